Source: an optimization exercise on an open RTL-to-GDS flow (aim: small area and a short achievable clock period). Production flows keep margins and buffers that such runs may drop. At most, simulation tests tie the RTL to the original design; equivalence was not proved. Order is by start time. A run may have started before the one above it ended, and the first run may already hold edits. The series may have gaps, and a smaller design here may also do less where the tests do not look. No functional check of the RTL was part of runs 2, 4 to 6 and 8. Power is estimated from default activity; no workload was simulated.

[flow/design.v]
module wb_regfile #(
    parameter int XLEN = 32,
    parameter int NREG = 32
) (
    input  logic                    clk,
    input  logic                    rst,
    input  logic [3:0]              wb_in_wb,
    input  logic [XLEN-1:0]         wb_in_data_in,
    input  logic [XLEN-1:0]         wb_in_alu_result,
    input  logic [$clog2(NREG)-1:0] wb_in_rd_addr,
    input  logic [$clog2(NREG)-1:0] rs1_addr,
    input  logic [$clog2(NREG)-1:0] rs2_addr,
    output logic [XLEN-1:0]         rs1_data,
    output logic [XLEN-1:0]         rs2_data,
    output logic                    fwd_en,
    output logic [$clog2(NREG)-1:0] fwd_addr,
    output logic [XLEN-1:0]         fwd_data,
    output logic [$clog2(NREG)-1:0] last_wr_addr,
    output logic [XLEN-1:0]         last_wr_data,
    output logic [31:0]             retired
);
    localparam int AW = $clog2(NREG);
    logic reg_write;
    logic mem_to_reg;
    logic valid;
    logic we;
    logic [XLEN-1:0] wdata;
    logic [XLEN-1:0] regs_q [NREG-1:1];
    logic [AW-1:0]   last_wr_addr_q;
    logic [XLEN-1:0] last_wr_data_q;
    logic [31:0]     retired_q;
    logic [31:0]     retired_d;
    assign reg_write  = wb_in_wb[0];
    assign mem_to_reg = wb_in_wb[1];
    assign valid      = wb_in_wb[2];
    assign wdata = mem_to_reg ? wb_in_data_in : wb_in_alu_result;
    assign we    = reg_write & (wb_in_rd_addr != '0) & rst;
    assign fwd_en   = we;
    assign fwd_addr = wb_in_rd_addr;
    assign fwd_data = wdata;
    assign retired_d = retired_q + 32'd1;
    function automatic logic [XLEN-1:0] read_port(input logic [AW-1:0] addr);
        logic [XLEN-1:0] val;
        val = '0;
        if (addr != '0) begin
            if (we && (addr == wb_in_rd_addr)) begin
                val = wdata;
            end else begin
                for (int i = 1; i < NREG; i++) begin
                    if (addr == AW'(i)) begin
                        val = regs_q[i];
                    end
                end
            end
        end
        read_port = val;
    endfunction
    always_comb begin
        rs1_data = read_port(rs1_addr);
        rs2_data = read_port(rs2_addr);
    end
    always_ff @(posedge clk) begin
        if (!rst) begin
            for (int i = 1; i < NREG; i++) begin
                regs_q[i] <= '0;
            end
            last_wr_addr_q <= '0;
            last_wr_data_q <= '0;
            retired_q      <= '0;
        end else begin
            if (we) begin
                for (int i = 1; i < NREG; i++) begin
                    if (wb_in_rd_addr == AW'(i)) begin
                        regs_q[i] <= wdata;
                    end
                end
                last_wr_addr_q <= wb_in_rd_addr;
                last_wr_data_q <= wdata;
            end
            if (valid) begin
                retired_q <= retired_d;
            end
        end
    end
    assign last_wr_addr = last_wr_addr_q;
    assign last_wr_data = last_wr_data_q;
    assign retired      = retired_q;
endmodule
[flow/run.sh]
#!/bin/bash
# synth_recipe.tcl (not shown) runs the flow's synth.tcl, then flattens the netlist and writes it again
# the make line also repeats each setting of config.mk as NAME=value (left out here)
make -C /OpenROAD-flow-scripts/flow DESIGN_CONFIG=/design/flow/config.mk WORK_HOME=/design/flow/orfs CLKGATE_MAP_FILE= SYNTH_SCRIPT=/design/flow/synth_recipe.tcl finish
[flow/config.mk]
export PLATFORM = sky130hd
export DESIGN_NAME = wb_regfile
export DESIGN_NICKNAME = wb_regfile
export VERILOG_FILES = /design/flow/design.v
export SDC_FILE = /design/flow/constraint.sdc
export NUM_CORES = 4
export LEC_CHECK = 0
export CAP_MARGIN = 20
export CORE_MARGIN = 2
export CORE_UTILIZATION = 20
export PLACE_DENSITY = 0.35
export SLEW_MARGIN = 20
[flow/constraint.sdc]
create_clock -name core_clock -period 10.0 [get_ports {clk}]
set_input_delay 2.0000 -clock core_clock [delete_from_list [all_inputs] [get_ports {clk}]]
set_output_delay 2.0000 -clock core_clock [all_outputs]
set_load 0.01 [all_outputs]
==> parameters.txt, run 1 <==
Parameter                              Value

Global route
  Largest net degree at the start of global routing ... 92
  Total gr overflow ... 0
  Vias in the first global route ... between 50000 and 60000
  Global-route wire length before repair ... between 500000 and 600000 um
  Number of antenna violations at the first check in global routing ... 38
  Total routing resource utilization after global routing ... between 20 and 30%

Placement
  Post-DP Area ... 63300 um2
  Pre-CTS setup slack ... 957 ps
  Quantity of I/O buffers inserted on ports ... about 250
  GP Congestion ... about 1.0
  HPWL Detailed ... a little under 300000 um

Yosys
  Ranking of synthesized cells by area ... sky130_fd_sc_hd__dfxtp_1 39%, sky130_fd_sc_hd__o211a_1 19%, sky130_fd_sc_hd__nand2_1 8.4%, sky130_fd_sc_hd__a22oi_1 5.4%, sky130_fd_sc_hd__clkbuf_1 3.3%
  Sequential area share after synthesis ... between 30% and 40%
  Count leader, synth ... sky130_fd_sc_hd__nand2_1
  Async S/R FF share, synth ... 0%
  Area fraction of the dominant cell type after synthesis ... about two fifths
  #FFs+latches synth ... between 1000 and 1500
  Post-synth EDFFs ... 0
  Gate count after technology mapping ... between 6000 and 7000
  Synth area leader ... sky130_fd_sc_hd__dfxtp_1
  Main synth FF type ... sky130_fd_sc_hd__dfxtp_1
  Ys Warns ... 2
  Post-Syn Nets ... 6437
  Netlist Area Pre-Place ... 55000 um2
  Average cell area after synthesis ... 8.67 um2
  Most frequent cells after synthesis ... 1233 x sky130_fd_sc_hd__nand2_1, 1061 x sky130_fd_sc_hd__dfxtp_1, 1027 x sky130_fd_sc_hd__o211a_1
  Netlist cell types ... approximately 110

Clock tree
  H-tree depth ... 4
  CTS resizes ... 0
  Cts bufs inserted ... between 100 and 150
  Largest buffer count on any clock path ... 3
  Postcts setup bufs ... 0
  Root cell of the clock tree ... sky130_fd_sc_hd__clkbuf_16
  Clk sinks ... 1061
  Worst-skew pair later-pin latency ... roughly 840 ps
  Hold buffers post-CTS ... 0
  Clock-pin slew on the worst setup and hold paths ... approximately 50 ps
  TritonCTS clock tree ... done

Route
  Average vias per placed instance ... 6.03
  Total DRC errors in the routed layout ... 0
  Total Wirelength ... approximately 420000 um
  Number of optimization iterations in the first detailed-route pass ... 10
  Wire per inst ... 41.1 um
  Vias after detailed routing ... ~60000
  Iter 0 DRT Violations ... between 10000 and 15000
  Antenna Nets Post-Route ... 0

STA
  Crit path setup slack, layout ... between 600 and 700 ps
  Number of failing setup endpoints in the final timing report ... 0
  Total Neg Setup Slack ... 0 ps
  Worst hold slack ... about 500 ps
  Fin crit period ... 9320 ps
  Final count of pins violating max slew ... 0
  Maximum achievable frequency ... between 100 and 150 MHz
  Least-Margin Pin Slew ... approximately 1400 ps
  Relative slew slack ... about 8.4%
  Final setup skew ... 5.91 ps
  Final Hold Fails ... 0
  RSZ-0062 raised after global routing ... no
  Final worst path period share ... between 90 and 100%

Finish
  Area of all placed cells without fillers ... between 60000 and 70000 um2
  Nets ... approximately 6500
  Final core utilization ... about a quarter
  Fraction of final layout cells sized beyond drive strength 1 ... between 10 and 15%
  Number of fillers in the final layout ... 29416
  Relative area change from synthesis to final layout ... 23.1%

Worst setup path
  Sequence of cells on the critical path ... buf_2, nand2_1, buf_4, nor2_4, buf_4, a22oi_1, nand4_1, or3_1, nor4_1, a221oi_1, buf_4, clkdlybuf4s50_1
  Data arrival, critical path ... roughly 7300 ps
  Kind of end point of the critical path ... output port
  Required @ worst endpoint ... roughly 8000 ps
  Kind of critical path ... primary input to output port
  Library cell appearing most often on the critical path ... sky130_fd_sc_hd__buf_4
  Largest stage delay on the critical path ... 930 ps
  Worst Setup Start Kind ... primary input
  Worst path slowest cell ... sky130_fd_sc_hd__nor2_4
  Number of buffer and inverter instances along the worst setup path ... 5
  Crit path max fanout ... 20
  CP top delay family ... buffers and inverters

Floorplan
  Boundary Pins ... approximately 260
  Starting density of the core ... ~20%
  Die Footprint ... 279000 um2
  Die extent in y ... between 500 and 600 um
  Overall die width ... 529 um
  Floorplan core area ... around 270000 um2
  Floorplan row count ... between 150 and 200

Run
  Maximum Capacitance Violations ... 0

Hold path
  Class of the tightest hold or removal check ... flop to flop

Run status
  Result of the run ... finished clean

Pwr
  Power per standard cell area ... 158 nW/um2
  Lkg Pwr ... approximately 35 nW
  Peak supply drop ... 190 uV
metrics by stage:
| stage | total power, mW | instances |
|---|---|---|
| floorplan | 4.88 | 6351 |
| finish | 10.7 | 10154 |
| global placement | 5.63 | 9882 |
| global route | 10.9 | 10129 |
| detailed placement | 5.64 | 9886 |
| CTS | 10.7 | 10120 |
kinds of logic after synthesis:
kind of cell | Yosys count | synth area share, %
AOI/OAI and AO/OA | 2431 | 37.1
and+or+nand+nor | 1970 | 16.1
DFF | 1061 | 38.6
buffers and inverters | 763 | 6.01
muxes | 90 | 1.66
xor gates and xnor gates | 35 | 0.557
adders and majority gates | 1 | 0.0227
layout by cell type, fill, tap and decap left out, types with 27 or more instances in the layout:
| cell type | instances |
|---|---|
| sky130_fd_sc_hd__a211oi_1 | 27 |
| sky130_fd_sc_hd__a21oi_1 | 214 |
| sky130_fd_sc_hd__a221oi_1 | 126 |
| sky130_fd_sc_hd__a222oi_1 | 40 |
| sky130_fd_sc_hd__a22o_1 | 78 |
| sky130_fd_sc_hd__a22oi_1 | 399 |
| sky130_fd_sc_hd__a31oi_1 | 35 |
| sky130_fd_sc_hd__and2_1 | 34 |
| sky130_fd_sc_hd__and3_1 | 27 |
| sky130_fd_sc_hd__buf_4 | 380 |
| sky130_fd_sc_hd__clkbuf_1 | 36 |
| sky130_fd_sc_hd__clkbuf_16 | 136 |
| sky130_fd_sc_hd__clkdlybuf4s50_1 | 242 |
| sky130_fd_sc_hd__dfxtp_1 | 1061 |
| sky130_fd_sc_hd__diode_2 | 33 |
| sky130_fd_sc_hd__inv_1 | 50 |
| sky130_fd_sc_hd__mux2i_1 | 47 |
| sky130_fd_sc_hd__mux2i_4 | 32 |
| sky130_fd_sc_hd__nand2_1 | 1228 |
| sky130_fd_sc_hd__nand3_1 | 77 |
| sky130_fd_sc_hd__nand4_1 | 75 |
| sky130_fd_sc_hd__nor2_1 | 180 |
| sky130_fd_sc_hd__nor2_4 | 69 |
| sky130_fd_sc_hd__nor2b_1 | 27 |
| sky130_fd_sc_hd__nor3_1 | 72 |
| sky130_fd_sc_hd__o211a_1 | 1027 |
| sky130_fd_sc_hd__o211ai_1 | 30 |
| sky130_fd_sc_hd__o21ai_0 | 170 |
| sky130_fd_sc_hd__o221ai_1 | 39 |
| sky130_fd_sc_hd__o22ai_1 | 41 |
sequential cells by signal (all words and copies together) (netlist names):
signal and flops:
regs_q 992, last_wr_data_q 32, retired_q 32, last_wr_addr_q 5
worst reg2reg max path: cells and delay by family, from the launching register on:
| family | cells | cell delay, ps |
|---|---|---|
| XOR/XNOR | 1 | 160 |
| flip-flops | 1 | 420 |
| AND/OR/NAND/NOR | 6 | 1790 |
final timing paths:
| path | start | end | slack (ps) | cells past startpoint |
|---|---|---|---|---|
| setup / recovery | rs2_addr[4] | rs2_data[7] | 680 | 12 |
| hold / removal | last_wr_data_q[3]$_SDFFE_PN0P_ | last_wr_data_q[3]$_SDFFE_PN0P_ | 500 | 1 |
| setup reg to reg | retired_q[3]$_SDFFE_PN0P_ | retired_q[29]$_SDFFE_PN0P_ | 7530 | 7 |
| hold reg to reg | last_wr_data_q[3]$_SDFFE_PN0P_ | last_wr_data_q[3]$_SDFFE_PN0P_ | 500 | 1 |
cell type report:
| class | instances | area, um2 | area share (%) |
|---|---|---|---|
| Tap cell | 3589 | 4490 | 6.63 |
| Inverter | 53 | 200 | 0.295 |
| Clock inverter | 45 | 593 | 0.875 |
| Clock buffer | 189 | 3770 | 5.57 |
| Sequential cell | 1061 | 21200 | 31.3 |
| Timing Repair Buffer | 657 | 5900 | 8.70 |
| Multi-Input combinational cell | 4527 | 31500 | 46.5 |
| Antenna cell | 33 | 82.6 | 0.122 |
routing by layer:
metal | track usage (%) | wire length (um)
met1 | 36.6 | 167000
met2 | 41.8 | 172000
met3 | 9.32 | 49100
met4 | 16.8 | 28800
met5 | 0.502 | 397
where the power goes:
part | internal [mW] | switching (mW)
combinational | 0.330 | 0.969
sequential | 4.27 | 0.0417
clock | 2.88 | 2.21
total | 7.48 | 3.22
==> run 2, diff against run 1 <==
==> flow/design.v (replaced) <==
module wb_regfile #(
    parameter int XLEN = 32,
    parameter int NREG = 32
) (
    input  logic                    clk,
    input  logic                    rst,
    input  logic [3:0]              wb_in_wb,
    input  logic [XLEN-1:0]         wb_in_data_in,
    input  logic [XLEN-1:0]         wb_in_alu_result,
    input  logic [$clog2(NREG)-1:0] wb_in_rd_addr,
    input  logic [$clog2(NREG)-1:0] rs1_addr,
    input  logic [$clog2(NREG)-1:0] rs2_addr,
    output logic [XLEN-1:0]         rs1_data,
    output logic [XLEN-1:0]         rs2_data,
    output logic                    fwd_en,
    output logic [$clog2(NREG)-1:0] fwd_addr,
    output logic [XLEN-1:0]         fwd_data,
    output logic [$clog2(NREG)-1:0] last_wr_addr,
    output logic [XLEN-1:0]         last_wr_data,
    output logic [31:0]             retired
);
    localparam int AW = $clog2(NREG);
    logic reg_write;
    logic mem_to_reg;
    logic valid;
    logic we;
    logic [XLEN-1:0] wdata;
    logic [XLEN-1:0] wdata_r;      
    logic [NREG-1:1] wen;          
    logic [NREG-1:1] ld;           
    logic [NREG-1:1] sel1, sel2;   
    logic            hit1, hit2;   
    logic [XLEN*NREG-1:XLEN] regs_q;
    logic [AW-1:0]   last_wr_addr_q;
    logic [XLEN-1:0] last_wr_data_q;
    logic [31:0]     retired_q;
    assign reg_write  = wb_in_wb[0];
    assign mem_to_reg = wb_in_wb[1];
    assign valid      = wb_in_wb[2];
    assign wdata   = mem_to_reg ? wb_in_data_in : wb_in_alu_result;
    assign wdata_r = wdata & {XLEN{rst}};
    assign we      = reg_write & (wb_in_rd_addr != '0) & rst;
    assign fwd_en   = we;
    assign fwd_addr = wb_in_rd_addr;
    assign fwd_data = wdata;
    assign hit1 = we & (rs1_addr == wb_in_rd_addr);
    assign hit2 = we & (rs2_addr == wb_in_rd_addr);
    for (genvar i = 1; i < NREG; i++) begin : g_reg
        assign wen[i]  = we & (wb_in_rd_addr == AW'(i));
        assign ld[i]   = wen[i] | ~rst;
        assign sel1[i] = (rs1_addr == AW'(i)) & ~wen[i];
        assign sel2[i] = (rs2_addr == AW'(i)) & ~wen[i];
        always_ff @(posedge clk) begin
            if (ld[i]) regs_q[XLEN*i +: XLEN] <= wdata_r;
        end
    end
    always_comb begin
        rs1_data = wdata & {XLEN{hit1}};
        rs2_data = wdata & {XLEN{hit2}};
        for (int i = 1; i < NREG; i++) begin
            rs1_data = rs1_data | (regs_q[XLEN*i +: XLEN] & {XLEN{sel1[i]}});
            rs2_data = rs2_data | (regs_q[XLEN*i +: XLEN] & {XLEN{sel2[i]}});
        end
    end
    always_ff @(posedge clk) begin
        if (!rst) begin
            last_wr_addr_q <= '0;
            last_wr_data_q <= '0;
            retired_q      <= '0;
        end else begin
            if (we) begin
                last_wr_addr_q <= wb_in_rd_addr;
                last_wr_data_q <= wdata;
            end
            if (valid) begin
                retired_q <= retired_q + 32'd1;
            end
        end
    end
    assign last_wr_addr = last_wr_addr_q;
    assign last_wr_data = last_wr_data_q;
    assign retired      = retired_q;
endmodule
==> flow/flow/run.sh (new file) <==
#!/bin/bash
# The standard layout (standard.sh: ORFS synthesis through finish), with
# plain buf_2 cells as the port buffers and a clock tree of larger sink clusters
# without dummy loads. Each tool's output goes to standard.log.
set -euo pipefail
bash standard.sh \
  "BUFFER_PORTS_ARGS=-buffer_cell sky130_fd_sc_hd__buf_2" \
  "CTS_ARGS=-sink_clustering_enable -repair_clock_nets -buf_list sky130_fd_sc_hd__clkbuf_8 -sink_clustering_size 12 -sink_clustering_max_diameter 50 -dont_use_dummy_load" \
  finish > standard.log 2>&1
==> flow/standard.sh (new file) <==
#!/bin/bash
# synth_recipe.tcl (not shown) runs the flow's synth.tcl, then flattens the netlist and writes it again
# the make line also repeats each setting of config.mk as NAME=value (left out here)
make -C /OpenROAD-flow-scripts/flow DESIGN_CONFIG=/design/flow/config.mk WORK_HOME=/design/flow/orfs CLKGATE_MAP_FILE= SYNTH_SCRIPT=/design/flow/synth_recipe.tcl "${@:-finish}"
--- a/flow/config.mk
+++ b/flow/config.mk
@@ -7,6 +7,8 @@
 export LEC_CHECK = 0
 export CAP_MARGIN = 20
 export CORE_MARGIN = 2
-export CORE_UTILIZATION = 20
-export PLACE_DENSITY = 0.35
+export CORE_UTILIZATION = 60
+export CTS_BUF_LIST = sky130_fd_sc_hd__clkbuf_8
+export PLACE_DENSITY = 0.75
+export SETUP_SLACK_MARGIN = 4.5
 export SLEW_MARGIN = 20
removed: flow/run.sh
==> parameters.txt, run 2 <==
Parameter                              Value

Yosys
  Area fraction of the dominant cell type after synthesis ... about two thirds
  Netlist cell types ... just over 60
  Post-Syn Nets ... around 3100
  Main synth FF type ... sky130_fd_sc_hd__edfxtp_1
  Async S/R FF share, synth ... 0%
  Area share of xor/xnor cells in the synthesized design ... less than 1%
  Synth area leader ... sky130_fd_sc_hd__edfxtp_1
  Most frequent cells after synthesis ... 992 x sky130_fd_sc_hd__edfxtp_1, 296 x sky130_fd_sc_hd__a22oi_1, 236 x sky130_fd_sc_hd__a22o_1
  Ranking of synthesized cells by area ... sky130_fd_sc_hd__edfxtp_1 66%, sky130_fd_sc_hd__a22oi_1 4.9%, sky130_fd_sc_hd__a22o_1 4.6%, sky130_fd_sc_hd__a221oi_1 3.8%, sky130_fd_sc_hd__dfxtp_1 3.1%
  Average cell area after synthesis ... 14.8 um2
  Count leader, synth ... sky130_fd_sc_hd__edfxtp_1
  Proportion of synthesized area in mux cells ... less than 1%
  Synthesized-area fraction occupied by ao, oa, aoi and oai cells ... between 10% and 20%
  Synthesized-area fraction occupied by and/or/nand/nor cells ... ~7%
  Gate count after technology mapping ... 3057
  Sequential area share after synthesis ... between 60% and 70%
  Netlist Area Pre-Place ... 45200 um2
  #FFs+latches synth ... between 1000 and 1500
  Post-synth EDFFs ... 992
  Ys Warns ... 1
  Adder and majority gate portion of the synthesized area ... less than 1%
  Dominant combinational cell family by area after synthesis ... compound AO/OA/AOI/OAI gates

Clock tree
  Root cell of the clock tree ... sky130_fd_sc_hd__clkbuf_8
  Cts bufs inserted ... 106
  H-tree depth ... 3
  Clk sinks ... about 1100
  Hold buffers post-CTS ... 0
  Largest buffer count on any clock path ... 3

Run status
  Err ... [ERROR GRT-0232] Routing congestion too high. Check the congestion heatmap in the GUI.
  Result of the run ... stopped before the end
  Last step reached ... 5_1_grt

Floorplan
  Overall die width ... between 200 and 300 um
  Starting density of the core ... roughly three fifths
  Boundary Pins ... ~260
  Floorplan row count ... 100
  Die extent in y ... approximately 280 um

Placement
  Quantity of I/O buffers inserted on ports ... around 250
  HPWL Detailed ... 96800 um
  GP Congestion ... between 0.9 and 1
  Post-DP Area ... 48800 um2
  Pre-CTS setup slack ... ~2300 ps
  Number of placed instances, taps included ... 4140

Global route
  Total routing resource utilization after global routing ... between 70% and 80%
  Total gr overflow ... 4
  Largest net degree at the start of global routing ... 73
## run 2: what timing repair did
action / in CTS
setup buffers: 220
resized for setup: 421
setup endpoints to repair: 73
pin swaps: 131
cloned: 55
## run 2: cells by family after synthesis
group                      Yosys count
DFF                               1061
AOI/OAI and AO/OA                 1059
and+or+nand+nor                    571
buffers and inverters              293
xor gates and xnor gates            39
adders and majority gates            1
muxes                               33
## run 2: worst max-delay path by stage
stage / end / slack (ps) / cells past startpoint
after CTS: rs2_data[28] / 3600 / 10
after detailed placement: rs1_data[28] / 2310 / 9
after global placement: rs1_data[1] / 2400 / 9
after floorplan: rs1_data[5] / 4080 / 9
## run 2: stage by stage
stage,hold WS [ps],util (%)
floorplan,481,-
CTS,454,74.7
global placement,442,65.4
detailed placement,443,65.5
## run 2: layer usage
metal / global-route usage (%) / overflow
met1: 76.1 / 0
met5: 49.7 / 0
met4: 68.2 / 1
met2: 83.0 / 2
met3: 70.5 / 1
## run 2: power by group through the flow
stage / Combinational [mW] / Clock [mW] / Sequential (mW)
CTS: 1.07 / 2.30 / 5.52
detailed placement: 0.909 / 0 / 5.61
global placement: 0.891 / 0 / 5.58
floorplan: 0.466 / 0 / 5.54
==> run 3, diff against run 2 <==
--- a/flow/design.v
+++ b/flow/design.v
@@ -54,13 +54,14 @@
             if (ld[i]) regs_q[XLEN*i +: XLEN] <= wdata_r;
         end
     end
-    always_comb begin
-        rs1_data = wdata & {XLEN{hit1}};
-        rs2_data = wdata & {XLEN{hit2}};
-        for (int i = 1; i < NREG; i++) begin
-            rs1_data = rs1_data | (regs_q[XLEN*i +: XLEN] & {XLEN{sel1[i]}});
-            rs2_data = rs2_data | (regs_q[XLEN*i +: XLEN] & {XLEN{sel2[i]}});
+    for (genvar b = 0; b < XLEN; b++) begin : g_rd
+        logic [NREG-1:0] col;
+        assign col[0] = wdata[b];
+        for (genvar i = 1; i < NREG; i++) begin : g_col
+            assign col[i] = regs_q[XLEN*i + b];
         end
+        wb_regfile_andor #(.N(NREG)) u_rd1 (.d(col), .s({sel1, hit1}), .y(rs1_data[b]));
+        wb_regfile_andor #(.N(NREG)) u_rd2 (.d(col), .s({sel2, hit2}), .y(rs2_data[b]));
     end
     always_ff @(posedge clk) begin
         if (!rst) begin
@@ -81,3 +82,12 @@
     assign last_wr_data = last_wr_data_q;
     assign retired      = retired_q;
 endmodule
+module wb_regfile_andor #(
+    parameter int N = 32
+) (
+    input  logic [N-1:0] d,
+    input  logic [N-1:0] s,
+    output logic         y
+);
+    assign y = |(d & s);
+endmodule
--- a/flow/config.mk
+++ b/flow/config.mk
@@ -7,8 +7,9 @@
 export LEC_CHECK = 0
 export CAP_MARGIN = 20
 export CORE_MARGIN = 2
-export CORE_UTILIZATION = 60
+export CORE_UTILIZATION = 45
 export CTS_BUF_LIST = sky130_fd_sc_hd__clkbuf_8
-export PLACE_DENSITY = 0.75
+export PLACE_DENSITY = 0.62
 export SETUP_SLACK_MARGIN = 4.5
 export SLEW_MARGIN = 20
+export SYNTH_HIERARCHICAL = 1
==> parameters.txt, run 3 <==
Parameter                              Value

Floorplan
  Floorplan core area ... between 90000 and 100000 um2
  Overall die width ... approximately 320 um
  Boundary Pins ... around 260
  Floorplan row count ... between 100 and 150
  Die Footprint ... 102000 um2
  Starting density of the core ... ~45%
  Die extent in y ... roughly 320 um

Global route
  Largest net degree at the start of global routing ... 62
  Total routing resource utilization after global routing ... roughly a third
  Total gr overflow ... 0
  Vias in the first global route ... 34603
  Number of antenna violations at the first check in global routing ... 7
  Global-route wire length before repair ... approximately 250000 um

STA
  Crit path setup slack, layout ... 3270 ps
  Total Neg Setup Slack ... 0 ps
  Final setup skew ... 34.8 ps
  Least-Margin Pin Slew ... roughly 1100 ps
  RSZ-0062 raised after global routing ... yes
  Final Hold Fails ... 0
  Worst hold slack ... roughly 450 ps
  Relative slew slack ... between 20% and 30%
  Fin crit period ... 6730 ps
  Final count of pins violating max slew ... 0
  Maximum achievable frequency ... between 100 and 150 MHz
  Final worst path period share ... between 60% and 70%
  Number of failing setup endpoints in the final timing report ... 0

Finish
  Flip-flop count of the largest register, all copies and words added ... approximately 1000
  Highest-count cells in the layout ignoring fill and taps ... 992 x sky130_fd_sc_hd__edfxtp_1, 856 x sky130_fd_sc_hd__a22oi_1, 269 x sky130_fd_sc_hd__nand4_1
  Number of fillers in the final layout ... between 7000 and 8000
  Largest registers in the final layout ... regs_q: 992 flops, last_wr_data_q: 32 flops, retired_q: 32 flops
  Fraction of final layout cells sized beyond drive strength 1 ... between 20 and 30%
  Largest register by flop count ... regs_q
  Relative area change from synthesis to final layout ... 21.6%
  Most frequent standard cell in the layout excluding fill and tap cells ... sky130_fd_sc_hd__edfxtp_1
  Area of the multi-input gates ... 15300 um2
  Nets ... 3586
  Sequential cell area ... 31200 um2

Route
  Iter 0 DRT Violations ... about 5800
  Average vias per placed instance ... 7.41
  Total Wirelength ... approximately 180000 um
  Antenna Nets Post-Route ... 0
  Total DRC errors in the routed layout ... 0
  Wire per inst ... approximately 38 um
  Number of optimization iterations in the first detailed-route pass ... 6
  Vias after detailed routing ... 35485

Yosys
  Ranking of synthesized cells by area ... sky130_fd_sc_hd__edfxtp_1 67%, sky130_fd_sc_hd__a22oi_1 16%, sky130_fd_sc_hd__nand4_1 3.8%, sky130_fd_sc_hd__dfxtp_1 3.1%, sky130_fd_sc_hd__a22oi_2 1.8%
  Sequential area share after synthesis ... between 60% and 70%
  Average cell area after synthesis ... 14.9 um2
  Count leader, synth ... sky130_fd_sc_hd__edfxtp_1
  Post-Syn Nets ... just over 3000
  Post-synth EDFFs ... slightly below 1000
  #FFs+latches synth ... roughly 1100
  Netlist Area Pre-Place ... roughly 45000 um2
  Ys Warns ... 7
  Netlist cell types ... 44
  Gate count after technology mapping ... between 2000 and 3000
  Async S/R FF share, synth ... 0%
  Main synth FF type ... sky130_fd_sc_hd__edfxtp_1
  Area fraction of the dominant cell type after synthesis ... 66.7%
  Most frequent cells after synthesis ... 992 x sky130_fd_sc_hd__edfxtp_1, 961 x sky130_fd_sc_hd__a22oi_1, 269 x sky130_fd_sc_hd__nand4_1
  Synth area leader ... sky130_fd_sc_hd__edfxtp_1

Pwr
  Lkg Pwr ... between 15 and 20 nW
  Peak supply drop ... 93.6 uV
  Power per standard cell area ... around 170 nW/um2

Placement
  HPWL Detailed ... between 90000 and 100000 um
  Quantity of I/O buffers inserted on ports ... around 250
  Pre-CTS setup slack ... ~2400 ps
  GP Congestion ... roughly 0.9

Clock tree
  Cts bufs inserted ... ~110
  TritonCTS clock tree ... done
  Clk sinks ... about 1100
  Root cell of the clock tree ... sky130_fd_sc_hd__clkbuf_8
  Clock-pin slew on the worst setup and hold paths ... about 60 ps
  H-tree depth ... 3
  Worst-skew pair later-pin latency ... around 710 ps
  Hold buffers post-CTS ... 0
  Largest buffer count on any clock path ... 3

Worst setup path
  Worst path slowest cell ... sky130_fd_sc_hd__or4_4
  Worst Setup Start Kind ... primary input
  Kind of critical path ... primary input to output port
  CP top delay family ... simple AND/OR/NAND/NOR gates
  Required @ worst endpoint ... approximately 8000 ps
  Data arrival, critical path ... 4730 ps
  Crit path max fanout ... 32
  Kind of end point of the critical path ... output port
  Sequence of cells on the critical path ... buf_12, and3b_2, buf_6, nand4_1, and3_4, buf_12, a22oi_2, nand4_1, or4_4, buf_2
  Largest stage delay on the critical path ... 700 ps
  Number of buffer and inverter instances along the worst setup path ... 4

Hold path
  Class of the tightest hold or removal check ... flop to flop

Run status
  Result of the run ... finished clean

Run
  Maximum Capacitance Violations ... 0
## run 3: cell count changes after synthesis, sizes merged, moves of 98 or more
cell	before	now
a22o	236	0
a221oi	199	0
a22oi	296	1025
clkbuf	127	29
nand4	116	271
a222oi	127	0
## run 3: kinds of logic (layout without fill, tap and decap cells)
logic type / count (synthesis) / after routing / share of synthesized area, %
flops: 1061 / 1061 / 69.8
xor+xnor: 22 / 22 / 0.431
other cells: 0 / 5 / 0
mux: 34 / 34 / 0.762
fa+ha+maj: 1 / 1 / 0.0280
compound gates: 1125 / 1125 / 19.4
buf+inv: 125 / 632 / 1.49
simple gates: 623 / 623 / 8.13
## run 3: worst paths after layout
check | from | end | slack (ps) | cells past startpoint
max reg2reg | retired_q[2]$_SDFFE_PN0P_ | retired_q[20]$_SDFFE_PN0P_ | 7980 | 4
min reg2reg | last_wr_addr_q[4]$_SDFFE_PN0P_ | last_wr_addr_q[4]$_SDFFE_PN0P_ | 450 | 2
max | wb_in_rd_addr[3] | rs1_data[28] | 3270 | 10
min | last_wr_addr_q[4]$_SDFFE_PN0P_ | last_wr_addr_q[4]$_SDFFE_PN0P_ | 450 | 2
## run 3: layout make-up
type,instances,area share [%]
repair buffers,481,8.26
clock buffers,113,2.86
well taps,1287,2.97
inverters,38,0.281
diodes,5,0.0230
multi-input cells,1805,28.2
flip-flops and latches,1061,57.4
## run 3: tightest hold or removal path, stage by stage, from the launching register on
cell and delay (ps):
sky130_fd_sc_hd__dfxtp_1 300, sky130_fd_sc_hd__nand2_1 50, sky130_fd_sc_hd__a21oi_1 50
## run 3: metrics by stage
| stage | utilization (%) | power [mW] | std cells | area, um2 |
|---|---|---|---|---|
| after floorplan | - | 5.96 | 2991 | 45500 |
| after global placement | 49.9 | 6.37 | 4554 | 49100 |
| after detailed placement | 50.0 | 6.43 | 4559 | 49200 |
| after CTS | 53.9 | 8.88 | 4730 | 53000 |
| after global routing | 55.2 | 9.21 | 4788 | 54300 |
| final | 55.2 | 8.98 | 4790 | 54300 |
## run 3: routing by layer
metal  global-route usage [%]  part of all wire [%]
met2                     53.1                    45
met4                     18.6                   6.2
met3                     11.9                    15
met5                        0                 0.011
met1                     42.2                    34
## run 3: power by group
| group | internal (mW) | switching, mW | total, mW |
|---|---|---|---|
| clock network | 0.995 | 1.43 | 2.43 |
| logic | 0.338 | 0.698 | 1.04 |
| registers | 5.30 | 0.218 | 5.52 |
## run 3: what timing repair did
action | in CTS | in global routing
setup endpoints to repair | 95 | 65
gates resized for setup | 328 | 168
hold endpoints to repair | 0 | 0
pin swaps | 132 | 117
cloned | 24 | 6
setup buffers | 34 | 49
==> run 4, diff against run 3 <==
--- a/flow/design.v
+++ b/flow/design.v
@@ -43,13 +43,27 @@
     assign fwd_en   = we;
     assign fwd_addr = wb_in_rd_addr;
     assign fwd_data = wdata;
-    assign hit1 = we & (rs1_addr == wb_in_rd_addr);
-    assign hit2 = we & (rs2_addr == wb_in_rd_addr);
+    logic       rd_nz;
+    logic [1:0] rd_z;
+    logic       nrw;           
+    wb_regfile_nor  #(.W(3)) u_rdz0 (.a(wb_in_rd_addr[2:0]), .y(rd_z[0]));
+    wb_regfile_nor  #(.W(2)) u_rdz1 (.a(wb_in_rd_addr[4:3]), .y(rd_z[1]));
+    wb_regfile_nand #(.W(2)) u_rdnz (.a(rd_z), .y(rd_nz));
+    assign nrw = ~(reg_write & rst);
+    wb_regfile_hit u_hit1 (.a(rs1_addr), .rd(wb_in_rd_addr), .nrw(nrw), .rd_nz(rd_nz), .hit(hit1));
+    wb_regfile_hit u_hit2 (.a(rs2_addr), .rd(wb_in_rd_addr), .nrw(nrw), .rd_nz(rd_nz), .hit(hit2));
+    logic       nwe;           
+    logic [3:0] nw_lo, n1_lo, n2_lo;
+    logic [7:0] nw_hi, n1_hi, n2_hi;
+    assign nwe = ~(reg_write & rst);
+    wb_regfile_predec u_dec_w (.a(wb_in_rd_addr), .n_lo(nw_lo), .n_hi(nw_hi));
+    wb_regfile_predec u_dec_1 (.a(rs1_addr),      .n_lo(n1_lo), .n_hi(n1_hi));
+    wb_regfile_predec u_dec_2 (.a(rs2_addr),      .n_lo(n2_lo), .n_hi(n2_hi));
     for (genvar i = 1; i < NREG; i++) begin : g_reg
-        assign wen[i]  = we & (wb_in_rd_addr == AW'(i));
-        assign ld[i]   = wen[i] | ~rst;
-        assign sel1[i] = (rs1_addr == AW'(i)) & ~wen[i];
-        assign sel2[i] = (rs2_addr == AW'(i)) & ~wen[i];
+        wb_regfile_nor #(.W(3)) u_wen  (.a({nw_lo[i%4], nw_hi[i/4], nwe}),    .y(wen[i]));
+        wb_regfile_nor #(.W(3)) u_sel1 (.a({n1_lo[i%4], n1_hi[i/4], wen[i]}), .y(sel1[i]));
+        wb_regfile_nor #(.W(3)) u_sel2 (.a({n2_lo[i%4], n2_hi[i/4], wen[i]}), .y(sel2[i]));
+        assign ld[i] = wen[i] | ~rst;
         always_ff @(posedge clk) begin
             if (ld[i]) regs_q[XLEN*i +: XLEN] <= wdata_r;
         end
@@ -89,5 +103,88 @@
     input  logic [N-1:0] s,
     output logic         y
 );
+    logic [3:0]  h;
+    logic [1:0]  k;
+    for (genvar j = 0; j < 4; j++) begin : g_or8
+        wb_regfile_andor8 u_or8 (.d(d[8*j +: 8]), .s(s[8*j +: 8]), .y(h[j]));
+    end
+    for (genvar j = 0; j < 2; j++) begin : g_nor
+        wb_regfile_nor #(.W(2)) u_nor (.a(h[2*j +: 2]), .y(k[j]));
+    end
+    wb_regfile_nand #(.W(2)) u_out (.a(k), .y(y));
+endmodule
+module wb_regfile_andor8 (
+    input  logic [7:0] d,
+    input  logic [7:0] s,
+    output logic       y
+);
     assign y = |(d & s);
 endmodule
+module wb_regfile_hit (
+    input  logic [4:0] a,
+    input  logic [4:0] rd,
+    input  logic       nrw,
+    input  logic       rd_nz,
+    output logic       hit
+);
+    logic [4:0] x;
+    logic [1:0] t;
+    for (genvar b = 0; b < 5; b++) begin : g_x
+        wb_regfile_xor u_x (.a(a[b]), .b(rd[b]), .y(x[b]));
+    end
+    wb_regfile_nor #(.W(3)) u_t0 (.a(x[2:0]), .y(t[0]));
+    wb_regfile_nor #(.W(3)) u_t1 (.a({x[4:3], nrw}), .y(t[1]));
+    wb_regfile_and #(.W(3)) u_hit (.a({t, rd_nz}), .y(hit));
+endmodule
+module wb_regfile_xor (
+    input  logic a,
+    input  logic b,
+    output logic y
+);
+    assign y = a ^ b;
+endmodule
+module wb_regfile_and #(
+    parameter int W = 2
+) (
+    input  logic [W-1:0] a,
+    output logic         y
+);
+    assign y = &a;
+endmodule
+module wb_regfile_predec (
+    input  logic [4:0] a,
+    output logic [3:0] n_lo,
+    output logic [7:0] n_hi
+);
+    for (genvar j = 0; j < 4; j++) begin : g_lo
+        assign n_lo[j] = ~(a[1:0] == 2'(j));
+    end
+    for (genvar k = 0; k < 8; k++) begin : g_hi
+        assign n_hi[k] = ~(a[4:2] == 3'(k));
+    end
+endmodule
+module wb_regfile_aoi #(
+    parameter int W = 2
+) (
+    input  logic [W-1:0] d,
+    input  logic [W-1:0] s,
+    output logic         y
+);
+    assign y = ~|(d & s);
+endmodule
+module wb_regfile_nand #(
+    parameter int W = 2
+) (
+    input  logic [W-1:0] a,
+    output logic         y
+);
+    assign y = ~&a;
+endmodule
+module wb_regfile_nor #(
+    parameter int W = 2
+) (
+    input  logic [W-1:0] a,
+    output logic         y
+);
+    assign y = ~|a;
+endmodule
==> flow/flow/run.sh (replaced) <==
#!/bin/bash
# The standard layout (standard.sh: ORFS synthesis through finish), with
# plain buf_1 cells as the port buffers and a clock tree of larger sink clusters
# without dummy loads. Each tool's output goes to standard.log.
set -euo pipefail
bash standard.sh \
  "BUFFER_PORTS_ARGS=-buffer_cell sky130_fd_sc_hd__buf_1" \
  "CTS_ARGS=-sink_clustering_enable -repair_clock_nets -buf_list sky130_fd_sc_hd__clkbuf_8 -sink_clustering_size 16 -sink_clustering_max_diameter 50 -dont_use_dummy_load" \
  finish > standard.log 2>&1
==> parameters.txt, run 4 <==
Parameter                              Value

Run status
  Result of the run ... finished clean

Placement
  HPWL Detailed ... around 92000 um
  GP Congestion ... roughly 0.84
  Quantity of I/O buffers inserted on ports ... around 250

Finish
  Flip-flop count of the largest register, all copies and words added ... 992
  Largest registers in the final layout ... regs_q: 992 flops, last_wr_data_q: 32 flops, retired_q: 32 flops
  Final core utilization ... a little under three fifths
  Most frequent standard cell in the layout excluding fill and tap cells ... sky130_fd_sc_hd__edfxtp_1
  Nets ... 3717
  Highest-count cells in the layout ignoring fill and taps ... 992 x sky130_fd_sc_hd__edfxtp_1, 891 x sky130_fd_sc_hd__a22oi_1, 262 x sky130_fd_sc_hd__nand4_1
  Fraction of final layout cells sized beyond drive strength 1 ... between 20% and 30%
  Largest register by flop count ... regs_q
  Relative area change from synthesis to final layout ... 21.2%

Clock tree
  Largest buffer count on any clock path ... 3
  Clock-pin slew on the worst setup and hold paths ... roughly 60 ps
  H-tree depth ... 3
  Worst-skew pair later-pin latency ... ~760 ps
  TritonCTS clock tree ... done
  Root cell of the clock tree ... sky130_fd_sc_hd__clkbuf_8
  Hold buffers post-CTS ... 0
  Clk sinks ... ~1100
  Cts bufs inserted ... roughly 100

Yosys
  Netlist cell types ... 35
  Gate count after technology mapping ... 3093
  Post-Syn Nets ... between 3000 and 4000
  Main synth FF type ... sky130_fd_sc_hd__edfxtp_1
  Post-synth EDFFs ... roughly 990
  Netlist Area Pre-Place ... 44900 um2
  Sequential area share after synthesis ... between 60% and 70%
  #FFs+latches synth ... 1061
  Area fraction of the dominant cell type after synthesis ... approximately 66%
  Most frequent cells after synthesis ... 1025 x sky130_fd_sc_hd__a22oi_1, 992 x sky130_fd_sc_hd__edfxtp_1, 262 x sky130_fd_sc_hd__nand4_1
  Count leader, synth ... sky130_fd_sc_hd__a22oi_1
  Ys Warns ... 7
  Ranking of synthesized cells by area ... sky130_fd_sc_hd__edfxtp_1 66%, sky130_fd_sc_hd__a22oi_1 17%, sky130_fd_sc_hd__nand4_1 3.7%, sky130_fd_sc_hd__dfxtp_1 3.1%, sky130_fd_sc_hd__nor3_2 2.2%
  Average cell area after synthesis ... around 15 um2
  Synth area leader ... sky130_fd_sc_hd__edfxtp_1
  Async S/R FF share, synth ... 0%

Worst setup path
  Number of buffer and inverter instances along the worst setup path ... 6
  Crit path max fanout ... 5
  Worst path slowest cell ... sky130_fd_sc_hd__or3b_4
  Largest stage delay on the critical path ... about 460 ps
  CP top delay family ... simple AND/OR/NAND/NOR gates
  Total stage count of the critical path ... 13
  Required @ worst endpoint ... about 8000 ps
  Kind of critical path ... primary input to output port
  Data arrival, critical path ... between 4000 and 5000 ps
  Worst Reg2Reg Path Length in Cells ... 5
  Library cell appearing most often on the critical path ... sky130_fd_sc_hd__buf_12
  Worst Setup Start Kind ... primary input
  Kind of end point of the critical path ... output port
  Sequence of cells on the critical path ... buf_12, or3b_4, nor3_4, buf_6, nor3_4, buf_12, buf_12, buf_4, a22oi_2, nand4_1, nor2_2, nand2_2, buf_6

Pwr
  Power per standard cell area ... between 150 and 200 nW/um2
  Lkg Pwr ... roughly 17 nW
  Peak supply drop ... 105 uV

Floorplan
  Starting density of the core ... 45.5%
  Die Footprint ... between 100000 and 150000 um2
  Overall die width ... between 300 and 400 um
  Boundary Pins ... 256
  Die extent in y ... 320 um
  Floorplan row count ... between 100 and 150
  Floorplan core area ... just under 100000 um2

Route
  Total Wirelength ... 178000 um
  Number of optimization iterations in the first detailed-route pass ... 7
  Wire per inst ... between 30 and 40 um
  Total DRC errors in the routed layout ... 0
  Average vias per placed instance ... 7.18
  Vias after detailed routing ... about 35000
  Antenna Nets Post-Route ... 0
  Iter 0 DRT Violations ... a little under 6000

Run
  Maximum Capacitance Violations ... 0

STA
  Number of failing setup endpoints in the final timing report ... 0
  Total Neg Setup Slack ... 0 ps
  Maximum achievable frequency ... 160 MHz
  Fin crit period ... between 6000 and 7000 ps
  Final setup skew ... 38.1 ps
  RSZ-0062 raised after global routing ... yes
  Relative slew slack ... a little over a quarter
  Final Hold Fails ... 0
  Final worst path period share ... around 63%
  Final count of pins violating max slew ... 0
  Least-Margin Pin Slew ... ~1100 ps
  Worst hold slack ... approximately 460 ps

Hold path
  Hold path depth ... 2
  Class of the tightest hold or removal check ... flop to flop

Global route
  Total gr overflow ... 0
  Vias in the first global route ... approximately 33000
  Total routing resource utilization after global routing ... 32.7%
  Number of antenna violations at the first check in global routing ... 9
  Global-route wire length before repair ... 238000 um
  Largest net degree at the start of global routing ... 73
-- run 4: cell types whose count changed in the layout (fill, tap and decap cells not counted), sizes merged, moves of 12 or more --
| cell | change |
|---|---|
| nor2 | +80 |
| nor4 | -16 |
| or4 | -61 |
| nand2b | +27 |
| buf | +12 |
| a211oi | -13 |
| nor3 | +58 |
| nand2 | +53 |
| o21ai | -16 |
-- run 4: worst reg2reg max path: cells and delay by family (launching register included) --
kind / cells / cell delay [ps]
flops: 1 / 440
simple gates: 3 / 1340
compound gates: 1 / 140
fa+ha+maj: 1 / 230
-- run 4: worst paths after layout --
| check | start | end | slack (ps) |
|---|---|---|---|
| setup / recovery | wb_in_rd_addr[4] | rs1_data[3] | 3740 |
| hold / removal | last_wr_addr_q[4]$_SDFFE_PN0P_ | last_wr_addr_q[4]$_SDFFE_PN0P_ | 460 |
| setup reg to reg | retired_q[0]$_SDFFE_PN0P_ | retired_q[20]$_SDFFE_PN0P_ | 7790 |
| hold reg to reg | last_wr_addr_q[4]$_SDFFE_PN0P_ | last_wr_addr_q[4]$_SDFFE_PN0P_ | 460 |
-- run 4: Yosys stat by module, one instance, submodules excluded, a selection --
module / flops+latches / times used / area (um2) / cells inside
wb_regfile: 1061 / 1 / 33500 / 1473
wb_regfile_predec: 0 / 3 / 82.6 / 12
wb_regfile_andor8: 0 / 256 / 36.3 / 5
wb_regfile_xor: 0 / 10 / 8.76 / 1
-- run 4: cell type report --
class	instances	area (um2)
multi-input combinational	1925	15500
antenna	6	15.0
inverter	40	150
fill	7784	44100
sequential	1061	31200
tap	1287	1610
clock buffer	101	1390
timing repair buffer	502	4550
-- run 4: stage by stage --
step	cells	setup WS, ps	instance area (um2)	total power [mW]
3_3_place_gp	4690	2750	48700	6.40
2_1_floorplan	3093	4310	45400	5.95
3_5_place_dp	4691	2680	48700	6.43
4_1_cts	4857	3830	52800	8.75
5_1_grt	4919	3700	54400	9.09
6_report	4922	3740	54400	8.85
-- run 4: cell families after synthesis --
family                   count (synthesis)  share of synthesized area (%)
AO/OA/AOI/OAI                         1098                           18.0
flip-flops                            1061                           69.4
buffers and inverters                  110                           1.25
XOR/XNOR                                21                          0.410
multiplexers                            34                          0.758
adder cells (fa/ha/maj)                  1                         0.0279
AND/OR/NAND/NOR                        768                           10.1
-- run 4: power by group --
| part | switching, mW | internal, mW |
|---|---|---|
| sequential | 0.204 | 5.30 |
| combinational | 0.763 | 0.294 |
| clock | 1.39 | 0.894 |
-- run 4: routing by layer --
metal  global-route usage, %  up-vias  routed length, um
met3                    9.06      498              25200
li1                        -    14269                  -
met5                       0        -                 52
met2                    48.0     2891              77200
met4                    17.7        8              11100
met1                    44.2    17654              63900
-- run 4: timing repair --
action / CTS / global route
endpoints found under the setup margin: 95 / 66
pin swaps: 147 / 153
gates cloned: 15 / 16
gates resized for setup: 470 / 217
setup buffers: 50 / 43
==> run 5, diff against run 4 <==
--- a/flow/design.v
+++ b/flow/design.v
@@ -28,6 +28,7 @@
     logic [XLEN-1:0] wdata_r;      
     logic [NREG-1:1] wen;          
     logic [NREG-1:1] ld;           
+    logic [NREG-1:1] nld;          
     logic [NREG-1:1] sel1, sel2;   
     logic            hit1, hit2;   
     logic [XLEN*NREG-1:XLEN] regs_q;
@@ -63,9 +64,14 @@
         wb_regfile_nor #(.W(3)) u_wen  (.a({nw_lo[i%4], nw_hi[i/4], nwe}),    .y(wen[i]));
         wb_regfile_nor #(.W(3)) u_sel1 (.a({n1_lo[i%4], n1_hi[i/4], wen[i]}), .y(sel1[i]));
         wb_regfile_nor #(.W(3)) u_sel2 (.a({n2_lo[i%4], n2_hi[i/4], wen[i]}), .y(sel2[i]));
-        assign ld[i] = wen[i] | ~rst;
+        assign ld[i]  = wen[i] | ~rst;
+        assign nld[i] = ~ld[i];
+        logic [XLEN-1:0] d;
+        for (genvar b = 0; b < XLEN; b++) begin : g_bit
+            wb_regfile_ao22 u_hold (.a1(ld[i]), .a2(wdata_r[b]), .b1(nld[i]), .b2(regs_q[XLEN*i + b]), .y(d[b]));
+        end
         always_ff @(posedge clk) begin
-            if (ld[i]) regs_q[XLEN*i +: XLEN] <= wdata_r;
+            regs_q[XLEN*i +: XLEN] <= d;
         end
     end
     for (genvar b = 0; b < XLEN; b++) begin : g_rd
@@ -136,6 +142,15 @@
     wb_regfile_nor #(.W(3)) u_t1 (.a({x[4:3], nrw}), .y(t[1]));
     wb_regfile_and #(.W(3)) u_hit (.a({t, rd_nz}), .y(hit));
 endmodule
+module wb_regfile_ao22 (
+    input  logic a1,
+    input  logic a2,
+    input  logic b1,
+    input  logic b2,
+    output logic y
+);
+    assign y = (a1 & a2) | (b1 & b2);
+endmodule
 module wb_regfile_xor (
     input  logic a,
     input  logic b,
==> parameters.txt, run 5 <==
Parameter                              Value

Run status
  Result of the run ... finished clean

STA
  Maximum achievable frequency ... 157 MHz
  Final Hold Fails ... 0
  Total Neg Setup Slack ... 0 ps
  Final count of pins violating max slew ... 0
  Worst hold slack ... 457 ps
  Least-Margin Pin Slew ... ~1100 ps
  RSZ-0062 raised after global routing ... yes
  Fin crit period ... 6390 ps
  Number of failing setup endpoints in the final timing report ... 0
  Relative slew slack ... between 20% and 30%
  Final worst path period share ... a little under two thirds
  Final setup skew ... ~29 ps

Route
  Wire per inst ... between 30 and 40 um
  Total Wirelength ... around 210000 um
  Average vias per placed instance ... ~7.5
  Antenna Nets Post-Route ... 0
  Total DRC errors in the routed layout ... 0
  Iter 0 DRT Violations ... 7757
  Number of optimization iterations in the first detailed-route pass ... 6
  Vias after detailed routing ... 45112

Clock tree
  Hold buffers post-CTS ... 0
  H-tree depth ... 3
  Clock-pin slew on the worst setup and hold paths ... 50 ps
  Largest buffer count on any clock path ... 3
  Cts bufs inserted ... 112
  TritonCTS clock tree ... done
  Root cell of the clock tree ... sky130_fd_sc_hd__clkbuf_8
  Worst-skew pair later-pin latency ... about 800 ps
  Clk sinks ... approximately 1100

Yosys
  Main synth FF type ... sky130_fd_sc_hd__dfxtp_1
  Synth area leader ... sky130_fd_sc_hd__dfxtp_1
  Post-synth EDFFs ... 0
  #FFs+latches synth ... 1061
  Area fraction of the dominant cell type after synthesis ... roughly half
  Ys Warns ... 7
  Count leader, synth ... sky130_fd_sc_hd__dfxtp_1
  Sequential area share after synthesis ... 48.5%
  Netlist cell types ... 36
  Most frequent cells after synthesis ... 1061 x sky130_fd_sc_hd__dfxtp_1, 1025 x sky130_fd_sc_hd__a22oi_1, 992 x sky130_fd_sc_hd__a22o_1
  Average cell area after synthesis ... approximately 11 um2
  Gate count after technology mapping ... 4122
  Ranking of synthesized cells by area ... sky130_fd_sc_hd__dfxtp_1 48%, sky130_fd_sc_hd__a22o_1 20%, sky130_fd_sc_hd__a22oi_1 18%, sky130_fd_sc_hd__nand4_1 3.8%, sky130_fd_sc_hd__nor3_2 2.2%
  Async S/R FF share, synth ... 0%
  Post-Syn Nets ... 4208
  Netlist Area Pre-Place ... around 44000 um2

Placement
  HPWL Detailed ... around 110000 um
  Number of placed instances, taps included ... approximately 5800
  GP Congestion ... 0.908
  Quantity of I/O buffers inserted on ports ... around 250

Floorplan
  Starting density of the core ... 45.4%
  Floorplan row count ... 114
  Die extent in y ... 316 um
  Boundary Pins ... ~260
  Die Footprint ... ~100000 um2
  Overall die width ... roughly 320 um
  Floorplan core area ... 96600 um2

Worst setup path
  Kind of end point of the critical path ... output port
  Required @ worst endpoint ... around 8000 ps
  Kind of critical path ... primary input to output port
  Crit path max fanout ... 8
  Worst Setup Start Kind ... primary input
  Data arrival, critical path ... approximately 4400 ps

Global route
  Vias in the first global route ... ~40000
  Global-route wire length before repair ... 293000 um
  Busiest metal layer after global routing ... met2
  Total gr overflow ... 0
  Global routing usage on met1 ... a little over half
  Grt met3 use ... about 14%
  Largest net degree at the start of global routing ... between 70 and 80
  Number of antenna violations at the first check in global routing ... 6
  Total routing resource utilization after global routing ... between 30% and 40%
  GRT met2 Usage ... between 50% and 60%

Pwr
  Power per standard cell area ... between 150 and 200 nW/um2
  Lkg Pwr ... around 20 nW
  Peak supply drop ... 105 uV
  Post-layout total power ... around 8.8 mW

Finish
  Fraction of final layout cells sized beyond drive strength 1 ... 21.2%
  Most frequent standard cell in the layout excluding fill and tap cells ... sky130_fd_sc_hd__dfxtp_1
  Final core utilization ... a little under three fifths
  Final standard cell count with taps included and fillers excluded ... approximately 6000
  Flip-flop count of the largest register, all copies and words added ... 992
  Relative area change from synthesis to final layout ... 23.6%
  Largest registers in the final layout ... regs_q: 992 flops, last_wr_data_q: 32 flops, retired_q: 32 flops
  Largest register by flop count ... regs_q
  Nets ... ~4800
  Highest-count cells in the layout ignoring fill and taps ... 1061 x sky130_fd_sc_hd__dfxtp_1, 992 x sky130_fd_sc_hd__a22o_1, 852 x sky130_fd_sc_hd__a22oi_1

Hold path
  Class of the tightest hold or removal check ... flop to flop

Run
  Maximum Capacitance Violations ... 0
[run 5: where the power goes]
group	switching [mW]	internal, mW
clock	1.51	0.987
combinational	0.875	0.517
sequential	0.323	4.62
[run 5: cell type report]
class	instances	area, um2
diodes	3	7.51
inverters	71	267
clock buffers	112	1540
multi-input cells	2921	24300
fillers	8295	42400
well taps	1276	1600
flip-flops and latches	1061	21200
repair buffers	570	5200
[run 5: worst max-delay path, cell delays in order]
cell and delay [ps]:
sky130_fd_sc_hd__buf_12 100, sky130_fd_sc_hd__buf_8 100, sky130_fd_sc_hd__or3b_4 420, sky130_fd_sc_hd__buf_6 140, sky130_fd_sc_hd__nor3_4 300, sky130_fd_sc_hd__nor3_4 170
sky130_fd_sc_hd__buf_12 190, sky130_fd_sc_hd__a22oi_1 190, sky130_fd_sc_hd__nand4_1 210, sky130_fd_sc_hd__nor2_4 270, sky130_fd_sc_hd__nand2_2 110, sky130_fd_sc_hd__buf_1 140
[run 5: cells by family after synthesis]
group	share of synthesized area, %
compound gates	38.3
flops	48.5
simple gates	10.4
buf+inv	1.55
mux	0.777
xor+xnor	0.420
fa+ha+maj	0.0286
[run 5: stage by stage]
stage                     cell area (um2)  worst slack [ps]
after floorplan                     44300              4310
after global placement              47900              2750
after detailed placement            47900              2730
after CTS                           52400              3750
after global routing                54100              3610
final                               54100              3610
[run 5: layer usage]
metal  wire [um]  vias up
li1            -    18544
met1       82100    21940
met2       86500     3862
met3       31000      758
met4       13400        8
met5          90        -
[run 5: per-module statistics from Yosys, one instance, submodules excluded, a selection]
| module | flops+latches | copies in the design | area (um2) | cells |
|---|---|---|---|---|
| wb_regfile_xor | 0 | 10 | 8.76 | 1 |
| wb_regfile_predec | 0 | 3 | 82.6 | 12 |
| wb_regfile_ao22 | 0 | 992 | 8.76 | 1 |
| wb_regfile_andor8 | 0 | 256 | 36.3 | 5 |
| wb_regfile | 1061 | 1 | 23800 | 1510 |
[run 5: repair_timing]
item / 4_1_cts / 5_1_grt
pin swaps: 187 / 195
setup endpoints to repair: 91 / 65
setup buffers: 72 / 41
resized for setup: 449 / 282
gates cloned: 18 / 15
[run 5: worst paths after layout]
| kind | startpoint | end | slack (ps) | cells past startpoint |
|---|---|---|---|---|
| worst max-delay path | wb_in_rd_addr[3] | rs1_data[20] | 3610 | 12 |
| worst min-delay path | last_wr_addr_q[4]$_SDFFE_PN0P_ | last_wr_addr_q[4]$_SDFFE_PN0P_ | 460 | 2 |
| worst max register to register | retired_q[3]$_SDFFE_PN0P_ | retired_q[26]$_SDFFE_PN0P_ | 7690 | 4 |
| worst min register to register | last_wr_addr_q[4]$_SDFFE_PN0P_ | last_wr_addr_q[4]$_SDFFE_PN0P_ | 460 | 2 |
==> run 6, diff against run 5 <==
--- a/flow/design.v
+++ b/flow/design.v
@@ -171,11 +171,17 @@
     output logic [3:0] n_lo,
     output logic [7:0] n_hi
 );
+    logic [4:0] na;
+    for (genvar b = 0; b < 5; b++) begin : g_inv
+        wb_regfile_nand #(.W(1)) u_inv (.a(a[b]), .y(na[b]));
+    end
     for (genvar j = 0; j < 4; j++) begin : g_lo
-        assign n_lo[j] = ~(a[1:0] == 2'(j));
+        wb_regfile_nand #(.W(2)) u_lo (
+            .a({j[1] ? a[1] : na[1], j[0] ? a[0] : na[0]}), .y(n_lo[j]));
     end
     for (genvar k = 0; k < 8; k++) begin : g_hi
-        assign n_hi[k] = ~(a[4:2] == 3'(k));
+        wb_regfile_nand #(.W(3)) u_hi (
+            .a({k[2] ? a[4] : na[4], k[1] ? a[3] : na[3], k[0] ? a[2] : na[2]}), .y(n_hi[k]));
     end
 endmodule
 module wb_regfile_aoi #(
==> parameters.txt, run 6 <==
Parameter                              Value

Yosys
  Sequential area share after synthesis ... 48.5%
  Netlist cell types ... 34
  Most frequent cells after synthesis ... 1061 x sky130_fd_sc_hd__dfxtp_1, 1025 x sky130_fd_sc_hd__a22oi_1, 992 x sky130_fd_sc_hd__a22o_1
  Average cell area after synthesis ... about 11 um2
  Gate count after technology mapping ... just over 4000
  Count leader, synth ... sky130_fd_sc_hd__dfxtp_1
  Ranking of synthesized cells by area ... sky130_fd_sc_hd__dfxtp_1 49%, sky130_fd_sc_hd__a22o_1 20%, sky130_fd_sc_hd__a22oi_1 18%, sky130_fd_sc_hd__nand4_1 3.8%, sky130_fd_sc_hd__nor3_2 2.2%
  Area fraction of the dominant cell type after synthesis ... between 40% and 50%
  Synth area leader ... sky130_fd_sc_hd__dfxtp_1
  Post-synth EDFFs ... 0
  Netlist Area Pre-Place ... ~44000 um2
  #FFs+latches synth ... 1061
  Async S/R FF share, synth ... 0%
  Post-Syn Nets ... approximately 4200
  Main synth FF type ... sky130_fd_sc_hd__dfxtp_1
  Ys Warns ... 7

Worst setup path
  FF-to-FF End ... retired_q[31]$_SDFFE_PN0P_
  Kind of end point of the critical path ... output port
  Internal reg-to-reg setup slack ... 7620 ps
  Crit path max fanout ... 8
  Worst R2R Start ... retired_q[3]$_SDFFE_PN0P_
  Data arrival, critical path ... roughly 4300 ps
  Required @ worst endpoint ... roughly 8000 ps
  Kind of critical path ... primary input to output port
  Worst Setup Start Kind ... primary input
  Worst Reg2Reg Path Length in Cells ... 4

Clock tree
  H-tree depth ... 3
  Clk sinks ... roughly 1100
  Root cell of the clock tree ... sky130_fd_sc_hd__clkbuf_8
  Clock-pin slew on the worst setup and hold paths ... about 50 ps
  TritonCTS clock tree ... done
  Largest buffer count on any clock path ... 3
  Cts bufs inserted ... 112
  Worst-skew pair later-pin latency ... 820 ps
  Hold buffers post-CTS ... 0

STA
  Number of failing setup endpoints in the final timing report ... 0
  Fin crit period ... about 6300 ps
  RSZ-0062 raised after global routing ... yes
  Total Neg Setup Slack ... 0 ps
  Least-Margin Pin Slew ... roughly 1100 ps
  Final worst path period share ... about 63%
  Final Hold Fails ... 0
  Relative slew slack ... between 20% and 30%
  Maximum achievable frequency ... approximately 160 MHz
  Final count of pins violating max slew ... 0
  Final setup skew ... 35.2 ps

Floorplan
  Boundary Pins ... 256
  Floorplan row count ... approximately 110
  Die extent in y ... ~320 um
  Starting density of the core ... about 45%
  Die Footprint ... approximately 100000 um2
  Overall die width ... about 320 um
  Floorplan core area ... around 97000 um2

Global route
  Largest net degree at the start of global routing ... between 70 and 80
  Total routing resource utilization after global routing ... 42.3%
  Global-route wire length before repair ... a little over 300000 um
  Total gr overflow ... 0
  Vias in the first global route ... approximately 43000
  Number of antenna violations at the first check in global routing ... 12

Hold path
  Terminating pin of the worst hold path ... last_wr_addr_q[4]$_SDFFE_PN0P_
  Critical hold path startpoint ... last_wr_addr_q[4]$_SDFFE_PN0P_
  Hold path depth ... 2
  Class of the tightest hold or removal check ... flop to flop

Pwr
  Total internal power ... around 6.1 mW
  Power per standard cell area ... between 150 and 200 nW/um2
  Switching power of the nets ... about 2.8 mW
  Peak supply drop ... between 100 and 150 uV
  Sequential share of power ... 55.4%
  Post-layout total power ... 8.91 mW
  Lkg Pwr ... approximately 21 nW
  Share of total power in combinational logic ... between 10% and 20%
  Switching portion of total power ... a little under a third
  Power share of the clock group ... between 20% and 30%

Finish
  Number of fillers in the final layout ... 8047
  Nets ... between 4000 and 5000
  Highest-count cells in the layout ignoring fill and taps ... 1061 x sky130_fd_sc_hd__dfxtp_1, 992 x sky130_fd_sc_hd__a22o_1, 866 x sky130_fd_sc_hd__a22oi_1
  Relative area change from synthesis to final layout ... 27.0%
  Largest registers in the final layout ... regs_q: 992 flops, last_wr_data_q: 32 flops, retired_q: 32 flops
  Largest register by flop count ... regs_q
  Final standard cell count with taps included and fillers excluded ... around 6100
  Most frequent standard cell in the layout excluding fill and tap cells ... sky130_fd_sc_hd__dfxtp_1
  Fraction of final layout cells sized beyond drive strength 1 ... between 20 and 25%
  Final core utilization ... a little under three fifths
  Flip-flop count of the largest register, all copies and words added ... 992

Route
  Wire per inst ... roughly 37 um
  Total Wirelength ... roughly 230000 um
  Vias after detailed routing ... 46433
  Total DRC errors in the routed layout ... 0
  Antenna Nets Post-Route ... 0
  Number of optimization iterations in the first detailed-route pass ... 9
  Average vias per placed instance ... 7.64
  Iter 0 DRT Violations ... between 7000 and 8000

Placement
  HPWL Detailed ... ~120000 um
  Number of placed instances, taps included ... approximately 5800
  GP Congestion ... around 0.94
  Quantity of I/O buffers inserted on ports ... around 250

Run status
  Result of the run ... finished clean

Run
  Maximum Capacitance Violations ... 0
run 6: changes by cell type in the layout (fill, tap and decap cells not counted), moves of 13 or more:
cell and change:
sky130_fd_sc_hd__clkbuf_16 +13, sky130_fd_sc_hd__buf_12 +15, sky130_fd_sc_hd__clkbuf_2 -14, sky130_fd_sc_hd__a22oi_1 +14, sky130_fd_sc_hd__nand3_4 +18, sky130_fd_sc_hd__buf_6 +32
sky130_fd_sc_hd__a22oi_2 -14
run 6: worst max-delay path by stage:
stage	from	end	slack, ps	cells after the start
after global placement	wb_in_rd_addr[1]	rs1_data[28]	2620	11
after floorplan	rst	rs1_data[10]	4300	8
final	rst	rs1_data[28]	3690	12
after detailed placement	wb_in_rd_addr[4]	rs1_data[16]	2610	11
after CTS	wb_in_rd_addr[0]	rs1_data[26]	3930	12
after global routing	rst	rs1_data[28]	3720	12
run 6: logic make-up (layout without fill, tap and decap cells):
kind of cell | Yosys count | count (layout) | share of synthesized area, %
XOR/XNOR | 21 | 21 | 0.420
other | 0 | 6 | 0
adder cells (fa/ha/maj) | 1 | 1 | 0.0286
flip-flops | 1061 | 1061 | 48.5
buffers and inverters | 156 | 814 | 1.67
AO/OA/AOI/OAI | 2090 | 2090 | 38.3
multiplexers | 34 | 34 | 0.777
AND/OR/NAND/NOR | 774 | 778 | 10.2
run 6: metrics by stage:
step           instance area (um2)  hold WS, ps  setup slack [ps]
2_1_floorplan                44300          463              4300
3_3_place_gp                 47800          447              2620
3_5_place_dp                 47800          448              2610
4_1_cts                      53200          463              3930
5_1_grt                      55600          494              3720
6_report                     55600          467              3690
run 6: power by group through the flow:
stage / registers, mW / clock network (mW) / logic (mW)
floorplan: 4.93 / 0 / 0.692
global placement: 4.99 / 0 / 1.18
detailed placement: 4.99 / 0 / 1.19
CTS: 4.91 / 2.48 / 1.33
global route: 4.98 / 2.63 / 1.51
finish: 4.94 / 2.49 / 1.48
run 6: what timing repair did:
item                                    4_1_cts  5_1_grt
gates resized for setup                     637      291
pin swaps                                   210      216
endpoints found under the setup margin       90       65
cloned                                       16       27
setup buffers                                97       61
hold endpoints to repair                      0        0
run 6: routing by layer:
metal / track usage [%] / up-vias / part of all wire [%]
li1: - / 18661 / -
met1: 53.4 / 22572 / 36
met4: 26.2 / 16 / 7.6
met5: 0 / - / 0.047
met2: 61.4 / 4143 / 42
met3: 15.1 / 1041 / 15
run 6: layout make-up:
class	count	area (um2)	area share, %
diodes	6	15.0	0.0270
clock buffers	112	1540	2.77
inverters	86	414	0.745
multi-input cells	2924	24700	44.4
flip-flops and latches	1061	21200	38.2
well taps	1276	1600	2.87
repair buffers	616	6090	11.0
run 6: modules after synthesis (local to each module, per instance), excerpt:
module / area (um2) / cells inside
wb_regfile_andor8: 36.3 / 5
wb_regfile_ao22: 8.76 / 1
wb_regfile_xor: 8.76 / 1
wb_regfile: 23800 / 1510
run 6: worst max-delay path, stage by stage:
cell	delay [ps]
sky130_fd_sc_hd__clkbuf_16	140
sky130_fd_sc_hd__buf_12	110
sky130_fd_sc_hd__nand2_8	110
sky130_fd_sc_hd__nor3_4	380
sky130_fd_sc_hd__nor3_4	90
sky130_fd_sc_hd__buf_12	160
sky130_fd_sc_hd__buf_12	150
sky130_fd_sc_hd__a22oi_2	150
sky130_fd_sc_hd__nand4_1	420
sky130_fd_sc_hd__nor2_4	340
sky130_fd_sc_hd__nand2_2	100
sky130_fd_sc_hd__buf_6	130
==> run 7, diff against run 6 <==
--- a/flow/design.v
+++ b/flow/design.v
@@ -28,7 +28,6 @@
     logic [XLEN-1:0] wdata_r;      
     logic [NREG-1:1] wen;          
     logic [NREG-1:1] ld;           
-    logic [NREG-1:1] nld;          
     logic [NREG-1:1] sel1, sel2;   
     logic            hit1, hit2;   
     logic [XLEN*NREG-1:XLEN] regs_q;
@@ -44,15 +43,8 @@
     assign fwd_en   = we;
     assign fwd_addr = wb_in_rd_addr;
     assign fwd_data = wdata;
-    logic       rd_nz;
-    logic [1:0] rd_z;
-    logic       nrw;           
-    wb_regfile_nor  #(.W(3)) u_rdz0 (.a(wb_in_rd_addr[2:0]), .y(rd_z[0]));
-    wb_regfile_nor  #(.W(2)) u_rdz1 (.a(wb_in_rd_addr[4:3]), .y(rd_z[1]));
-    wb_regfile_nand #(.W(2)) u_rdnz (.a(rd_z), .y(rd_nz));
-    assign nrw = ~(reg_write & rst);
-    wb_regfile_hit u_hit1 (.a(rs1_addr), .rd(wb_in_rd_addr), .nrw(nrw), .rd_nz(rd_nz), .hit(hit1));
-    wb_regfile_hit u_hit2 (.a(rs2_addr), .rd(wb_in_rd_addr), .nrw(nrw), .rd_nz(rd_nz), .hit(hit2));
+    assign hit1 = we & (rs1_addr == wb_in_rd_addr);
+    assign hit2 = we & (rs2_addr == wb_in_rd_addr);
     logic       nwe;           
     logic [3:0] nw_lo, n1_lo, n2_lo;
     logic [7:0] nw_hi, n1_hi, n2_hi;
@@ -64,14 +56,9 @@
         wb_regfile_nor #(.W(3)) u_wen  (.a({nw_lo[i%4], nw_hi[i/4], nwe}),    .y(wen[i]));
         wb_regfile_nor #(.W(3)) u_sel1 (.a({n1_lo[i%4], n1_hi[i/4], wen[i]}), .y(sel1[i]));
         wb_regfile_nor #(.W(3)) u_sel2 (.a({n2_lo[i%4], n2_hi[i/4], wen[i]}), .y(sel2[i]));
-        assign ld[i]  = wen[i] | ~rst;
-        assign nld[i] = ~ld[i];
-        logic [XLEN-1:0] d;
-        for (genvar b = 0; b < XLEN; b++) begin : g_bit
-            wb_regfile_ao22 u_hold (.a1(ld[i]), .a2(wdata_r[b]), .b1(nld[i]), .b2(regs_q[XLEN*i + b]), .y(d[b]));
-        end
+        assign ld[i] = wen[i] | ~rst;
         always_ff @(posedge clk) begin
-            regs_q[XLEN*i +: XLEN] <= d;
+            if (ld[i]) regs_q[XLEN*i +: XLEN] <= wdata_r;
         end
     end
     for (genvar b = 0; b < XLEN; b++) begin : g_rd
@@ -126,62 +113,16 @@
 );
     assign y = |(d & s);
 endmodule
-module wb_regfile_hit (
-    input  logic [4:0] a,
-    input  logic [4:0] rd,
-    input  logic       nrw,
-    input  logic       rd_nz,
-    output logic       hit
-);
-    logic [4:0] x;
-    logic [1:0] t;
-    for (genvar b = 0; b < 5; b++) begin : g_x
-        wb_regfile_xor u_x (.a(a[b]), .b(rd[b]), .y(x[b]));
-    end
-    wb_regfile_nor #(.W(3)) u_t0 (.a(x[2:0]), .y(t[0]));
-    wb_regfile_nor #(.W(3)) u_t1 (.a({x[4:3], nrw}), .y(t[1]));
-    wb_regfile_and #(.W(3)) u_hit (.a({t, rd_nz}), .y(hit));
-endmodule
-module wb_regfile_ao22 (
-    input  logic a1,
-    input  logic a2,
-    input  logic b1,
-    input  logic b2,
-    output logic y
-);
-    assign y = (a1 & a2) | (b1 & b2);
-endmodule
-module wb_regfile_xor (
-    input  logic a,
-    input  logic b,
-    output logic y
-);
-    assign y = a ^ b;
-endmodule
-module wb_regfile_and #(
-    parameter int W = 2
-) (
-    input  logic [W-1:0] a,
-    output logic         y
-);
-    assign y = &a;
-endmodule
 module wb_regfile_predec (
     input  logic [4:0] a,
     output logic [3:0] n_lo,
     output logic [7:0] n_hi
 );
-    logic [4:0] na;
-    for (genvar b = 0; b < 5; b++) begin : g_inv
-        wb_regfile_nand #(.W(1)) u_inv (.a(a[b]), .y(na[b]));
-    end
     for (genvar j = 0; j < 4; j++) begin : g_lo
-        wb_regfile_nand #(.W(2)) u_lo (
-            .a({j[1] ? a[1] : na[1], j[0] ? a[0] : na[0]}), .y(n_lo[j]));
+        assign n_lo[j] = ~(a[1:0] == 2'(j));
     end
     for (genvar k = 0; k < 8; k++) begin : g_hi
-        wb_regfile_nand #(.W(3)) u_hi (
-            .a({k[2] ? a[4] : na[4], k[1] ? a[3] : na[3], k[0] ? a[2] : na[2]}), .y(n_hi[k]));
+        assign n_hi[k] = ~(a[4:2] == 3'(k));
     end
 endmodule
 module wb_regfile_aoi #(
==> flow/flow/run.sh (replaced) <==
#!/bin/bash
# The standard layout (standard.sh: ORFS synthesis through finish), with
# plain buf_2 cells as the port buffers and a clock tree of larger sink clusters
# without dummy loads. Each tool's output goes to standard.log.
set -euo pipefail
bash standard.sh \
  "BUFFER_PORTS_ARGS=-buffer_cell sky130_fd_sc_hd__buf_2" \
  "CTS_ARGS=-sink_clustering_enable -repair_clock_nets -buf_list sky130_fd_sc_hd__clkbuf_8 -sink_clustering_size 12 -sink_clustering_max_diameter 50 -dont_use_dummy_load" \
  finish > standard.log 2>&1
==> parameters.txt, run 7 <==
Parameter                              Value

Hold path
  Hold path depth ... 2
  Class of the tightest hold or removal check ... flop to flop
  Critical hold path startpoint ... last_wr_addr_q[3]$_SDFFE_PN0P_
  Terminating pin of the worst hold path ... last_wr_addr_q[3]$_SDFFE_PN0P_

Pwr
  Total internal power ... 6.53 mW
  Lkg Pwr ... around 17 nW
  Switching portion of total power ... 26.3%
  Peak supply drop ... ~120 uV
  Share of total power in combinational logic ... 10.9%
  Sequential share of power ... approximately 62%
  Power per standard cell area ... ~170 nW/um2
  Switching power of the nets ... 2.34 mW
  Power share of the clock group ... around 27%

Yosys
  Count leader, synth ... sky130_fd_sc_hd__a22oi_1
  Main synth FF type ... sky130_fd_sc_hd__edfxtp_1
  Netlist cell types ... 39
  Average cell area after synthesis ... 14.6 um2
  Async S/R FF share, synth ... 0%
  Area fraction of the dominant cell type after synthesis ... 66.3%
  Synth area leader ... sky130_fd_sc_hd__edfxtp_1
  Netlist Area Pre-Place ... 44900 um2
  Sequential area share after synthesis ... a little over two thirds
  Ys Warns ... 7
  Gate count after technology mapping ... 3085
  Post-Syn Nets ... 3171
  Most frequent cells after synthesis ... 1025 x sky130_fd_sc_hd__a22oi_1, 992 x sky130_fd_sc_hd__edfxtp_1, 263 x sky130_fd_sc_hd__nand4_1
  #FFs+latches synth ... 1061
  Ranking of synthesized cells by area ... sky130_fd_sc_hd__edfxtp_1 66%, sky130_fd_sc_hd__a22oi_1 17%, sky130_fd_sc_hd__nand4_1 3.7%, sky130_fd_sc_hd__dfxtp_1 3.1%, sky130_fd_sc_hd__nor3_2 2.1%
  Post-synth EDFFs ... between 900 and 1000

Finish
  Relative area change from synthesis to final layout ... 18.5%
  Area of all placed cells without fillers ... approximately 53000 um2
  Final core utilization ... 54.0%
  Largest register by flop count ... regs_q
  Fraction of final layout cells sized beyond drive strength 1 ... a little over a quarter
  Number of fillers in the final layout ... a little over 8000
  Nets ... about 3700
  Highest-count cells in the layout ignoring fill and taps ... 992 x sky130_fd_sc_hd__edfxtp_1, 924 x sky130_fd_sc_hd__a22oi_1, 263 x sky130_fd_sc_hd__nand4_1
  Largest registers in the final layout ... regs_q: 992 flops, last_wr_data_q: 32 flops, retired_q: 32 flops
  Final standard cell count with taps included and fillers excluded ... a little under 5000
  Sequential cell area ... a little over 30000 um2
  Flip-flop count of the largest register, all copies and words added ... approximately 990
  Area of the multi-input gates ... about 15000 um2
  Most frequent standard cell in the layout excluding fill and tap cells ... sky130_fd_sc_hd__edfxtp_1

Worst setup path
  Worst R2R Start ... retired_q[3]$_SDFFE_PN0P_
  Data arrival, critical path ... roughly 4300 ps
  Critical path launch point ... wb_in_rd_addr[3]
  Kind of end point of the critical path ... output port
  Internal reg-to-reg setup slack ... approximately 8000 ps
  Library cell appearing most often on the critical path ... sky130_fd_sc_hd__buf_12
  Number of buffer and inverter instances along the worst setup path ... 4
  Worst path slowest cell ... sky130_fd_sc_hd__or4_4
  Worst Setup Start Kind ... primary input
  Worst Reg2Reg Path Length in Cells ... 4
  Kind of critical path ... primary input to output port
  Largest stage delay on the critical path ... ~540 ps
  FF-to-FF End ... retired_q[22]$_SDFFE_PN0P_
  Crit path max fanout ... 32
  Required @ worst endpoint ... around 8000 ps
  Sequence of cells on the critical path ... buf_12, or4_4, o21bai_4, buf_4, nor4_4, buf_12, a22oi_1, nand4_1, nor2_2, nand2_4, buf_2
  CP top delay family ... simple AND/OR/NAND/NOR gates

Run status
  Result of the run ... finished clean

Global route
  Total gr overflow ... 0
  Vias in the first global route ... 32661
  Largest net degree at the start of global routing ... 71
  Total routing resource utilization after global routing ... between 30% and 40%
  Number of antenna violations at the first check in global routing ... 5
  Global-route wire length before repair ... around 220000 um

STA
  Maximum achievable frequency ... between 150 and 200 MHz
  Final setup skew ... ~30 ps
  Relative slew slack ... about a fifth
  Worst hold slack ... around 450 ps
  Final Hold Fails ... 0
  RSZ-0062 raised after global routing ... yes
  Total Neg Setup Slack ... 0 ps
  Final worst path period share ... 63.3%
  Number of failing setup endpoints in the final timing report ... 0
  Least-Margin Pin Slew ... around 1200 ps
  Final count of pins violating max slew ... 0
  Fin crit period ... around 6300 ps

Clock tree
  Hold buffers post-CTS ... 0
  Root cell of the clock tree ... sky130_fd_sc_hd__clkbuf_8
  Largest buffer count on any clock path ... 3
  TritonCTS clock tree ... done
  H-tree depth ... 3
  Worst-skew pair later-pin latency ... 750 ps
  Clock-pin slew on the worst setup and hold paths ... around 60 ps
  Cts bufs inserted ... 110
  Clk sinks ... 1061

Floorplan
  Boundary Pins ... 256
  Die Footprint ... 102000 um2
  Floorplan core area ... between 90000 and 100000 um2
  Overall die width ... 320 um
  Floorplan row count ... 115
  Die extent in y ... roughly 320 um
  Starting density of the core ... 45.5%

Run
  Maximum Capacitance Violations ... 0

Placement
  Post-DP Area ... 48800 um2
  HPWL Detailed ... around 87000 um
  Number of placed instances, taps included ... between 4000 and 5000
  GP Congestion ... 0.838
  Quantity of I/O buffers inserted on ports ... between 200 and 300

Route
  Total Wirelength ... 165000 um
  Wire per inst ... about 34 um
  Number of optimization iterations in the first detailed-route pass ... 6
  Average vias per placed instance ... between 7 and 8
  Total DRC errors in the routed layout ... 0
  Iter 0 DRT Violations ... 5667
  Vias after detailed routing ... ~35000
  Antenna Nets Post-Route ... 0
-- run 7: cell count changes after synthesis, moves of 8 or more --
cell / before / now
sky130_fd_sc_hd__nand2b_1: 32 / 40
sky130_fd_sc_hd__o21ai_0: 42 / 31
sky130_fd_sc_hd__or3b_1: 0 / 9
sky130_fd_sc_hd__nand3b_1: 0 / 9
sky130_fd_sc_hd__dfxtp_1: 1061 / 69
sky130_fd_sc_hd__clkbuf_1: 23 / 14
sky130_fd_sc_hd__nand2_1: 91 / 82
sky130_fd_sc_hd__edfxtp_1: 0 / 992
sky130_fd_sc_hd__a22o_1: 992 / 0
sky130_fd_sc_hd__o21ai_1: 0 / 9
sky130_fd_sc_hd__nand3_1: 72 / 54
sky130_fd_sc_hd__inv_1: 85 / 37
-- run 7: tightest hold or removal path: cells and delay by family (launching register included) --
kind,cells,cell delay (ps)
DFF,1,310
and+or+nand+nor,2,110
-- run 7: how the worst max path moves through the flow --
stage / endpoint / slack (ps) / depth (start not counted)
6_report: rs2_data[12] / 3670 / 11
5_1_grt: rs2_data[11] / 3710 / 11
4_1_cts: rs1_data[25] / 3750 / 10
3_5_place_dp: rs1_data[6] / 3190 / 10
3_3_place_gp: rs1_data[6] / 3200 / 10
2_1_floorplan: rs1_data[0] / 4090 / 8
-- run 7: logic make-up (layout without fill, tap and decap cells) --
| family | Yosys count | after routing | share of synthesized area [%] |
|---|---|---|---|
| XOR/XNOR | 22 | 22 | 0.429 |
| buffers and inverters | 107 | 587 | 1.35 |
| flip-flops | 1061 | 1061 | 69.4 |
| adder cells (fa/ha/maj) | 1 | 1 | 0.0278 |
| AND/OR/NAND/NOR | 766 | 769 | 10.1 |
| other | 0 | 7 | 0 |
| multiplexers | 36 | 36 | 0.802 |
| AO/OA/AOI/OAI | 1092 | 1092 | 17.9 |
-- run 7: repair_timing --
action                                  in CTS  in global routing
hold endpoints to repair                     0                  0
gates cloned                                 5                 16
setup buffers                               25                 33
endpoints found under the setup margin      85                 67
resized for setup                          309                182
pin swaps                                  118                147
-- run 7: per-stage QoR --
step	power, mW	setup slack (ps)
global route	9.10	3710
global placement	6.38	3200
finish	8.87	3670
floorplan	5.94	4090
detailed placement	6.41	3190
CTS	8.79	3750
-- run 7: cell type report --
class / instances / area share [%]
Antenna cell: 7 / 0.0329
Timing Repair Buffer: 439 / 6.84
Inverter: 38 / 0.268
Clock buffer: 110 / 2.84
Multi-Input combinational cell: 1920 / 28.5
Tap cell: 1287 / 3.02
Sequential cell: 1061 / 58.5
-- run 7: metal layers --
| metal | global-route usage (%) | routed length, um | share of wire, % |
|---|---|---|---|
| met1 | 43.0 | 63000 | 38 |
| met2 | 44.6 | 71600 | 43 |
| met3 | 7.63 | 23000 | 14 |
| met4 | 13.1 | 7050 | 4.3 |
| met5 | 0 | 74 | 0.045 |
-- run 7: power groups by stage --
| stage | Combinational, mW | Sequential, mW | Clock, mW |
|---|---|---|---|
| final | 0.970 | 5.49 | 2.40 |
| after global routing | 0.999 | 5.54 | 2.57 |
| after CTS | 0.896 | 5.48 | 2.41 |
| after detailed placement | 0.833 | 5.58 | 0 |
| after global placement | 0.826 | 5.55 | 0 |
| after floorplan | 0.399 | 5.54 | 0 |
-- run 7: Yosys stat by module (local to each module, per instance), a selection --
module | area (um2) | copies in the design
wb_regfile_predec | 82.6 | 3
wb_regfile | 33700 | 1
wb_regfile_andor8 | 36.3 | 256
==> run 8, diff against run 7 <==
==> flow/design.v: back to that of run 6 <==
==> flow/flow/run.sh (replaced) <==
#!/bin/bash
# The standard layout (standard.sh: ORFS synthesis through finish), with
# plain buf_1 cells as the port buffers and a clock tree of larger sink clusters
# without dummy loads. Each tool's output goes to standard.log.
set -euo pipefail
bash standard.sh \
  "BUFFER_PORTS_ARGS=-buffer_cell sky130_fd_sc_hd__buf_1" \
  "CTS_ARGS=-sink_clustering_enable -repair_clock_nets -buf_list sky130_fd_sc_hd__clkbuf_8 -sink_clustering_size 16 -sink_clustering_max_diameter 50 -dont_use_dummy_load" \
  finish > standard.log 2>&1
--- a/flow/config.mk
+++ b/flow/config.mk
@@ -7,9 +7,9 @@
 export LEC_CHECK = 0
 export CAP_MARGIN = 20
 export CORE_MARGIN = 2
-export CORE_UTILIZATION = 45
+export CORE_UTILIZATION = 52
 export CTS_BUF_LIST = sky130_fd_sc_hd__clkbuf_8
-export PLACE_DENSITY = 0.62
+export PLACE_DENSITY = 0.7
 export SETUP_SLACK_MARGIN = 4.5
 export SLEW_MARGIN = 20
 export SYNTH_HIERARCHICAL = 1
==> parameters.txt, run 8 <==
Parameter                              Value

Global route
  Number of antenna violations at the first check in global routing ... 17
  Total gr overflow ... 0
  Busiest metal layer after global routing ... met2
  Total routing resource utilization after global routing ... around 46%
  Vias in the first global route ... around 43000
  Largest net degree at the start of global routing ... 55
  GRT met2 Usage ... about 64%
  Grt met3 use ... around a fifth
  Global routing usage on met1 ... approximately three fifths
  Global-route wire length before repair ... approximately 300000 um

STA
  Final Hold Fails ... 0
  Fin crit period ... approximately 6700 ps
  Total Neg Setup Slack ... 0 ps
  Final worst path period share ... 67.2%
  RSZ-0062 raised after global routing ... yes
  Relative slew slack ... ~33%
  Worst hold slack ... 460 ps
  Final count of pins violating max slew ... 0
  Maximum achievable frequency ... between 100 and 150 MHz
  Final setup skew ... 71.9 ps
  Least-Margin Pin Slew ... around 1000 ps
  Number of failing setup endpoints in the final timing report ... 0

Finish
  Area of all placed cells without fillers ... about 55000 um2
  Largest register by flop count ... regs_q
  Flip-flop count of the largest register, all copies and words added ... roughly 1000
  Final core utilization ... between 60% and 70%
  Sequential cell area ... roughly 21000 um2
  Nets ... 4913
  Highest-count cells in the layout ignoring fill and taps ... 1061 x sky130_fd_sc_hd__dfxtp_1, 992 x sky130_fd_sc_hd__a22o_1, 862 x sky130_fd_sc_hd__a22oi_1
  Number of fillers in the final layout ... 6428
  Largest registers in the final layout ... regs_q: 992 flops, last_wr_data_q: 32 flops, retired_q: 32 flops
  Fraction of final layout cells sized beyond drive strength 1 ... between 20% and 30%
  Final standard cell count with taps included and fillers excluded ... ~6000
  Area of the multi-input gates ... 24500 um2
  Relative area change from synthesis to final layout ... 25.2%
  Most frequent standard cell in the layout excluding fill and tap cells ... sky130_fd_sc_hd__dfxtp_1

Placement
  Post-DP Area ... 47600 um2
  Quantity of I/O buffers inserted on ports ... roughly 250
  GP Congestion ... between 0.9 and 1
  Number of placed instances, taps included ... ~5600
  HPWL Detailed ... 114000 um

Pwr
  Switching power of the nets ... ~2.7 mW
  Peak supply drop ... 117 uV
  Share of total power in combinational logic ... roughly 16%
  Switching portion of total power ... a little under a third
  Lkg Pwr ... just over 20 nW
  Power share of the clock group ... between 20% and 30%
  Power per standard cell area ... ~160 nW/um2
  Sequential share of power ... between 50% and 60%
  Total internal power ... ~6.1 mW

Yosys
  Synth area leader ... sky130_fd_sc_hd__dfxtp_1
  Ranking of synthesized cells by area ... sky130_fd_sc_hd__dfxtp_1 49%, sky130_fd_sc_hd__a22o_1 20%, sky130_fd_sc_hd__a22oi_1 18%, sky130_fd_sc_hd__nand4_1 3.8%, sky130_fd_sc_hd__nor3_2 2.2%
  Main synth FF type ... sky130_fd_sc_hd__dfxtp_1
  Async S/R FF share, synth ... 0%
  Netlist Area Pre-Place ... around 44000 um2
  Gate count after technology mapping ... just over 4000
  Ys Warns ... 7
  Count leader, synth ... sky130_fd_sc_hd__dfxtp_1
  Post-Syn Nets ... approximately 4200
  Netlist cell types ... 34
  Most frequent cells after synthesis ... 1061 x sky130_fd_sc_hd__dfxtp_1, 1025 x sky130_fd_sc_hd__a22oi_1, 992 x sky130_fd_sc_hd__a22o_1
  #FFs+latches synth ... around 1100
  Post-synth EDFFs ... 0
  Area fraction of the dominant cell type after synthesis ... between 40% and 50%
  Sequential area share after synthesis ... around 49%
  Average cell area after synthesis ... approximately 11 um2

Route
  Wire per inst ... around 37 um
  Antenna Nets Post-Route ... 0
  Total Wirelength ... approximately 220000 um
  Total DRC errors in the routed layout ... 0
  Average vias per placed instance ... roughly 8
  Number of optimization iterations in the first detailed-route pass ... 11
  Vias after detailed routing ... between 40000 and 50000
  Iter 0 DRT Violations ... between 9000 and 10000

Floorplan
  Floorplan row count ... approximately 110
  Floorplan core area ... between 80000 and 90000 um2
  Starting density of the core ... 52.4%
  Boundary Pins ... roughly 260
  Die extent in y ... roughly 290 um
  Die Footprint ... roughly 87000 um2
  Overall die width ... ~290 um

Worst setup path
  Required @ worst endpoint ... 8000 ps
  Kind of end point of the critical path ... output port
  Kind of critical path ... primary input to output port
  Critical path launch point ... wb_in_rd_addr[1]
  Worst R2R Start ... retired_q[3]$_SDFFE_PN0P_
  Crit path max fanout ... 10
  Worst Setup Start Kind ... primary input
  Data arrival, critical path ... roughly 4700 ps

Run status
  Result of the run ... finished clean

Clock tree
  Cts bufs inserted ... roughly 110
  Largest buffer count on any clock path ... 3
  Clock-pin slew on the worst setup and hold paths ... approximately 80 ps
  H-tree depth ... 3
  Worst-skew pair later-pin latency ... approximately 800 ps
  TritonCTS clock tree ... done
  Clk sinks ... roughly 1100
  Root cell of the clock tree ... sky130_fd_sc_hd__clkbuf_8
  Hold buffers post-CTS ... 0

Run
  Maximum Capacitance Violations ... 0

Hold path
  Class of the tightest hold or removal check ... flop to flop
  Critical hold path startpoint ... last_wr_addr_q[4]$_SDFFE_PN0P_
run 8: metrics by stage:
stage / worst slack [ps] / power (mW)
after global placement: 2280 / 6.12
after floorplan: 4300 / 5.63
after global routing: 3360 / 8.99
final: 3280 / 8.80
after CTS: 3780 / 8.59
after detailed placement: 2270 / 6.16
run 8: cells by family after synthesis:
group,synth area share (%)
DFF,48.5
and+or+nand+nor,10.2
adders and majority gates,0.0286
buffers and inverters,1.67
muxes,0.777
xor gates and xnor gates,0.420
AOI/OAI and AO/OA,38.3
run 8: final cells by class:
class	count	share of cell area, %
diodes	7	0.0320
flip-flops and latches	1061	38.8
well taps	1080	2.47
repair buffers	647	10.8
inverters	86	0.639
clock buffers	107	2.69
multi-input cells	2924	44.7
run 8: per-module statistics from Yosys (local to each module, per instance), excerpt:
module             cells inside  copies in the design  flip-flops and latches  area, um2
wb_regfile                 1510                     1                    1061      23800
wb_regfile_andor8             5                   256                       0       36.3
wb_regfile_ao22               1                   992                       0       8.76
wb_regfile_xor                1                    10                       0       8.76
run 8: timing repair:
action | CTS | global route
setup buffers | 130 | 74
endpoints found under the setup margin | 84 | 64
pin swaps | 231 | 241
resized for setup | 515 | 298
gates cloned | 17 | 15
run 8: metal layers:
metal  vias up  share of wire (%)
li1      18695                  -
met1     22463                 34
met2      4729                 39
met3      1404                 17
met4        20                9.5
met5         -               0.18
run 8: critical path, cell delays in order:
cell	delay [ps]
sky130_fd_sc_hd__buf_6	80
sky130_fd_sc_hd__buf_12	150
sky130_fd_sc_hd__buf_4	160
sky130_fd_sc_hd__nand2_8	100
sky130_fd_sc_hd__buf_4	160
sky130_fd_sc_hd__nor3_4	190
sky130_fd_sc_hd__buf_6	150
sky130_fd_sc_hd__nor3_4	60
sky130_fd_sc_hd__buf_4	210
sky130_fd_sc_hd__a22oi_1	180
sky130_fd_sc_hd__nand4_1	620
sky130_fd_sc_hd__nor2_2	350
sky130_fd_sc_hd__nand2_2	130
sky130_fd_sc_hd__buf_6	150
run 8: worst paths after layout:
kind / endpoint / slack [ps] / cells after the start
setup / recovery: rs1_data[24] / 3280 / 14
hold / removal: last_wr_addr_q[4]$_SDFFE_PN0P_ / 460 / 2
setup reg to reg: retired_q[31]$_SDFFE_PN0P_ / 7570 / 4
hold reg to reg: last_wr_addr_q[4]$_SDFFE_PN0P_ / 460 / 2
run 8: power groups by stage:
stage / logic [mW] / clock network (mW) / registers, mW
detailed placement: 1.16 / 0 / 4.99
floorplan: 0.692 / 0 / 4.93
finish: 1.44 / 2.41 / 4.95
global placement: 1.14 / 0 / 4.98
global route: 1.46 / 2.54 / 4.99
CTS: 1.29 / 2.39 / 4.91
==> run 9, diff against run 8 <==
--- a/flow/design.v
+++ b/flow/design.v
@@ -28,7 +28,6 @@
     logic [XLEN-1:0] wdata_r;      
     logic [NREG-1:1] wen;          
     logic [NREG-1:1] ld;           
-    logic [NREG-1:1] nld;          
     logic [NREG-1:1] sel1, sel2;   
     logic            hit1, hit2;   
     logic [XLEN*NREG-1:XLEN] regs_q;
@@ -64,14 +63,9 @@
         wb_regfile_nor #(.W(3)) u_wen  (.a({nw_lo[i%4], nw_hi[i/4], nwe}),    .y(wen[i]));
         wb_regfile_nor #(.W(3)) u_sel1 (.a({n1_lo[i%4], n1_hi[i/4], wen[i]}), .y(sel1[i]));
         wb_regfile_nor #(.W(3)) u_sel2 (.a({n2_lo[i%4], n2_hi[i/4], wen[i]}), .y(sel2[i]));
-        assign ld[i]  = wen[i] | ~rst;
-        assign nld[i] = ~ld[i];
-        logic [XLEN-1:0] d;
-        for (genvar b = 0; b < XLEN; b++) begin : g_bit
-            wb_regfile_ao22 u_hold (.a1(ld[i]), .a2(wdata_r[b]), .b1(nld[i]), .b2(regs_q[XLEN*i + b]), .y(d[b]));
-        end
+        assign ld[i] = wen[i] | ~rst;
         always_ff @(posedge clk) begin
-            regs_q[XLEN*i +: XLEN] <= d;
+            if (ld[i]) regs_q[XLEN*i +: XLEN] <= wdata_r;
         end
     end
     for (genvar b = 0; b < XLEN; b++) begin : g_rd
@@ -142,15 +136,6 @@
     wb_regfile_nor #(.W(3)) u_t1 (.a({x[4:3], nrw}), .y(t[1]));
     wb_regfile_and #(.W(3)) u_hit (.a({t, rd_nz}), .y(hit));
 endmodule
-module wb_regfile_ao22 (
-    input  logic a1,
-    input  logic a2,
-    input  logic b1,
-    input  logic b2,
-    output logic y
-);
-    assign y = (a1 & a2) | (b1 & b2);
-endmodule
 module wb_regfile_xor (
     input  logic a,
     input  logic b,
==> flow/flow/run.sh (replaced) <==
#!/bin/bash
# The standard layout (standard.sh: ORFS synthesis through finish), with
# plain buf_2 cells as the port buffers and a clock tree of larger sink clusters
# without dummy loads. Each tool's output goes to standard.log.
set -euo pipefail
bash standard.sh \
  "BUFFER_PORTS_ARGS=-buffer_cell sky130_fd_sc_hd__buf_2" \
  "CTS_ARGS=-sink_clustering_enable -repair_clock_nets -buf_list sky130_fd_sc_hd__clkbuf_8 -sink_clustering_size 12 -sink_clustering_max_diameter 50 -dont_use_dummy_load" \
  finish > standard.log 2>&1
--- a/flow/config.mk
+++ b/flow/config.mk
@@ -7,9 +7,9 @@
 export LEC_CHECK = 0
 export CAP_MARGIN = 20
 export CORE_MARGIN = 2
-export CORE_UTILIZATION = 52
+export CORE_UTILIZATION = 45
 export CTS_BUF_LIST = sky130_fd_sc_hd__clkbuf_8
-export PLACE_DENSITY = 0.7
+export PLACE_DENSITY = 0.62
 export SETUP_SLACK_MARGIN = 4.5
 export SLEW_MARGIN = 20
 export SYNTH_HIERARCHICAL = 1
==> parameters.txt, run 9 <==
Parameter                              Value

Run
  Maximum Capacitance Violations ... 0

Route
  Average vias per placed instance ... roughly 7.2
  Total Wirelength ... approximately 180000 um
  Number of optimization iterations in the first detailed-route pass ... 8
  Iter 0 DRT Violations ... roughly 5400
  Wire per inst ... around 37 um
  Vias after detailed routing ... between 30000 and 40000
  Total DRC errors in the routed layout ... 0
  Antenna Nets Post-Route ... 0

Placement
  GP Congestion ... 0.841
  HPWL Detailed ... a little over 90000 um
  Number of placed instances, taps included ... 4718
  Quantity of I/O buffers inserted on ports ... roughly 250
  Post-DP Area ... between 40000 and 50000 um2
  Pre-CTS setup slack ... around 2900 ps

Hold path
  Class of the tightest hold or removal check ... flop to flop

Finish
  Fraction of final layout cells sized beyond drive strength 1 ... 31.1%
  Final core utilization ... a little under three fifths
  Largest register by flop count ... regs_q
  Highest-count cells in the layout ignoring fill and taps ... 992 x sky130_fd_sc_hd__edfxtp_1, 863 x sky130_fd_sc_hd__a22oi_1, 262 x sky130_fd_sc_hd__nand4_1
  Nets ... 3771
  Flip-flop count of the largest register, all copies and words added ... around 990
  Most frequent standard cell in the layout excluding fill and tap cells ... sky130_fd_sc_hd__edfxtp_1
  Area of all placed cells without fillers ... roughly 56000 um2
  Final standard cell count with taps included and fillers excluded ... 4972
  Number of fillers in the final layout ... 7633
  Largest registers in the final layout ... regs_q: 992 flops, last_wr_data_q: 32 flops, retired_q: 32 flops
  Relative area change from synthesis to final layout ... 24.3%

STA
  Number of failing setup endpoints in the final timing report ... 0
  RSZ-0062 raised after global routing ... yes
  Final Hold Fails ... 0
  Fin crit period ... roughly 6300 ps
  Relative slew slack ... a little under a quarter
  Final count of pins violating max slew ... 0
  Total Neg Setup Slack ... 0 ps
  Maximum achievable frequency ... between 150 and 200 MHz
  Final setup skew ... approximately 58 ps
  Least-Margin Pin Slew ... between 1000 and 1500 ps
  Final worst path period share ... around 63%
  Crit path setup slack, layout ... around 3700 ps

Worst setup path
  Worst R2R Start ... retired_q[0]$_SDFFE_PN0P_
  FF-to-FF End ... retired_q[22]$_SDFFE_PN0P_
  Crit path max fanout ... 8
  Critical path launch point ... wb_in_rd_addr[3]
  Data arrival, critical path ... around 4300 ps
  Worst Reg2Reg Path Length in Cells ... 5
  Kind of critical path ... primary input to output port
  Kind of end point of the critical path ... output port
  Destination of the critical timing path ... rs2_data[8]
  Required @ worst endpoint ... around 8000 ps
  Internal reg-to-reg setup slack ... 7620 ps
  Worst Setup Start Kind ... primary input

Yosys
  Ys Warns ... 7
  Async S/R FF share, synth ... 0%
  Main synth FF type ... sky130_fd_sc_hd__edfxtp_1
  Gate count after technology mapping ... 3108
  Netlist cell types ... 32
  Area fraction of the dominant cell type after synthesis ... about 66%
  Average cell area after synthesis ... around 14 um2
  Ranking of synthesized cells by area ... sky130_fd_sc_hd__edfxtp_1 66%, sky130_fd_sc_hd__a22oi_1 17%, sky130_fd_sc_hd__nand4_1 3.7%, sky130_fd_sc_hd__dfxtp_1 3.1%, sky130_fd_sc_hd__nor3_2 2.2%
  Netlist Area Pre-Place ... 44900 um2
  Synth area leader ... sky130_fd_sc_hd__edfxtp_1
  Sequential area share after synthesis ... between 60% and 70%
  Count leader, synth ... sky130_fd_sc_hd__a22oi_1
  Most frequent cells after synthesis ... 1025 x sky130_fd_sc_hd__a22oi_1, 992 x sky130_fd_sc_hd__edfxtp_1, 262 x sky130_fd_sc_hd__nand4_1
  Post-synth EDFFs ... ~990
  Post-Syn Nets ... ~3200
  #FFs+latches synth ... approximately 1100

Floorplan
  Die extent in y ... between 300 and 400 um
  Floorplan core area ... around 99000 um2
  Starting density of the core ... roughly 46%
  Boundary Pins ... between 200 and 300
  Floorplan row count ... 115
  Overall die width ... approximately 320 um
  Die Footprint ... roughly 100000 um2

Clock tree
  Clock-pin slew on the worst setup and hold paths ... 70 ps
  Clk sinks ... roughly 1100
  H-tree depth ... 3
  Root cell of the clock tree ... sky130_fd_sc_hd__clkbuf_8
  Worst-skew pair later-pin latency ... between 700 and 800 ps
  Cts bufs inserted ... 110
  TritonCTS clock tree ... done
  Largest buffer count on any clock path ... 3

Global route
  Global-route wire length before repair ... about 250000 um
  Number of antenna violations at the first check in global routing ... 4
  Vias in the first global route ... approximately 34000
  Total routing resource utilization after global routing ... about a third
  Total gr overflow ... 0
  Largest net degree at the start of global routing ... 73

Run status
  Result of the run ... finished clean

Pwr
  Peak supply drop ... between 100 and 150 uV
  Power per standard cell area ... approximately 160 nW/um2
  Lkg Pwr ... between 15 and 20 nW
-- run 9: critical path, stage by stage --
cell,delay (ps)
sky130_fd_sc_hd__buf_16,100
sky130_fd_sc_hd__buf_4,160
sky130_fd_sc_hd__nand3_4,120
sky130_fd_sc_hd__buf_4,170
sky130_fd_sc_hd__nor3_4,290
sky130_fd_sc_hd__nor3_4,170
sky130_fd_sc_hd__buf_12,210
sky130_fd_sc_hd__a22oi_1,230
sky130_fd_sc_hd__nand4_1,270
sky130_fd_sc_hd__nor2_4,330
sky130_fd_sc_hd__nand2_2,80
sky130_fd_sc_hd__buf_2,150
-- run 9: logic make-up (layout without fill, tap and decap cells) --
group,after synthesis,after routing,synth area share (%)
mux,34,34,0.759
other cells,0,2,0
flops,1061,1061,69.5
fa+ha+maj,1,1,0.0279
xor+xnor,21,21,0.410
compound gates,1098,1098,18.0
buf+inv,125,696,1.37
simple gates,768,772,9.92
-- run 9: worst min-delay path by stage --
stage | startpoint | to | slack (ps) | cells past startpoint
after floorplan | last_wr_addr_q[3]$_SDFFE_PN0P_ | last_wr_addr_q[3]$_SDFFE_PN0P_ | 480 | 2
after global placement | last_wr_addr_q[4]$_SDFFE_PN0P_ | last_wr_addr_q[4]$_SDFFE_PN0P_ | 440 | 2
after detailed placement | last_wr_data_q[0]$_SDFFE_PN0P_ | last_wr_data_q[0]$_SDFFE_PN0P_ | 450 | 2
after CTS | last_wr_data_q[0]$_SDFFE_PN0P_ | last_wr_data_q[0]$_SDFFE_PN0P_ | 460 | 2
after global routing | last_wr_data_q[0]$_SDFFE_PN0P_ | last_wr_data_q[0]$_SDFFE_PN0P_ | 470 | 2
final | last_wr_data_q[1]$_SDFFE_PN0P_ | last_wr_data_q[1]$_SDFFE_PN0P_ | 460 | 2
-- run 9: routing by layer --
layer | part of all wire [%] | track usage [%]
met1 | 35 | 42.7
met2 | 43 | 50.7
met3 | 14 | 10.6
met4 | 7.3 | 22.8
met5 | 0.0077 | 0
-- run 9: power breakdown --
| part | switching [mW] | total [mW] | internal, mW |
|---|---|---|---|
| Combinational | 0.783 | 1.11 | 0.324 |
| Clock | 1.42 | 2.39 | 0.970 |
| Sequential | 0.205 | 5.50 | 5.30 |
-- run 9: area by class of cell --
type                    instances  area, um2  area share (%)
flip-flops and latches       1061      31200            55.9
multi-input cells            1926      15700            28.2
repair buffers                531       5510            9.87
well taps                    1287       1610            2.89
clock buffers                 110       1510            2.71
inverters                      55        235           0.422
diodes                          2       5.00         0.00897
-- run 9: per-module statistics from Yosys, one instance, submodules excluded, excerpt --
module | copies in the design | cells
wb_regfile_andor8 | 256 | 5
wb_regfile_xor | 10 | 1
wb_regfile | 1 | 1473
-- run 9: repair_timing --
item	CTS	global route
setup buffers	75	26
setup endpoints to repair	90	65
gates resized for setup	576	164
pin swaps	204	170
hold buffers	0	0
cloned	27	14
-- run 9: metrics by stage --
stage                     power (mW)  hold WS, ps
after floorplan                 5.95          478
after global placement          6.43          438
after detailed placement        6.46          450
after CTS                       8.91          458
after global routing            9.23          472
final                           9.01          456
==> run 10, diff against run 9 <==
--- a/flow/config.mk
+++ b/flow/config.mk
@@ -10,6 +10,6 @@
 export CORE_UTILIZATION = 45
 export CTS_BUF_LIST = sky130_fd_sc_hd__clkbuf_8
 export PLACE_DENSITY = 0.62
-export SETUP_SLACK_MARGIN = 4.5
+export SETUP_SLACK_MARGIN = 4.0
 export SLEW_MARGIN = 20
 export SYNTH_HIERARCHICAL = 1
==> parameters.txt, run 10 <==
Parameter                              Value

Global route
  Total gr overflow ... 0
  Number of antenna violations at the first check in global routing ... 9
  Global-route wire length before repair ... between 200000 and 250000 um
  Largest net degree at the start of global routing ... between 70 and 80
  Total routing resource utilization after global routing ... 34.0%
  Vias in the first global route ... about 34000

Yosys
  Netlist Area Pre-Place ... between 40000 and 50000 um2
  #FFs+latches synth ... roughly 1100
  Main synth FF type ... sky130_fd_sc_hd__edfxtp_1
  Average cell area after synthesis ... about 14 um2
  Gate count after technology mapping ... between 3000 and 4000
  Sequential area share after synthesis ... around 69%
  Most frequent cells after synthesis ... 1025 x sky130_fd_sc_hd__a22oi_1, 992 x sky130_fd_sc_hd__edfxtp_1, 262 x sky130_fd_sc_hd__nand4_1
  Synth area leader ... sky130_fd_sc_hd__edfxtp_1
  Area fraction of the dominant cell type after synthesis ... 66.4%
  Ys Warns ... 7
  Post-synth EDFFs ... between 900 and 1000
  Netlist cell types ... 32
  Count leader, synth ... sky130_fd_sc_hd__a22oi_1
  Ranking of synthesized cells by area ... sky130_fd_sc_hd__edfxtp_1 66%, sky130_fd_sc_hd__a22oi_1 17%, sky130_fd_sc_hd__nand4_1 3.7%, sky130_fd_sc_hd__dfxtp_1 3.1%, sky130_fd_sc_hd__nor3_2 2.2%
  Post-Syn Nets ... 3194
  Async S/R FF share, synth ... 0%

Worst setup path
  Crit path max fanout ... 32
  Required @ worst endpoint ... about 8000 ps
  Largest stage delay on the critical path ... 320 ps
  Kind of critical path ... primary input to output port
  Worst Setup Start Kind ... primary input
  Worst path slowest cell ... sky130_fd_sc_hd__nand4_1
  Sequence of cells on the critical path ... buf_12, clkinvlp_4, buf_6, nand3_4, buf_4, nor3_4, nor3_4, buf_12, a22oi_1, nand4_1, nor2_4, nand2_1, buf_2
  Data arrival, critical path ... roughly 4300 ps
  Kind of end point of the critical path ... output port

Floorplan
  Boundary Pins ... roughly 260
  Floorplan row count ... 115
  Die extent in y ... around 320 um
  Overall die width ... approximately 320 um
  Die Footprint ... roughly 100000 um2
  Floorplan core area ... approximately 99000 um2
  Starting density of the core ... roughly 46%

Finish
  Final standard cell count with taps included and fillers excluded ... around 5000
  Largest registers in the final layout ... regs_q: 992 flops, last_wr_data_q: 32 flops, retired_q: 32 flops
  Most frequent standard cell in the layout excluding fill and tap cells ... sky130_fd_sc_hd__edfxtp_1
  Flip-flop count of the largest register, all copies and words added ... just under 1000
  Nets ... 3774
  Largest register by flop count ... regs_q
  Area of all placed cells without fillers ... approximately 56000 um2
  Final core utilization ... between 50% and 60%
  Fraction of final layout cells sized beyond drive strength 1 ... between 30% and 40%
  Highest-count cells in the layout ignoring fill and taps ... 992 x sky130_fd_sc_hd__edfxtp_1, 852 x sky130_fd_sc_hd__a22oi_1, 262 x sky130_fd_sc_hd__nand4_1
  Relative area change from synthesis to final layout ... 24.4%

STA
  Maximum achievable frequency ... ~160 MHz
  Least-Margin Pin Slew ... 851 ps
  Crit path setup slack, layout ... 3700 ps
  Total Neg Setup Slack ... 0 ps
  Final setup skew ... roughly 19 ps
  Relative slew slack ... 43.1%
  Final count of pins violating max slew ... 0
  Worst hold slack ... between 400 and 500 ps
  Final Hold Fails ... 0
  Fin crit period ... between 6000 and 7000 ps
  Number of failing setup endpoints in the final timing report ... 0
  Final worst path period share ... a little over three fifths
  RSZ-0062 raised after global routing ... yes

Run
  Maximum Capacitance Violations ... 0

Clock tree
  TritonCTS clock tree ... done
  Cts bufs inserted ... around 110
  H-tree depth ... 3
  Root cell of the clock tree ... sky130_fd_sc_hd__clkbuf_8
  Largest buffer count on any clock path ... 3
  Clock-pin slew on the worst setup and hold paths ... ~70 ps
  Hold buffers post-CTS ... 0
  Worst-skew pair later-pin latency ... about 760 ps
  Clk sinks ... 1061

Route
  Vias after detailed routing ... ~36000
  Average vias per placed instance ... a little over 7
  Total Wirelength ... about 180000 um
  Total DRC errors in the routed layout ... 0
  Iter 0 DRT Violations ... about 5600
  Antenna Nets Post-Route ... 0
  Number of optimization iterations in the first detailed-route pass ... 7
  Wire per inst ... around 37 um

Placement
  Pre-CTS setup slack ... approximately 2200 ps
  HPWL Detailed ... between 90000 and 100000 um
  Quantity of I/O buffers inserted on ports ... around 250
  Post-DP Area ... about 49000 um2
  GP Congestion ... between 0.8 and 0.9
  Number of placed instances, taps included ... approximately 4700

Pwr
  Lkg Pwr ... ~18 nW
  Peak supply drop ... 109 uV
  Post-layout total power ... around 9.0 mW
  Power per standard cell area ... 162 nW/um2

Run status
  Result of the run ... finished clean

Hold path
  Class of the tightest hold or removal check ... flop to flop
-- run 10: cell counts after synthesis --
No cell type changed its count.
-- run 10: cell families (layout without fill, tap and decap cells) --
| logic type | count (synthesis) | count (layout) | synth area share, % |
|---|---|---|---|
| AO/OA/AOI/OAI | 1098 | 1098 | 18.0 |
| XOR/XNOR | 21 | 21 | 0.410 |
| adder cells (fa/ha/maj) | 1 | 1 | 0.0279 |
| buffers and inverters | 125 | 702 | 1.37 |
| flip-flops | 1061 | 1061 | 69.5 |
| multiplexers | 34 | 34 | 0.759 |
| other | 0 | 8 | 0 |
| AND/OR/NAND/NOR | 768 | 769 | 9.92 |
-- run 10: worst paths after layout --
| check | from | to | slack [ps] | cells after the start |
|---|---|---|---|---|
| hold / removal | last_wr_addr_q[0]$_SDFFE_PN0P_ | last_wr_addr_q[0]$_SDFFE_PN0P_ | 460 | 2 |
| setup / recovery | wb_in_rd_addr[3] | rs1_data[12] | 3700 | 13 |
| setup reg to reg | retired_q[0]$_SDFFE_PN0P_ | retired_q[22]$_SDFFE_PN0P_ | 7760 | 5 |
| hold reg to reg | last_wr_addr_q[0]$_SDFFE_PN0P_ | last_wr_addr_q[0]$_SDFFE_PN0P_ | 460 | 2 |
-- run 10: layout make-up --
class	instances	area, um2
timing repair buffer	536	5500
tap	1287	1610
clock buffer	111	1530
inverter	55	239
antenna	8	20.0
sequential	1061	31200
multi-input combinational	1923	15700
fill	7765	42700
-- run 10: report_power, final --
part / internal [mW] / leakage (nW) / switching [mW] / total [mW]
combinational: 0.324 / 7.37 / 0.786 / 1.11
clock: 0.979 / 0.798 / 1.44 / 2.42
sequential: 5.30 / 10.1 / 0.209 / 5.51
total: 6.60 / 18.3 / 2.43 / 9.04
-- run 10: worst max-delay path: cells and delay by family --
family	cells	cell delay, ps
AOI/OAI and AO/OA	1	210
buffers and inverters	6	830
and+or+nand+nor	6	1130
-- run 10: layer usage --
| metal | global-route usage [%] | routed length [um] |
|---|---|---|
| met5 | 0 | 52 |
| met4 | 20.5 | 12500 |
| met3 | 9.71 | 27000 |
| met2 | 51.1 | 80500 |
| met1 | 43.8 | 64600 |
-- run 10: per-module statistics from Yosys (local to each module, per instance), a selection --
module | flip-flops and latches | cells | cell area [um2]
wb_regfile | 1061 | 1473 | 33500
wb_regfile_andor8 | 0 | 5 | 36.3
wb_regfile_xor | 0 | 1 | 8.76
-- run 10: repair_timing --
action	CTS	global route
endpoints found under the setup margin	65	64
cloned	25	21
gates resized for setup	495	236
pin swaps	151	181
setup buffers	54	47
endpoints found under the hold margin	0	0
==> run 11, diff against run 10 <==
--- a/flow/config.mk
+++ b/flow/config.mk
@@ -10,6 +10,6 @@
 export CORE_UTILIZATION = 45
 export CTS_BUF_LIST = sky130_fd_sc_hd__clkbuf_8
 export PLACE_DENSITY = 0.62
-export SETUP_SLACK_MARGIN = 4.0
+export SETUP_SLACK_MARGIN = 3.7
 export SLEW_MARGIN = 20
 export SYNTH_HIERARCHICAL = 1
==> parameters.txt, run 11 <==
Parameter                              Value

Run status
  Result of the run ... finished clean

Finish
  Number of fillers in the final layout ... roughly 8200
  Most frequent standard cell in the layout excluding fill and tap cells ... sky130_fd_sc_hd__a22oi_1
  Relative area change from synthesis to final layout ... 16.2%
  Final standard cell count with taps included and fillers excluded ... a little under 5000
  Largest registers in the final layout ... regs_q: 992 flops, last_wr_data_q: 32 flops, retired_q: 32 flops
  Area of all placed cells without fillers ... 52200 um2
  Nets ... 3673
  Highest-count cells in the layout ignoring fill and taps ... 1024 x sky130_fd_sc_hd__a22oi_1, 992 x sky130_fd_sc_hd__edfxtp_1, 262 x sky130_fd_sc_hd__nand4_1
  Largest register by flop count ... regs_q
  Fraction of final layout cells sized beyond drive strength 1 ... between 20% and 30%
  Flip-flop count of the largest register, all copies and words added ... just under 1000

Hold path
  Class of the tightest hold or removal check ... flop to flop
  Critical hold path startpoint ... last_wr_addr_q[4]$_SDFFE_PN0P_
  Hold path depth ... 2
  Terminating pin of the worst hold path ... last_wr_addr_q[4]$_SDFFE_PN0P_

Pwr
  Peak supply drop ... about 120 uV
  Lkg Pwr ... approximately 17 nW
  Power per standard cell area ... approximately 170 nW/um2

Yosys
  Sequential area share after synthesis ... a little over two thirds
  Netlist Area Pre-Place ... between 40000 and 50000 um2
  Post-synth EDFFs ... approximately 990
  Post-Syn Nets ... around 3200
  Netlist cell types ... 32
  Synth area leader ... sky130_fd_sc_hd__edfxtp_1
  Main synth FF type ... sky130_fd_sc_hd__edfxtp_1
  Area fraction of the dominant cell type after synthesis ... 66.4%
  Gate count after technology mapping ... ~3100
  #FFs+latches synth ... 1061
  Count leader, synth ... sky130_fd_sc_hd__a22oi_1
  Ys Warns ... 7
  Async S/R FF share, synth ... 0%
  Average cell area after synthesis ... about 14 um2
  Most frequent cells after synthesis ... 1025 x sky130_fd_sc_hd__a22oi_1, 992 x sky130_fd_sc_hd__edfxtp_1, 262 x sky130_fd_sc_hd__nand4_1
  Ranking of synthesized cells by area ... sky130_fd_sc_hd__edfxtp_1 66%, sky130_fd_sc_hd__a22oi_1 17%, sky130_fd_sc_hd__nand4_1 3.7%, sky130_fd_sc_hd__dfxtp_1 3.1%, sky130_fd_sc_hd__nor3_2 2.2%

Worst setup path
  Worst Reg2Reg Path Length in Cells ... 5
  Critical path launch point ... wb_in_wb[0]
  Kind of critical path ... primary input to output port
  Worst Setup Start Kind ... primary input
  Data arrival, critical path ... 4330 ps
  Sequence of cells on the critical path ... clkbuf_4, nand2_8, buf_4, nor3_4, nor3_4, buf_4, a22oi_1, nand4_1, nor2_2, nand2_1, buf_2
  Internal reg-to-reg setup slack ... ~7700 ps
  CP top delay family ... simple AND/OR/NAND/NOR gates
  Kind of end point of the critical path ... output port
  Worst R2R Start ... retired_q[0]$_SDFFE_PN0P_
  Worst path slowest cell ... sky130_fd_sc_hd__nor3_4
  FF-to-FF End ... retired_q[20]$_SDFFE_PN0P_
  Required @ worst endpoint ... about 8000 ps
  Largest stage delay on the critical path ... around 330 ps
  Crit path max fanout ... 19
  Number of buffer and inverter instances along the worst setup path ... 4

Floorplan
  Floorplan core area ... ~99000 um2
  Boundary Pins ... between 200 and 300
  Starting density of the core ... 45.5%
  Floorplan row count ... 115
  Overall die width ... 320 um
  Die Footprint ... 102000 um2
  Die extent in y ... between 300 and 400 um

Clock tree
  Clk sinks ... 1061
  H-tree depth ... 3
  Largest buffer count on any clock path ... 3
  Root cell of the clock tree ... sky130_fd_sc_hd__clkbuf_8
  TritonCTS clock tree ... done
  Worst-skew pair later-pin latency ... around 760 ps
  Clock-pin slew on the worst setup and hold paths ... 70 ps
  Hold buffers post-CTS ... 0
  Cts bufs inserted ... around 110

Route
  Vias after detailed routing ... about 35000
  Wire per inst ... between 30 and 40 um
  Antenna Nets Post-Route ... 0
  Average vias per placed instance ... roughly 7
  Total Wirelength ... around 170000 um
  Number of optimization iterations in the first detailed-route pass ... 7
  Total DRC errors in the routed layout ... 0
  Iter 0 DRT Violations ... 5083

Global route
  Total routing resource utilization after global routing ... roughly 32%
  Largest net degree at the start of global routing ... 73
  Number of antenna violations at the first check in global routing ... 3
  Global-route wire length before repair ... around 240000 um
  Total gr overflow ... 0
  Vias in the first global route ... ~33000

STA
  RSZ-0062 raised after global routing ... yes
  Final worst path period share ... 63.3%
  Total Neg Setup Slack ... 0 ps
  Least-Margin Pin Slew ... ~1000 ps
  Number of failing setup endpoints in the final timing report ... 0
  Fin crit period ... roughly 6300 ps
  Relative slew slack ... between 30% and 40%
  Maximum achievable frequency ... 158 MHz
  Final setup skew ... about 6.6 ps
  Final Hold Fails ... 0
  Final count of pins violating max slew ... 0

Placement
  HPWL Detailed ... between 90000 and 100000 um
  Quantity of I/O buffers inserted on ports ... approximately 250
  Number of placed instances, taps included ... approximately 4700
  GP Congestion ... 0.883
  Post-DP Area ... ~49000 um2

Run
  Maximum Capacitance Violations ... 0
[run 11: cell counts after synthesis]
Identical to the previous run, type by type.
[run 11: cell families (layout without fill, tap and decap cells)]
| family | count (synthesis) | count (layout) | synth area share (%) |
|---|---|---|---|
| xor+xnor | 21 | 21 | 0.410 |
| compound gates | 1098 | 1098 | 18.0 |
| simple gates | 768 | 768 | 9.92 |
| flops | 1061 | 1061 | 69.5 |
| fa+ha+maj | 1 | 1 | 0.0279 |
| buf+inv | 125 | 602 | 1.37 |
| mux | 34 | 34 | 0.759 |
| other cells | 0 | 1 | 0 |
[run 11: what timing repair did]
action	CTS	global route
resized for setup	215	83
pin swaps	47	43
setup buffers	30	10
setup endpoints to repair	64	59
gates cloned	1	4
[run 11: worst max-delay path by stage]
stage | end | slack [ps] | depth (start not counted)
5_1_grt | rs1_data[6] | 3660 | 10
3_5_place_dp | rs1_data[6] | 2650 | 11
2_1_floorplan | rs1_data[0] | 3660 | 8
6_report | rs2_data[17] | 3670 | 11
4_1_cts | rs1_data[6] | 3680 | 10
3_3_place_gp | rs1_data[19] | 2650 | 11
[run 11: stage by stage]
step / power [mW] / utilization [%] / setup WS [ps] / hold slack, ps
after detailed placement: 6.45 / 49.7 / 2650 / 451
after floorplan: 5.94 / - / 3660 / 478
final: 8.84 / 52.9 / 3670 / 457
after global placement: 6.42 / 49.6 / 2650 / 442
after CTS: 8.82 / 52.4 / 3680 / 459
after global routing: 9.08 / 52.9 / 3660 / 473
[run 11: layout make-up]
class / instances / area, um2 / area share [%]
clock buffers: 112 / 1540 / 2.96
repair buffers: 435 / 3170 / 6.07
well taps: 1287 / 1610 / 3.09
inverters: 55 / 229 / 0.439
multi-input cells: 1922 / 14400 / 27.7
diodes: 1 / 2.50 / 0.00480
flip-flops and latches: 1061 / 31200 / 59.8
[run 11: modules after synthesis, one instance, submodules excluded, excerpt]
module             cells inside  copies in the design
wb_regfile_andor8             5                   256
wb_regfile                 1473                     1
wb_regfile_xor                1                    10
[run 11: routing by layer]
layer,share of wire (%),up-vias,GRT usage [%]
met1,36,17256,42.6
met3,14,469,8.78
met5,0.013,-,0
met4,6.2,4,19.7
met2,44,2768,47.9
li1,-,14153,-
[run 11: report_power, final]
group	internal, mW	leakage [nW]	switching [mW]	total (mW)
combinational	0.238	6.17	0.724	0.962
clock	0.987	0.805	1.41	2.40
sequential	5.30	10.1	0.186	5.48
total	6.52	17.1	2.32	8.84
[run 11: worst reg2reg max path, delay by kind of cell (launching register included)]
kind | cells | cell delay, ps
compound gates | 1 | 150
flops | 1 | 450
simple gates | 3 | 1360
fa+ha+maj | 1 | 240
==> run 12, diff against run 11 <==
--- a/flow/config.mk
+++ b/flow/config.mk
@@ -10,6 +10,6 @@
 export CORE_UTILIZATION = 45
 export CTS_BUF_LIST = sky130_fd_sc_hd__clkbuf_8
 export PLACE_DENSITY = 0.62
-export SETUP_SLACK_MARGIN = 3.7
+export SETUP_SLACK_MARGIN = 3.4
 export SLEW_MARGIN = 20
 export SYNTH_HIERARCHICAL = 1
==> parameters.txt, run 12 <==
Parameter                              Value

Global route
  Largest net degree at the start of global routing ... 73
  Global routing usage on met1 ... between 40% and 50%
  Total routing resource utilization after global routing ... between 30% and 40%
  Vias in the first global route ... around 33000
  Grt met3 use ... 11.4%
  Global-route wire length before repair ... about 240000 um
  Busiest metal layer after global routing ... met2
  Number of antenna violations at the first check in global routing ... 14
  Total gr overflow ... 0
  GRT met2 Usage ... 47.1%

Yosys
  Post-Syn Nets ... 3194
  Area fraction of the dominant cell type after synthesis ... 66.4%
  Most frequent cells after synthesis ... 1025 x sky130_fd_sc_hd__a22oi_1, 992 x sky130_fd_sc_hd__edfxtp_1, 262 x sky130_fd_sc_hd__nand4_1
  Gate count after technology mapping ... between 3000 and 4000
  Netlist Area Pre-Place ... 44900 um2
  Ys Warns ... 7
  Main synth FF type ... sky130_fd_sc_hd__edfxtp_1
  #FFs+latches synth ... ~1100
  Average cell area after synthesis ... 14.4 um2
  Async S/R FF share, synth ... 0%
  Count leader, synth ... sky130_fd_sc_hd__a22oi_1
  Netlist cell types ... 32
  Sequential area share after synthesis ... between 60% and 70%
  Ranking of synthesized cells by area ... sky130_fd_sc_hd__edfxtp_1 66%, sky130_fd_sc_hd__a22oi_1 17%, sky130_fd_sc_hd__nand4_1 3.7%, sky130_fd_sc_hd__dfxtp_1 3.1%, sky130_fd_sc_hd__nor3_2 2.2%
  Synth area leader ... sky130_fd_sc_hd__edfxtp_1
  Post-synth EDFFs ... slightly below 1000

Finish
  Largest registers in the final layout ... regs_q: 992 flops, last_wr_data_q: 32 flops, retired_q: 32 flops
  Final standard cell count with taps included and fillers excluded ... between 4000 and 5000
  Flip-flop count of the largest register, all copies and words added ... 992
  Number of fillers in the final layout ... 8299
  Relative area change from synthesis to final layout ... 13.7%
  Most frequent standard cell in the layout excluding fill and tap cells ... sky130_fd_sc_hd__a22oi_1
  Fraction of final layout cells sized beyond drive strength 1 ... roughly a fifth
  Nets ... between 3000 and 4000
  Final core utilization ... between 50% and 60%
  Largest register by flop count ... regs_q
  Highest-count cells in the layout ignoring fill and taps ... 1025 x sky130_fd_sc_hd__a22oi_1, 992 x sky130_fd_sc_hd__edfxtp_1, 262 x sky130_fd_sc_hd__nand4_1
  Area of all placed cells without fillers ... 51000 um2

STA
  Worst hold slack ... around 460 ps
  Final worst path period share ... 65.9%
  Fin crit period ... about 6600 ps
  Least-Margin Pin Slew ... roughly 1200 ps
  Number of failing setup endpoints in the final timing report ... 0
  Maximum achievable frequency ... about 150 MHz
  Final setup skew ... approximately 24 ps
  Final Hold Fails ... 0
  Total Neg Setup Slack ... 0 ps
  Relative slew slack ... between 20% and 30%
  RSZ-0062 raised after global routing ... yes
  Final count of pins violating max slew ... 0

Floorplan
  Starting density of the core ... 45.5%
  Floorplan core area ... ~99000 um2
  Die Footprint ... roughly 100000 um2
  Die extent in y ... about 320 um
  Overall die width ... 320 um
  Floorplan row count ... about 120
  Boundary Pins ... 256

Worst setup path
  Kind of end point of the critical path ... output port
  Required @ worst endpoint ... approximately 8000 ps
  Crit path max fanout ... 32
  Data arrival, critical path ... 4590 ps
  Worst Setup Start Kind ... primary input
  Worst R2R Start ... retired_q[0]$_SDFFE_PN0P_
  Critical path launch point ... wb_in_rd_addr[4]
  Kind of critical path ... primary input to output port

Pwr
  Peak supply drop ... roughly 120 uV
  Lkg Pwr ... about 17 nW
  Power per standard cell area ... roughly 170 nW/um2

Clock tree
  Clk sinks ... between 1000 and 1500
  TritonCTS clock tree ... done
  Root cell of the clock tree ... sky130_fd_sc_hd__clkbuf_8
  Hold buffers post-CTS ... 0
  Cts bufs inserted ... between 100 and 150
  H-tree depth ... 3
  Clock-pin slew on the worst setup and hold paths ... around 70 ps
  Largest buffer count on any clock path ... 3
  Worst-skew pair later-pin latency ... roughly 770 ps

Route
  Total Wirelength ... around 170000 um
  Average vias per placed instance ... slightly above 7
  Vias after detailed routing ... 34913
  Total DRC errors in the routed layout ... 0
  Antenna Nets Post-Route ... 0
  Wire per inst ... approximately 36 um
  Number of optimization iterations in the first detailed-route pass ... 7
  Iter 0 DRT Violations ... approximately 6300

Placement
  Post-DP Area ... between 40000 and 50000 um2
  GP Congestion ... approximately 0.90
  Number of placed instances, taps included ... roughly 4700
  HPWL Detailed ... 97000 um
  Quantity of I/O buffers inserted on ports ... about 250

Run status
  Result of the run ... finished clean

Hold path
  Class of the tightest hold or removal check ... flop to flop
  Critical hold path startpoint ... last_wr_addr_q[3]$_SDFFE_PN0P_

Run
  Maximum Capacitance Violations ... 0
## run 12: routing by layer
metal  routed length, um  up-vias
met5                  58        -
met4                9050       10
met3               27900      559
met2               73500     3034
met1               62000    17241
li1                    -    14069
## run 12: stage by stage
step | setup slack, ps | power, mW
floorplan | 3550 | 5.93
global placement | 2340 | 6.40
detailed placement | 2330 | 6.43
CTS | 3340 | 8.75
global route | 3370 | 9.01
finish | 3410 | 8.78
## run 12: path summary, 6_finish.rpt
kind / slack [ps] / endpoint / cells past startpoint
setup / recovery: 3410 / rs1_data[27] / 11
hold reg to reg: 460 / last_wr_addr_q[3]$_SDFFE_PN0P_ / 2
hold / removal: 460 / last_wr_addr_q[3]$_SDFFE_PN0P_ / 2
setup reg to reg: 7740 / retired_q[20]$_SDFFE_PN0P_ / 5
## run 12: power by group
group,leakage (nW),total (mW),switching [mW],internal (mW)
clock,0.784,2.40,1.43,0.961
sequential,10.1,5.48,0.186,5.30
combinational,5.78,0.898,0.685,0.213
## run 12: per-module statistics from Yosys (local to each module, per instance), excerpt
module             cells  copies in the design
wb_regfile_xor         1                    10
wb_regfile_andor8      5                   256
wb_regfile          1473                     1
## run 12: critical path: stages
cell	delay [ps]
sky130_fd_sc_hd__buf_2	220
sky130_fd_sc_hd__inv_2	170
sky130_fd_sc_hd__nand3_2	250
sky130_fd_sc_hd__nor3_4	370
sky130_fd_sc_hd__nor3_4	60
sky130_fd_sc_hd__buf_4	370
sky130_fd_sc_hd__a22oi_1	280
sky130_fd_sc_hd__nand4_1	120
sky130_fd_sc_hd__nor2_1	370
sky130_fd_sc_hd__nand2_1	180
sky130_fd_sc_hd__buf_2	170
## run 12: what timing repair did
item / in CTS / in global routing
setup buffers: 19 / 6
cloned: 1 / 0
pin swaps: 13 / 19
setup endpoints to repair: 64 / 54
endpoints found under the hold margin: 0 / 0
resized for setup: 31 / 72
## run 12: cells by family after synthesis
family | synth area share (%)
buffers and inverters | 1.37
flip-flops | 69.5
multiplexers | 0.759
XOR/XNOR | 0.410
AO/OA/AOI/OAI | 18.0
adder cells (fa/ha/maj) | 0.0279
AND/OR/NAND/NOR | 9.92
## run 12: layout make-up
cell class              instances  area, um2  share of cell area, %
repair buffers                399       2470                   4.84
flip-flops and latches       1061      31200                   61.1
inverters                      55        206                  0.405
multi-input cells            1923      14100                   27.5
diodes                          7       17.5                 0.0343
well taps                    1287       1610                   3.16
clock buffers                 109       1500                   2.94
==> run 13, diff against run 12 <==
--- a/flow/design.v
+++ b/flow/design.v
@@ -103,22 +103,21 @@
     input  logic [N-1:0] s,
     output logic         y
 );
+    logic [10:0] g;
     logic [3:0]  h;
     logic [1:0]  k;
-    for (genvar j = 0; j < 4; j++) begin : g_or8
-        wb_regfile_andor8 u_or8 (.d(d[8*j +: 8]), .s(s[8*j +: 8]), .y(h[j]));
+    for (genvar j = 0; j < 10; j++) begin : g_aoi
+        wb_regfile_aoi #(.W(3)) u_aoi (.d(d[3*j +: 3]), .s(s[3*j +: 3]), .y(g[j]));
     end
+    wb_regfile_aoi #(.W(2)) u_aoi_last (.d(d[31:30]), .s(s[31:30]), .y(g[10]));
+    for (genvar j = 0; j < 3; j++) begin : g_nand
+        wb_regfile_nand #(.W(3)) u_nand (.a(g[3*j +: 3]), .y(h[j]));
+    end
+    wb_regfile_nand #(.W(2)) u_nand_last (.a(g[10:9]), .y(h[3]));
     for (genvar j = 0; j < 2; j++) begin : g_nor
         wb_regfile_nor #(.W(2)) u_nor (.a(h[2*j +: 2]), .y(k[j]));
     end
     wb_regfile_nand #(.W(2)) u_out (.a(k), .y(y));
-endmodule
-module wb_regfile_andor8 (
-    input  logic [7:0] d,
-    input  logic [7:0] s,
-    output logic       y
-);
-    assign y = |(d & s);
 endmodule
 module wb_regfile_hit (
     input  logic [4:0] a,
--- a/flow/config.mk
+++ b/flow/config.mk
@@ -10,6 +10,6 @@
 export CORE_UTILIZATION = 45
 export CTS_BUF_LIST = sky130_fd_sc_hd__clkbuf_8
 export PLACE_DENSITY = 0.62
-export SETUP_SLACK_MARGIN = 3.4
+export SETUP_SLACK_MARGIN = 3.7
 export SLEW_MARGIN = 20
 export SYNTH_HIERARCHICAL = 1
==> parameters.txt, run 13 <==
Parameter                              Value

Floorplan
  Floorplan core area ... just under 100000 um2
  Overall die width ... between 300 and 400 um
  Die Footprint ... between 100000 and 150000 um2
  Starting density of the core ... a little under half
  Die extent in y ... around 320 um
  Boundary Pins ... around 260
  Floorplan row count ... about 110

Run
  Maximum Capacitance Violations ... 0

Finish
  Area of the multi-input gates ... 13800 um2
  Largest registers in the final layout ... regs_q: 992 flops, last_wr_data_q: 32 flops, retired_q: 32 flops
  Largest register by flop count ... regs_q
  Final core utilization ... between 50% and 60%
  Area of all placed cells without fillers ... about 52000 um2
  Relative area change from synthesis to final layout ... 17.2%
  Flip-flop count of the largest register, all copies and words added ... around 990
  Most frequent standard cell in the layout excluding fill and tap cells ... sky130_fd_sc_hd__edfxtp_1
  Sequential cell area ... approximately 31000 um2
  Highest-count cells in the layout ignoring fill and taps ... 992 x sky130_fd_sc_hd__edfxtp_1, 640 x sky130_fd_sc_hd__a222oi_1, 243 x sky130_fd_sc_hd__buf_2
  Nets ... 3332
  Number of fillers in the final layout ... around 7700
  Final standard cell count with taps included and fillers excluded ... approximately 4500
  Fraction of final layout cells sized beyond drive strength 1 ... approximately 27%

Yosys
  Netlist cell types ... 34
  Synth area leader ... sky130_fd_sc_hd__edfxtp_1
  Most frequent cells after synthesis ... 992 x sky130_fd_sc_hd__edfxtp_1, 640 x sky130_fd_sc_hd__a222oi_1, 263 x sky130_fd_sc_hd__nand3_1
  Netlist Area Pre-Place ... between 40000 and 50000 um2
  Synthesized-area fraction occupied by ao, oa, aoi and oai cells ... around 17%
  Async S/R FF share, synth ... 0%
  Adder and majority gate portion of the synthesized area ... less than 1%
  Gate count after technology mapping ... 2788
  Area fraction of the dominant cell type after synthesis ... between 60 and 70%
  #FFs+latches synth ... ~1100
  Average cell area after synthesis ... between 15 and 20 um2
  Post-synth EDFFs ... between 900 and 1000
  Post-Syn Nets ... 2874
  Dominant combinational cell family by area after synthesis ... compound AO/OA/AOI/OAI gates
  Ys Warns ... 7
  Ranking of synthesized cells by area ... sky130_fd_sc_hd__edfxtp_1 68%, sky130_fd_sc_hd__a222oi_1 15%, sky130_fd_sc_hd__dfxtp_1 3.1%, sky130_fd_sc_hd__nand3_1 3.0%, sky130_fd_sc_hd__nor3_2 2.2%
  Proportion of synthesized area in mux cells ... less than 1%
  Main synth FF type ... sky130_fd_sc_hd__edfxtp_1
  Count leader, synth ... sky130_fd_sc_hd__edfxtp_1
  Area share of xor/xnor cells in the synthesized design ... less than 1%
  Sequential area share after synthesis ... 70.9%
  Synthesized-area fraction occupied by and/or/nand/nor cells ... slightly above 9%

Global route
  Total routing resource utilization after global routing ... 30.5%
  Vias in the first global route ... around 33000
  Largest net degree at the start of global routing ... 73
  Global-route wire length before repair ... about 220000 um
  Number of antenna violations at the first check in global routing ... 1
  Total gr overflow ... 0

Clock tree
  Root cell of the clock tree ... sky130_fd_sc_hd__clkbuf_8
  H-tree depth ... 3
  Clock-pin slew on the worst setup and hold paths ... approximately 70 ps
  Clk sinks ... approximately 1100
  TritonCTS clock tree ... done
  Worst-skew pair later-pin latency ... about 740 ps
  Hold buffers post-CTS ... 0
  Cts bufs inserted ... between 100 and 150
  Largest buffer count on any clock path ... 3

STA
  Relative slew slack ... 20.3%
  Final worst path period share ... 63.5%
  Least-Margin Pin Slew ... between 1000 and 1500 ps
  Maximum achievable frequency ... around 160 MHz
  RSZ-0062 raised after global routing ... yes
  Final Hold Fails ... 0
  Fin crit period ... between 6000 and 7000 ps
  Total Neg Setup Slack ... 0 ps
  Final count of pins violating max slew ... 0
  Final setup skew ... roughly 27 ps
  Number of failing setup endpoints in the final timing report ... 0

Worst setup path
  Kind of end point of the critical path ... output port
  Largest stage delay on the critical path ... 680 ps
  Worst Setup Start Kind ... primary input
  Sequence of cells on the critical path ... buf_2, inv_1, nand3_2, nor3_4, buf_16, a222oi_1, nand3_1, nor2_1, nand2_1, buf_2
  Kind of critical path ... primary input to output port
  Library cell appearing most often on the critical path ... sky130_fd_sc_hd__buf_2
  Required @ worst endpoint ... 8000 ps
  Worst path slowest cell ... sky130_fd_sc_hd__nor3_4
  Crit path max fanout ... 16
  Data arrival, critical path ... 4350 ps

Placement
  Post-DP Area ... between 40000 and 50000 um2
  Number of placed instances, taps included ... approximately 4300
  HPWL Detailed ... between 80000 and 90000 um
  Quantity of I/O buffers inserted on ports ... approximately 250
  GP Congestion ... roughly 0.87

Pwr
  Peak supply drop ... between 100 and 150 uV
  Power per standard cell area ... 172 nW/um2
  Post-layout total power ... about 8.9 mW
  Lkg Pwr ... about 18 nW

Route
  Vias after detailed routing ... 33324
  Number of optimization iterations in the first detailed-route pass ... 12
  Top Layer Used ... met4
  Wire per inst ... ~35 um
  Average vias per placed instance ... 7.37
  Met1 layer wirelength in the final routing ... ~54000 um
  Iter 0 DRT Violations ... 7301
  Detailed-routed wire length on met2 ... roughly 74000 um
  Total DRC errors in the routed layout ... 0
  Total Wirelength ... about 160000 um
  Antenna Nets Post-Route ... 0
  Metal3 WL ... between 20000 and 25000 um

Run status
  Result of the run ... finished clean

Hold path
  Class of the tightest hold or removal check ... flop to flop
-- run 13: cell type report --
class	instances	area share, %
timing repair buffer	410	6.24
antenna	1	0.00485
tap	1276	3.10
clock buffer	114	3.04
inverter	55	0.488
sequential	1061	60.5
multi-input combinational	1604	26.7
-- run 13: logic make-up after synthesis --
family	Yosys count
mux	34
simple gates	768
compound gates	778
flops	1061
buf+inv	125
fa+ha+maj	1
xor+xnor	21
-- run 13: worst max-delay path, delay by kind of cell --
kind | cells | cell delay, ps
buf+inv | 4 | 790
simple gates | 5 | 1450
compound gates | 1 | 100
-- run 13: timing repair --
item                       4_1_cts  5_1_grt
setup buffers                   19       28
setup endpoints to repair       65       64
gates resized for setup        234       98
pin swaps                       56       78
gates cloned                     6        8
-- run 13: per-module statistics from Yosys, one instance, submodules excluded, a selection --
module | cells | flops+latches | cell area [um2] | times used
wb_regfile_xor | 1 | 0 | 8.76 | 10
wb_regfile | 1473 | 1061 | 33500 | 1
-- run 13: worst paths after layout --
kind	startpoint	endpoint	slack [ps]	cells past startpoint
setup / recovery	rs1_addr[4]	rs1_data[6]	3650	10
hold / removal	last_wr_data_q[29]$_SDFFE_PN0P_	last_wr_data_q[29]$_SDFFE_PN0P_	460	2
setup reg to reg	retired_q[0]$_SDFFE_PN0P_	retired_q[20]$_SDFFE_PN0P_	7660	5
hold reg to reg	last_wr_data_q[29]$_SDFFE_PN0P_	last_wr_data_q[29]$_SDFFE_PN0P_	460	2
-- run 13: layer usage --
layer | global-route usage (%) | vias up
li1 | - | 13473
met1 | 39.2 | 16487
met2 | 48.1 | 2869
met3 | 6.93 | 495
met4 | 17.3 | 0
met5 | 0 | -
-- run 13: report_power, final --
group	internal [mW]	total, mW	leakage, nW	switching, mW
registers	5.30	5.51	10.1	0.205
clock network	1.00	2.42	0.820	1.42
logic	0.257	0.950	6.87	0.693
total	6.56	8.88	17.8	2.31
-- run 13: stage by stage --
step / hold slack [ps] / setup slack [ps]
after floorplan: 478 / 3740
after global placement: 444 / 2320
after detailed placement: 452 / 2220
after CTS: 462 / 3660
after global routing: 491 / 3650
final: 461 / 3650

-- afterwards: timing with drivers on the ports --
The results above use ideal ports. As a check the final layouts listed here were re-extracted and re-timed, cells and wires unchanged. Step 1 assumes that a clkbuf_16 drives the clock port and a buf_2 every other input. Step 2, shift: input delay + t, output delay - t, t = (earliest + latest rising clock arrival at the registers) / 2. This alone moves slack from input paths to output paths. Three values: no drivers, after step 1, after step 2; two values: the first two.
run | shift t [ns] | setup slack, ns | worst setup path at the end | latest minus earliest clock arrival (ns)
run 1 | 0.943 | 0.684 / 0.658 / 0.658 | input to output | 0.037 / 0.038
run 3 | 0.803 | 3.271 / 3.207 / 3.207 | input to output | 0.124 / 0.124
run 4 | 0.818 | 3.735 / 3.562 / 3.562 | input to output | 0.095 / 0.095
run 5 | 0.848 | 3.614 / 3.547 / 3.547 | input to output | 0.101 / 0.101
run 6 | 0.865 | 3.687 / 3.534 / 3.534 | input to output | 0.092 / 0.091
run 7 | 0.826 | 3.670 / 3.575 / 3.575 | input to output | 0.092 / 0.092
run 8 | 0.851 | 3.277 / 3.187 / 3.187 | input to output | 0.108 / 0.107
run 9 | 0.811 | 3.715 / 3.625 / 3.625 | input to output | 0.089 / 0.089
run 10 | 0.814 | 3.702 / 3.500 / 3.500 | input to output | 0.079 / 0.078
run 11 | 0.807 | 3.674 / 3.560 / 3.560 | input to output | 0.091 / 0.090
run 12 | 0.835 | 3.412 / 3.393 / 3.393 | input to output | 0.121 / 0.121
run 13 | 0.796 | 3.649 / 3.435 / 3.435 | input to output | 0.093 / 0.092
After both steps setup and hold are still met in every run listed. For run 13, which loses most, drivers alone change the setup slack by -0.214 ns; drivers and shift together by -0.214 ns.
